Source: an optimization exercise on an open RTL-to-GDS flow (aim: small area). Production flows keep margins and buffers that such runs may drop. The RTL was checked by simulation tests, not by an equivalence proof against the original design. Order is by start time. A run may have started before the one above it ended, and the first run may already hold edits. Some runs may be left out. An edit can pass the tests and still lose a function that they never use. The flow treats the clock pin as an ideal source, which a real chip does not have.

==> design/flow/design.v <==
package wimax_pkg;
  localparam int DATA_W_DEF    = 16;
  localparam int BURST_LEN_DEF = 96;
  localparam int N_GUARD_DEF   = 8;
  typedef enum logic [1:0] {
    ST_IDLE  = 2'd0,
    ST_GUARD = 2'd1,
    ST_DATA  = 2'd2
  } bb_state_t;
endpackage
module iq_bank_mem #(
  parameter int DATA_W = 16,
  parameter int DEPTH  = 96,
  parameter int AW     = 7
) (
  input  logic              clk,
  input  logic              we,
  input  logic              w_bank,
  input  logic [AW-1:0]     w_idx,
  input  logic [DATA_W-1:0] w_i,
  input  logic [DATA_W-1:0] w_q,
  input  logic              r_bank,
  input  logic [AW-1:0]     r_idx,
  output logic [DATA_W-1:0] r_i,
  output logic [DATA_W-1:0] r_q
);
  logic [1:0][2*DATA_W-1:0] rd_word;
  for (genvar b = 0; b < 2; b++) begin : g_bank
    logic [2*DATA_W-1:0] row [DEPTH];
    always_ff @(posedge clk)
      if (we && (w_bank == 1'(b))) row[w_idx] <= {w_i, w_q};
    assign rd_word[b] = row[r_idx];
  end
  assign {r_i, r_q} = rd_word[r_bank];
endmodule
import wimax_pkg::*;
module iq_burst_buffer #(
  parameter int DATA_W    = DATA_W_DEF,
  parameter int BURST_LEN = BURST_LEN_DEF,
  parameter int N_GUARD   = N_GUARD_DEF
) (
  input  logic              clk,
  input  logic              rst_n,
  input  logic [DATA_W-1:0] s_i,
  input  logic [DATA_W-1:0] s_q,
  input  logic              s_valid,
  output logic              s_ready,
  output logic [DATA_W-1:0] m_i,
  output logic [DATA_W-1:0] m_q,
  output logic              m_valid,
  input  logic              m_ready,
  output logic              m_sob,
  output logic              m_eob,
  output logic              overflow
);
  localparam int CW = $clog2(BURST_LEN);
  localparam logic [CW-1:0] LAST_IDX = CW'(BURST_LEN - 1);
  localparam bit USE_GUARD = 1'b0;
  localparam wimax_pkg::bb_state_t START_ST = (USE_GUARD && N_GUARD > 0) ? ST_GUARD : ST_DATA;
  logic [1:0]        full, full_n;
  logic              w_bank, r_bank, r_bank_n;
  logic [CW-1:0]     w_cnt, r_cnt, r_cnt_n;
  wimax_pkg::bb_state_t state, state_n;
  logic              accept, w_last, rd_done, next_ready;
  logic [DATA_W-1:0] rd_i, rd_q;
  assign s_ready = ~full[w_bank];
  assign accept  = s_valid & s_ready;
  assign w_last  = accept & (w_cnt == LAST_IDX);
  always_ff @(posedge clk or negedge rst_n)
    if (!rst_n) begin
      w_bank   <= 1'b0;
      w_cnt    <= '0;
      overflow <= 1'b0;
    end else begin
      if (s_valid & ~s_ready) overflow <= 1'b1;
      if (accept) begin
        if (w_last) begin
          w_cnt  <= '0;
          w_bank <= ~w_bank;
        end else begin
          w_cnt  <= w_cnt + 1'b1;
        end
      end
    end
  always_comb begin
    full_n = full;
    if (w_last)  full_n[w_bank] = 1'b1;
    if (rd_done) full_n[r_bank] = 1'b0;
  end
  iq_bank_mem #(
    .DATA_W (DATA_W),
    .DEPTH  (BURST_LEN),
    .AW     (CW)
  ) u_mem (
    .clk    (clk),
    .we     (accept),
    .w_bank (w_bank),
    .w_idx  (w_cnt),
    .w_i    (s_i),
    .w_q    (s_q),
    .r_bank (r_bank),
    .r_idx  (r_cnt),
    .r_i    (rd_i),
    .r_q    (rd_q)
  );
  assign next_ready = full[~r_bank] | (w_last & (w_bank != r_bank));
  always_comb begin
    state_n  = state;
    r_cnt_n  = r_cnt;
    r_bank_n = r_bank;
    rd_done  = 1'b0;
    m_valid  = 1'b0;
    m_i      = '0;
    m_q      = '0;
    m_sob    = 1'b0;
    m_eob    = 1'b0;
    unique case (state)
      ST_IDLE: begin
        if (full[r_bank]) begin
          state_n = START_ST;
          r_cnt_n = '0;
        end
      end
      ST_DATA: begin
        m_valid = 1'b1;
        m_i     = rd_i;
        m_q     = rd_q;
        m_sob   = (r_cnt == '0);
        m_eob   = (r_cnt == LAST_IDX);
        if (m_ready) begin
          if (r_cnt == LAST_IDX) begin
            rd_done  = 1'b1;
            r_cnt_n  = '0;
            r_bank_n = ~r_bank;
            state_n  = next_ready ? START_ST : ST_IDLE;
          end else begin
            r_cnt_n  = r_cnt + 1'b1;
          end
        end
      end
      default: state_n = ST_IDLE;
    endcase
  end
  always_ff @(posedge clk or negedge rst_n)
    if (!rst_n) begin
      state  <= ST_IDLE;
      r_cnt  <= '0;
      r_bank <= 1'b0;
      full   <= '0;
    end else begin
      state  <= state_n;
      r_cnt  <= r_cnt_n;
      r_bank <= r_bank_n;
      full   <= full_n;
    end
endmodule
==> design/flow/run.sh <==
#!/bin/bash
# synth_recipe.tcl (not shown) runs the flow's synth.tcl, then flattens the netlist and writes it again
# the make line also repeats each setting of config.mk as NAME=value (left out here)
make -C /OpenROAD-flow-scripts/flow DESIGN_CONFIG=/design/flow/config.mk WORK_HOME=/design/flow/orfs CLKGATE_MAP_FILE= SYNTH_SCRIPT=/design/flow/synth_recipe.tcl finish
==> design/flow/config.mk <==
export PLATFORM = sky130hd
export DESIGN_NAME = iq_burst_buffer
export DESIGN_NICKNAME = iq_burst_buffer
export VERILOG_FILES = /design/flow/design.v
export SDC_FILE = /design/flow/constraint.sdc
export NUM_CORES = 4
export LEC_CHECK = 0
export CAP_MARGIN = 20
export CORE_MARGIN = 2
export CORE_UTILIZATION = 40
export SLEW_MARGIN = 20
==> design/flow/constraint.sdc <==
create_clock -name core_clock -period 10.0 [get_ports {clk}]
set_input_delay 2.0000 -clock core_clock [delete_from_list [all_inputs] [get_ports {clk}]]
set_output_delay 2.0000 -clock core_clock [all_outputs]
set_load 0.01 [all_outputs]
==> reports/results.txt, run 1 <==
Clock Path Buffers: 4
Seq/Total Area, Yosys: 0.782
Synth Net Count: 9966
Placed cell area: 249000 µm²
CTS tree: built
Multi-input gate area: 49500 µm²
Wire per inst: 37.4 µm
Die height: 773 µm
Primary FF master, synth: edfxtp_1
Clk sinks: 6164
Area Overhead vs Synth: 13.6%
Initial Utilization: 0.401
Drt drc: 0
GR Layer Usage met1: 0.316
Number of flops mapped to enable cells by yosys: 6144
Outcome: complete, no violations
Minimum clock period: 8.85 ns
Worst-Skew Late Latency: 1.10 ns
Final hold violations: 0
Num CTS Buffers: 626
Rel. slew slack: 0.129
Fin Setup TNS: 0 ns
Number of antenna-violating nets in the routed design: 0
Port-buffer cells: 72
GR Overflow Total: 0
Final WL: 706000 µm
Die Area: 597000 µm²
Post-CTS Repair Setup Buffers: 0
#FFs+latches synth: 6164
Vias in the first global route: 114396
Largest net degree at the start of global routing: 140
DRT Pass-1 Iters: 6
Min-Delay Path Class: reg -> reg
Final Hold Slack: 0.496 ns
Number of I/O pins: 73
Kind of start point of the critical path: register
Final Skew: 0.0575 ns
Count of cell types in the netlist: 82
Share of cells above drive strength 1: 0.295
Syn Std Cell Area: 236000 µm²
Core Area: 589000 µm²
Critical path class: reg -> out
Via count: 116471
Die Width: 773 µm
CP max FO: 66
Met3 usage: 0.0471
Critical Path Sink Type: output pin
Root buffer cell: clkbuf_16
Post-cts sizing count: 0
Maxcap violations: 0
Fmax: 0.113 GHz
Vias per Instance: 6.17
HPWL after detailed placement: 394000 µm
Mapped Cells: 9927
Gr busiest metal: met2
Slew @ Worst Pin: 1.31 ns
Final period util: 0.885
Req. time, crit path: 8.00 ns
Critical path data arrival time: 6.85 ns
Clock Pin Slew Worst Setup and Hold Paths: 0.06 ns
FF/Latch Area: 185000 µm²
Hold-fix buffers, CTS: 0
Core Rows: 282
Nets: 10575
RSZ-0062 raised after global routing: false
GR Util met2: 0.360
Initial antenna violation count: 66
Iteration-0 DRC Markers: 18061
Final setup fails: 0
CTS H-tree depth: 6
Slew Viols, Final: 0
Final GP Congestion: 0.881
Fraction of registers with async set/reset: 0.00324
YS warnings: 2
Syn avg cell area: 23.8 µm²
First-pass GRT wire length: 958000 µm
Layout filler cell count: 48186
Tot GR Track Use: 0.230
Finished Cell Area: 269000 µm²
## state kept, by name (all words and copies together), names as in the netlist
name,count
u_mem.g_bank.row,6144
full,2
overflow,1
r_bank,1
state,1
w_cnt,7
r_cnt,7
w_bank,1
## stage by stage
| stage | setup slack, ns | std cells | util |
|---|---|---|---|
| 2_1_floorplan | 5.51 | 9927 | - |
| 3_3_place_gp | 1.83 | 17712 | 0.422 |
| 3_5_place_dp | 2.46 | 17714 | 0.423 |
| 4_1_cts | 1.27 | 18850 | 0.455 |
| 5_1_grt | 1.23 | 18862 | 0.456 |
| 6_report | 1.15 | 18891 | 0.456 |
## cells by family (layout without fill, tap and decap cells)
kind of cell,Yosys count,count (layout),synth area share
DFF,6164,6164,0.782
AOI/OAI and AO/OA,564,564,0.0169
adders and majority gates,3,3,0.000159
other,0,37,0
muxes,1986,1986,0.173
buffers and inverters,562,1679,0.0155
and+or+nand+nor,643,643,0.0118
xor gates and xnor gates,5,5,0.000185
## cell usage after synthesis (8+ instances only)
master,count,share of area
edfxtp_1,6144,0.78
mux4_2,1675,0.16
mux2i_1,289,0.012
nor2_1,258,0.0041
nand2_1,224,0.0036
buf_2,170,0.0036
clkbuf_1,169,0.0027
a21oi_1,81,0.0017
buf_4,78,0.0025
buf_6,76,0.0036
a22oi_1,73,0.0023
o21ai_0,65,0.0014
o22ai_1,55,0.0015
a221oi_1,44,0.0016
a211oi_1,36,0.0011
a31oi_1,34,0.00090
nand3_1,33,0.00070
o221ai_1,30,0.0011
and3_1,23,0.00061
buf_1,23,0.00037
nor3_1,22,0.00047
a22o_1,20,0.00074
dfrtp_1,20,0.0021
a32oi_1,19,0.00070
mux2_2,19,0.00090
buf_12,18,0.0015
buf_8,17,0.0011
nor2b_1,16,0.00042
nor4_1,12,0.00032
and2_1,11,0.00029
o21ai_1,11,0.00023
nand2b_1,10,0.00026
o211ai_1,10,0.00032
a211o_1,9,0.00033
or3_1,8,0.00021
## cell type report
cell class                      instances  share of cell area
Inverter                               10            0.000196
Clock buffer                          794              0.0610
Sequential cell                      6164               0.689
Tap cell                             7810              0.0364
Antenna cell                           37            0.000345
Timing Repair Buffer                  533              0.0178
Multi-Input combinational cell       3201               0.184
Clock inverter                        342              0.0111
## metal layers
metal  wire length [µm]  share of wire
met3              75900           0.11
met1             266000           0.38
met2             329000           0.47
met5                137        0.00019
met4              35700          0.050
## worst paths after layout
check / startpoint / to / slack [ns] / cells past startpoint
max: r_cnt[0]$_DFFE_PN0P_ / m_q[1] / 1.15 / 8
min: overflow$_DFFE_PN0P_ / overflow$_DFFE_PN0P_ / 0.50 / 1
max reg2reg: r_cnt[3]$_DFFE_PN0P_ / full[1]$_DFF_PN0_ / 6.22 / 8
min reg2reg: overflow$_DFFE_PN0P_ / overflow$_DFFE_PN0P_ / 0.50 / 1
max in group asynchronous: rst_n / r_cnt[1]$_DFFE_PN0P_ / 8.23 / 2
min in group asynchronous: rst_n / overflow$_DFFE_PN0P_ / 1.31 / 2
## placed cells by master (no fill, tap or decap), types with 19 or more instances in the layout
cell type,netlist,routed
clkbuf_16,0,630
clkinv_16,0,25
buf_12,18,40
mux2i_1,289,288
o21ai_0,65,64
buf_4,78,413
nor2_1,258,52
a21oi_1,81,80
nor2_4,0,196
a31oi_1,34,31
clkinv_1,1,173
edfxtp_1,6144,6144
nand2_1,224,220
and3_1,23,23
o221ai_1,30,30
a32oi_1,19,19
a211oi_1,36,28
clkdlybuf4s50_1,0,40
a22oi_1,73,73
mux4_2,1675,1675
bufinv_16,0,19
nand3_1,33,30
clkbuf_1,169,164
mux2_2,19,19
clkinv_2,0,78
a22o_1,20,20
o22ai_1,55,54
nor3_1,22,19
buf_6,76,37
diode_2,0,37
a221oi_1,44,44
## critical path, cell delays in order, from the launching register on
cell             delay (ns)
dfrtp_4                1.00
buf_4                  0.51
buf_12                 0.50
mux4_2                 0.59
mux4_2                 0.50
o21ai_0                0.94
a21oi_1                0.59
o211a_1                0.44
clkdlybuf4s50_1        0.56
Power of run 1 is not shown: the default activity estimate is doubtful for this run.
==> run 2, diff against run 1 <==
--- a/design/flow/design.v
+++ b/design/flow/design.v
@@ -11,26 +11,25 @@
 module iq_bank_mem #(
   parameter int DATA_W = 16,
-  parameter int DEPTH  = 96,
-  parameter int AW     = 7
+  parameter int DEPTH  = 96
 ) (
   input  logic              clk,
-  input  logic              we,
-  input  logic              w_bank,
-  input  logic [AW-1:0]     w_idx,
+  input  logic [1:0]        shift,
   input  logic [DATA_W-1:0] w_i,
   input  logic [DATA_W-1:0] w_q,
   input  logic              r_bank,
-  input  logic [AW-1:0]     r_idx,
   output logic [DATA_W-1:0] r_i,
   output logic [DATA_W-1:0] r_q
 );
-  logic [1:0][2*DATA_W-1:0] rd_word;
+  logic [1:0][2*DATA_W-1:0] head;
   for (genvar b = 0; b < 2; b++) begin : g_bank
     logic [2*DATA_W-1:0] row [DEPTH];
     always_ff @(posedge clk)
-      if (we && (w_bank == 1'(b))) row[w_idx] <= {w_i, w_q};
-    assign rd_word[b] = row[r_idx];
+      if (shift[b]) begin
+        row[0] <= {w_i, w_q};
+        for (int k = 1; k < DEPTH; k++) row[k] <= row[k-1];
+      end
+    assign head[b] = row[DEPTH-1];
   end
-  assign {r_i, r_q} = rd_word[r_bank];
+  assign {r_i, r_q} = head[r_bank];
 endmodule
 import wimax_pkg::*;
@@ -88,17 +87,18 @@
     if (rd_done) full_n[r_bank] = 1'b0;
   end
+  logic [1:0] shift;
+  logic       rd_adv;
+  assign rd_adv = (state == ST_DATA) & m_ready;
+  assign shift[0] = (accept & ~w_bank) | (rd_adv & ~r_bank);
+  assign shift[1] = (accept &  w_bank) | (rd_adv &  r_bank);
   iq_bank_mem #(
     .DATA_W (DATA_W),
-    .DEPTH  (BURST_LEN),
-    .AW     (CW)
+    .DEPTH  (BURST_LEN)
   ) u_mem (
     .clk    (clk),
-    .we     (accept),
-    .w_bank (w_bank),
-    .w_idx  (w_cnt),
+    .shift  (shift),
     .w_i    (s_i),
     .w_q    (s_q),
     .r_bank (r_bank),
-    .r_idx  (r_cnt),
     .r_i    (rd_i),
     .r_q    (rd_q)
==> run 2 against run 1 <==
Worst setup slack improved by 3.9 ns. First-iteration DRC count is 68% lower. Critical endpoint is now m_eob. Register-to-register slack better by 0.05 ns. Utilization grew 0.57 points. Sequential share of layout area up 18 points.
==> reports/results.txt, run 2 <==
Slew Viols, Final: 0 (unchanged)
Fraction of registers with async set/reset: 0.00324 (unchanged)
Count leader, synth: edfxtp_1
Maxcap violations: 0 (unchanged)
Top cells by area, synth: edfxtp_1 (99%), dfrtp_1 (0.27%), mux2i_1 (0.18%)
Final GP Congestion: 0.691 (-22%)
Syn Std Cell Area: 186000 µm² (-21%)
Seq/Total Area, Yosys: 0.994 (+0.211)
Port-buffer cells: 72 (unchanged)
Final period util: 0.493 (-0.392)
Final worst slack: 5.07 ns (+3.92 ns)
Die height: 686 µm (-11%)
Initial Utilization: 0.402 (about the same)
Nets: 7101 (-33%)
CP Cell Sequence: ha_1 -> nand3_1 -> or3_1 -> nor2_1 -> clkdlybuf4s50_1
Primary FF master, synth: edfxtp_1
Number of I/O pins: 73 (unchanged)
#FFs+latches synth: 6164 (unchanged)
Final setup fails: 0 (unchanged)
Critical path data arrival time: 2.93 ns (-3.92 ns)
Worst-Skew Late Latency: 1.02 ns (-0.08 ns)
Die Width: 686 µm (-11%)
Vias in the first global route: 59805 (-48%)
Hold path cells: 0 (-1)
Layout filler cell count: 37393 (-22%)
CTS tree: built
Initial antenna violation count: 14 (-79%)
Req. time, crit path: 8.00 ns (about the same)
Synth Net Count: 6374 (-36%)
Hold-fix buffers, CTS: 0 (unchanged)
RSZ-0062 raised after global routing: false
Reg2reg path depth: 6 (-2)
Kind of start point of the critical path: register
Top Registers: u_mem.g_bank.row x6144, r_cnt x7, w_cnt x7
Final WL: 199000 µm (-72%)
CP max stage cell: clkdlybuf4s50_1
Min-Delay Path Class: reg -> reg
Area Overhead vs Synth: 14.9%
Core Area: 464000 µm² (-21%)
Clk sinks: 6164 (unchanged)
Minimum clock period: 4.93 ns (-3.92 ns)
Num CTS Buffers: 591 (-5.6%)
First-pass GRT wire length: 319000 µm (-67%)
GR Overflow Total: 0 (unchanged)
Clock Pin Slew Worst Setup and Hold Paths: 0.06 ns (about the same)
Synth top area share: 0.991 (+0.211)
Share of cells above drive strength 1: 0.116 (-0.180)
Fmax: 0.203 GHz (+80%)
Clock Path Buffers: 4 (unchanged)
YS warnings: 4 (+2)
R2r setup slk: 6.27 ns (+0.05 ns)
Root buffer cell: clkbuf_16
Syn avg cell area: 29.4 µm² (+23%)
Final Util: 0.461 (+0.00565)
Slew @ Worst Pin: 1.16 ns (-0.148 ns)
Rel. slew slack: 0.228 (+0.0986)
Iteration-0 DRC Markers: 5777 (-68%)
Delay of the slowest critical-path stage: 0.54 ns (-0.46 ns)
Via count: 59235 (-49%)
Drt drc: 0 (unchanged)
Pre-CTS setup slack: 4.34 ns (+1.88 ns)
Critical path class: reg -> out
Commonest non-fill, non-tap cell in the layout: edfxtp_1
Core Rows: 250 (-11%)
Mapped Cells: 6335 (-36%)
Tot GR Track Use: 0.0809 (-0.149)
Number of antenna-violating nets in the routed design: 0 (unchanged)
Largest net degree at the start of global routing: 201 (+44%)
Largest Register: u_mem.g_bank.row
Final Skew: 0.0534 ns (-0.00410 ns)
Post-CTS Repair Setup Buffers: 0 (unchanged)
Post-cts sizing count: 0 (unchanged)
Critical Path Sink Type: output pin
DRT Pass-1 Iters: 7 (+1)
Commonest cells after routing, fill and taps aside: edfxtp_1 (6144), clkbuf_16 (605), clkinv_1 (154), clkbuf_1 (132), clkinv_2 (79)
Outcome: complete, no violations
CP max FO: 5 (-92%)
Number of flops mapped to enable cells by yosys: 6144 (unchanged)
Final hold violations: 0 (unchanged)
Vias per Instance: 4.32 (-30%)
HPWL after detailed placement: 85300 µm (-78%)
CTS H-tree depth: 6 (unchanged)
Fin Setup TNS: 0 ns (unchanged)
Die Area: 471000 µm² (-21%)
Wire per inst: 14.5 µm (-61%)
Synth cell count leaders: edfxtp_1 (6144), nor2_1 (36), mux2i_1 (34)
Count of cell types in the netlist: 45 (-45%)
Synth area leader: edfxtp_1
Largest register FFs: 6144 (unchanged)
run 2: final cells by class:
| class | count | area, µm² | share of cell area |
|---|---|---|---|
| flip-flops and latches | 6164 | 185000 | 0.865 |
| clock buffers | 737 | 15600 | 0.0731 |
| well taps | 6174 | 7720 | 0.0361 |
| clock inverters | 326 | 2750 | 0.0129 |
| repair buffers | 148 | 1680 | 0.00785 |
| multi-input cells | 153 | 1100 | 0.00514 |
| inverters | 4 | 15.0 | 0.0000702 |
| diodes | 3 | 7.51 | 0.0000351 |
run 2: per-stage QoR:
| stage | hold slack [ns] | area [µm²] | instances |
|---|---|---|---|
| after detailed placement | 0.405 | 196000 | 12643 |
| after CTS | 0.381 | 214000 | 13706 |
| final | 0.380 | 214000 | 13709 |
| after floorplan | 0.400 | 186000 | 6335 |
| after global routing | 0.394 | 214000 | 13707 |
| after global placement | 0.400 | 196000 | 12643 |
run 2: kinds of logic after synthesis:
group,count (synthesis),share of synthesized area
buf+inv,18,0.000497
fa+ha+maj,3,0.000202
compound gates,22,0.000847
xor+xnor,5,0.000235
flops,6164,0.994
simple gates,85,0.00224
mux,38,0.00213
run 2: critical path: cells and delay by family, from the launching register on:
| family | cells | cell delay, ns |
|---|---|---|
| AND/OR/NAND/NOR | 3 | 0.74 |
| buffers and inverters | 1 | 0.54 |
| flip-flops | 1 | 0.41 |
| adder cells (fa/ha/maj) | 1 | 0.28 |
run 2: path summary, 6_finish.rpt:
kind	to	start
setup / recovery	m_eob	r_cnt[1]$_DFFE_PN0P_
hold / removal	u_mem.g_bank[1].row[52][9]$_DFFE_PP_	u_mem.g_bank[1].row[51][9]$_DFFE_PP_
setup reg to reg	u_mem.g_bank[1].row[67][23]$_DFFE_PP_	r_bank$_DFFE_PN0P_
hold reg to reg	u_mem.g_bank[1].row[52][9]$_DFFE_PP_	u_mem.g_bank[1].row[51][9]$_DFFE_PP_
max in group asynchronous	r_bank$_DFFE_PN0P_	rst_n
min in group asynchronous	r_cnt[3]$_DFFE_PN0P_	rst_n
run 2: routing by layer:
metal | part of all wire | track usage | wire (µm)
met3 | 0.050 | 0.0220 | 10000
met2 | 0.43 | 0.114 | 85100
met1 | 0.49 | 0.119 | 97200
met5 | 0.00037 | 0 | 73
met4 | 0.034 | 0.0342 | 6830
Power of run 2 is not shown: the default activity estimate is doubtful for this run.
==> run 3, diff against run 2 <==
--- a/design/flow/config.mk
+++ b/design/flow/config.mk
@@ -8,4 +8,8 @@
 export CAP_MARGIN = 20
 export CORE_MARGIN = 2
-export CORE_UTILIZATION = 40
+export CORE_UTILIZATION = 75
+export CTS_BUF_LIST = sky130_fd_sc_hd__clkbuf_8
+export CTS_CLUSTER_DIAMETER = 60
+export CTS_CLUSTER_SIZE = 20
+export PLACE_DENSITY = 0.82
 export SLEW_MARGIN = 20
==> run 3 against run 2 <==
Worst hold slack better by 0.017 ns. Register-to-register slack better by 0.08 ns. Largest cell class unchanged. Utilization is 34 points higher. First-iteration DRC count is 4.4% lower. Synthesized cell count stayed put. Critical endpoint unchanged. Still clean on timing, DRC and antenna.
==> reports/results.txt, run 3 <==
Outcome: complete, no violations
Final WL: 201000 µm (+1.0%)
Reg2reg end: u_mem.g_bank[1].row[95][24]$_DFFE_PP_
Final period util: 0.506 (+0.0127)
Synth area leader: edfxtp_1
Minimum clock period: 5.06 ns (+0.127 ns)
FF/Latch Area: 185000 µm² (unchanged)
GR Util met2: 0.239 (+0.125)
Min-Delay Path Class: reg -> reg
Finished Cell Area: 197000 µm² (-7.9%)
Count of cell types in the netlist: 45 (unchanged)
Final Skew: 0.0487 ns (-0.00469 ns)
CP max FO: 5 (unchanged)
Hold EP: u_mem.g_bank[1].row[35][28]$_DFFE_PP_
Vias per Instance: 5.59 (+29%)
Largest net degree at the start of global routing: 211 (+5.0%)
Critical path class: reg -> out
Met3 usage: 0.0247 (+0.00271)
CTS tree: built
#FFs+latches synth: 6164 (unchanged)
Hold-fix buffers, CTS: 0 (unchanged)
First-pass GRT wire length: 306000 µm (-4.1%)
Clock Pin Slew Worst Setup and Hold Paths: 0.11 ns (+0.05 ns)
GR Overflow Total: 0 (unchanged)
Syn avg cell area: 29.4 µm² (unchanged)
Core Area: 246000 µm² (-47%)
Synth top area share: 0.991 (unchanged)
Root buffer cell: clkbuf_8
CP max stage cell: clkdlybuf4s50_1
Maxcap violations: 0 (unchanged)
Multi-input gate area: 1100 µm² (unchanged)
Core Rows: 182 (-27%)
RSZ-0062 raised after global routing: false
Slew Viols, Final: 0 (unchanged)
Clock Path Buffers: 4 (unchanged)
CP Cell Sequence: ha_1 -> nand3_1 -> or3_1 -> nor2_1 -> clkdlybuf4s50_1
YS warnings: 4 (unchanged)
RR Startpoint: r_bank$_DFFE_PN0P_
Seq/Total Area, Yosys: 0.994 (unchanged)
Req. time, crit path: 8.00 ns (about the same)
Layout filler cell count: 10555 (-72%)
Top cells by area, synth: edfxtp_1 (99%), dfrtp_1 (0.27%), mux2i_1 (0.18%)
Largest register FFs: 6144 (unchanged)
Tot GR Track Use: 0.156 (+0.0753)
Fraction of registers with async set/reset: 0.00324 (unchanged)
Final Util: 0.800 (+0.339)
DRT Pass-1 Iters: 6 (-1)
HP Start: u_mem.g_bank[1].row[34][28]$_DFFE_PP_
Initial antenna violation count: 6 (-8)
Num CTS Buffers: 361 (-39%)
Number of I/O pins: 73 (unchanged)
Largest Register: u_mem.g_bank.row
Mapped Cells: 6335 (unchanged)
Synth cell count leaders: edfxtp_1 (6144), nor2_1 (36), mux2i_1 (34)
Worst-Skew Late Latency: 1.09 ns (+0.07 ns)
Primary FF master, synth: edfxtp_1
Port-buffer cells: 72 (unchanged)
Final setup fails: 0 (unchanged)
Number of antenna-violating nets in the routed design: 0 (unchanged)
Number of flops mapped to enable cells by yosys: 6144 (unchanged)
Drt drc: 0 (unchanged)
Top Registers: u_mem.g_bank.row x6144, r_cnt x7, w_cnt x7
Wire per inst: 19.8 µm (+36%)
CTS H-tree depth: 5 (-1)
Hold path cells: 0 (unchanged)
Final hold violations: 0 (unchanged)
Die height: 502 µm (-27%)
Critical path data arrival time: 3.06 ns (+0.13 ns)
Commonest non-fill, non-tap cell in the layout: edfxtp_1
Kind of start point of the critical path: register
Synth Net Count: 6374 (unchanged)
Iteration-0 DRC Markers: 5520 (-4.4%)
Syn Std Cell Area: 186000 µm² (unchanged)
Critical Path Sink Type: output pin
Post-CTS Repair Setup Buffers: 0 (unchanged)
Area Overhead vs Synth: 5.89%
Nets: 6854 (-3.5%)
Vias in the first global route: 55989 (-6.4%)
Final GP Congestion: 0.721 (+4.4%)
HPWL after detailed placement: 96800 µm (+14%)
Fmax: 0.198 GHz (-2.5%)
Clk sinks: 6164 (unchanged)
GR Layer Usage met1: 0.245 (+0.126)
Slew @ Worst Pin: 1.16 ns (-0.00305 ns)
Placed cell area: 192000 µm² (-1.9%)
Die Width: 502 µm (-27%)
R2r setup slk: 6.35 ns (+0.08 ns)
Count leader, synth: edfxtp_1
Fin Setup TNS: 0 ns (unchanged)
Commonest cells after routing, fill and taps aside: edfxtp_1 (6144), clkbuf_8 (367), clkdlybuf4s50_1 (72), nor2_1 (36), mux2i_1 (34)
Via count: 56799 (-4.1%)
Reg2reg path depth: 5 (-1)
Gr busiest metal: met1
Die Area: 252000 µm² (-46%)
Share of cells above drive strength 1: 0.0677 (-0.0478)
Initial Utilization: 0.755 (+0.354)
Post-cts sizing count: 0 (unchanged)
Rel. slew slack: 0.230 (+0.00203)
Delay of the slowest critical-path stage: 0.54 ns (about the same)
==> run 3: cell counts after synthesis <==
No cell type changed its count.
==> run 3: worst max path at each step <==
stage / from / to
after global routing: r_cnt[1]$_DFFE_PN0P_ / m_eob
final: r_cnt[1]$_DFFE_PN0P_ / m_eob
after floorplan: s_valid / u_mem.g_bank[1].row[0][0]$_DFFE_PP_
after CTS: r_cnt[1]$_DFFE_PN0P_ / m_eob
after detailed placement: s_valid / u_mem.g_bank[1].row[0][2]$_DFFE_PP_
after global placement: s_valid / u_mem.g_bank[1].row[31][0]$_DFFE_PP_
==> run 3: per-layer routing <==
metal / vias to the layer above / part of all wire
li1: 26337 / -
met1: 29202 / 0.47
met2: 885 / 0.47
met3: 375 / 0.035
met4: 0 / 0.023
met5: - / 0
==> run 3: cell families (layout without fill, tap and decap cells) <==
group | count (synthesis) | after routing | share of synthesized area
XOR/XNOR | 5 | 5 | 0.000235
multiplexers | 38 | 38 | 0.00213
other | 0 | 6 | 0
adder cells (fa/ha/maj) | 3 | 3 | 0.000202
AO/OA/AOI/OAI | 22 | 22 | 0.000847
flip-flops | 6164 | 6164 | 0.994
AND/OR/NAND/NOR | 85 | 85 | 0.00224
buffers and inverters | 18 | 532 | 0.000497
==> run 3: layout make-up <==
cell class / count / share of cell area
Timing Repair Buffer: 131 / 0.00786
Clock buffer: 367 / 0.0256
Multi-Input combinational cell: 153 / 0.00557
Inverter: 4 / 0.0000762
Antenna cell: 6 / 0.0000762
Sequential cell: 6164 / 0.939
Clock inverter: 30 / 0.00119
Tap cell: 3312 / 0.0210
==> run 3: worst max-delay path, delay by kind of cell, from the launching register on <==
| kind | cells | cell delay [ns] |
|---|---|---|
| buf+inv | 1 | 0.54 |
| simple gates | 3 | 0.75 |
| flops | 1 | 0.42 |
| fa+ha+maj | 1 | 0.28 |
==> run 3: metrics by stage <==
stage | hold slack (ns) | setup slack (ns) | instances
finish | 0.397 | 4.94 | 10167
global route | 0.394 | 4.75 | 10163
CTS | 0.393 | 4.85 | 10161
detailed placement | 0.405 | 4.10 | 9764
global placement | 0.400 | 4.16 | 9764
floorplan | 0.400 | -42.07 | 6335
Power of run 3 is not shown: the default activity estimate is doubtful for this run.
==> run 4, diff against run 3 <==
==> design/flow/flow/run.sh (new file) <==
#!/bin/bash
# Standard ORFS layout (standard.sh, unchanged synthesis), with two
# changes: clock tree synthesis without dummy loads, and the smallest buffer
# for the port buffers. The make output goes to flow_make.log here; ORFS's
# per-step logs stay under orfs/logs/.
set -euo pipefail
export CTS_ARGS="-sink_clustering_enable -repair_clock_nets -dont_use_dummy_load -buf_list sky130_fd_sc_hd__clkbuf_8 -sink_clustering_size 18 -sink_clustering_max_diameter 50"
export BUFFER_PORTS_ARGS="-buffer_cell sky130_fd_sc_hd__buf_1"
bash standard.sh finish > flow_make.log 2>&1
==> design/flow/standard.sh (new file) <==
#!/bin/bash
# synth_recipe.tcl (not shown) runs the flow's synth.tcl, then flattens the netlist and writes it again
# the make line also repeats each setting of config.mk as NAME=value (left out here)
make -C /OpenROAD-flow-scripts/flow DESIGN_CONFIG=/design/flow/config.mk WORK_HOME=/design/flow/orfs CLKGATE_MAP_FILE= SYNTH_SCRIPT=/design/flow/synth_recipe.tcl "${@:-finish}"
--- a/design/flow/config.mk
+++ b/design/flow/config.mk
@@ -8,8 +8,8 @@
 export CAP_MARGIN = 20
 export CORE_MARGIN = 2
-export CORE_UTILIZATION = 75
+export CORE_UTILIZATION = 80
 export CTS_BUF_LIST = sky130_fd_sc_hd__clkbuf_8
-export CTS_CLUSTER_DIAMETER = 60
-export CTS_CLUSTER_SIZE = 20
-export PLACE_DENSITY = 0.82
+export CTS_CLUSTER_DIAMETER = 50
+export CTS_CLUSTER_SIZE = 18
+export PLACE_DENSITY = 0.86
 export SLEW_MARGIN = 20
removed: design/flow/run.sh
==> run 4 against run 3 <==
The run now fails in 3_5_place_dp. Area after synthesis did not move. Synthesized cell count did not move.
==> reports/results.txt, run 4 <==
Outcome: aborted with a tool error
Halt Stage: 3_5_place_dp
Err: [ERROR DPL-0033] detailed placement checks failed during check placement.
Primary FF master, synth: edfxtp_1
Mapped Cells: 6335 (unchanged)
Seq/Total Area, Yosys: 0.994 (unchanged)
Syn avg cell area: 29.4 µm² (unchanged)
Die Width: 486 µm (-3.2%)
Port-buffer cells: 72 (unchanged)
Count of cell types in the netlist: 45 (unchanged)
Die height: 486 µm (-3.2%)
Fraction of registers with async set/reset: 0.00324 (unchanged)
Final GP Congestion: 0.709 (-1.7%)
YS warnings: 4 (unchanged)
Top cells by area, synth: edfxtp_1 (99%), dfrtp_1 (0.27%), mux2i_1 (0.18%)
Initial Utilization: 0.803 (+0.0473)
Synth top area share: 0.991 (unchanged)
Number of I/O pins: 73 (unchanged)
Syn Std Cell Area: 186000 µm² (unchanged)
HPWL after detailed placement: 131000 µm (+35%)
Number of flops mapped to enable cells by yosys: 6144 (unchanged)
Count leader, synth: edfxtp_1
Synth Net Count: 6374 (unchanged)
Synth cell count leaders: edfxtp_1 (6144), nor2_1 (36), mux2i_1 (34)
Core Rows: 177 (-2.7%)
Synth area leader: edfxtp_1
#FFs+latches synth: 6164 (unchanged)
[run 4: cell counts after synthesis]
Identical to the previous run, type by type.
[run 4: cell families after synthesis]
logic type	share of synthesized area
AND/OR/NAND/NOR	0.00224
XOR/XNOR	0.000235
flip-flops	0.994
multiplexers	0.00213
adder cells (fa/ha/maj)	0.000202
buffers and inverters	0.000497
AO/OA/AOI/OAI	0.000847
[run 4: worst min-delay path by stage]
| stage | startpoint | to | slack [ns] | depth (start not counted) |
|---|---|---|---|---|
| floorplan | u_mem.g_bank[0].row[9][0]$_DFFE_PP_ | u_mem.g_bank[0].row[10][0]$_DFFE_PP_ | 0.40 | 0 |
| global placement | u_mem.g_bank[0].row[37][22]$_DFFE_PP_ | u_mem.g_bank[0].row[38][22]$_DFFE_PP_ | 0.40 | 0 |
[run 4: stage by stage]
| step | worst slack, ns | hold WS [ns] | area, µm² |
|---|---|---|---|
| after floorplan | -42.07 | 0.400 | 186000 |
| after global placement | 4.76 | 0.400 | 191000 |
==> run 5, diff against run 4 <==
==> design/flow/run.sh (new file) <==
#!/bin/bash
# synth_recipe.tcl (not shown) runs the flow's synth.tcl, then flattens the netlist and writes it again
# the make line also repeats each setting of config.mk as NAME=value (left out here)
make -C /OpenROAD-flow-scripts/flow DESIGN_CONFIG=/design/flow/config.mk WORK_HOME=/design/flow/orfs CLKGATE_MAP_FILE= SYNTH_SCRIPT=/design/flow/synth_recipe.tcl finish
removed: design/flow/flow/run.sh
removed: design/flow/standard.sh
==> run 5 against run 4 <==
The run again fails in 3_5_place_dp. Synthesized cell count stayed put. Area after synthesis stayed put.
==> reports/results.txt, run 5 <==
Final GP Congestion: 0.709 (about the same)
Top cells by area, synth: edfxtp_1 (99%), dfrtp_1 (0.27%), mux2i_1 (0.18%)
Number of I/O pins: 73 (unchanged)
Synth cell count leaders: edfxtp_1 (6144), nor2_1 (36), mux2i_1 (34)
Primary FF master, synth: edfxtp_1
Halt Stage: 3_5_place_dp
Syn Std Cell Area: 186000 µm² (unchanged)
Initial Utilization: 0.803 (unchanged)
Syn avg cell area: 29.4 µm² (unchanged)
Synth area leader: edfxtp_1
#FFs+latches synth: 6164 (unchanged)
Err: Error: detail_place.tcl, 38 bad optional access
Fraction of registers with async set/reset: 0.00324 (unchanged)
Synth top area share: 0.991 (unchanged)
Port-buffer cells: 72 (unchanged)
Number of flops mapped to enable cells by yosys: 6144 (unchanged)
Core Rows: 177 (unchanged)
YS warnings: 4 (unchanged)
Count of cell types in the netlist: 45 (unchanged)
Synth Net Count: 6374 (unchanged)
Outcome: aborted with a tool error
Die Width: 486 µm (unchanged)
Count leader, synth: edfxtp_1
Die height: 486 µm (unchanged)
Seq/Total Area, Yosys: 0.994 (unchanged)
Mapped Cells: 6335 (unchanged)
run 5: per-stage QoR:
| step | std cells | setup WS [ns] | hold WS [ns] |
|---|---|---|---|
| after floorplan | 6335 | -42.07 | 0.400 |
| after global placement | 9489 | 4.31 | 0.400 |
run 5: how the worst max path moves through the flow:
stage / slack, ns / endpoint
global placement: 4.31 / u_mem.g_bank[0].row[4][11]$_DFFE_PP_
floorplan: -42.07 / u_mem.g_bank[1].row[0][0]$_DFFE_PP_
run 5: logic make-up after synthesis:
kind of cell	synth area share
xor+xnor	0.000235
simple gates	0.00224
mux	0.00213
compound gates	0.000847
fa+ha+maj	0.000202
flops	0.994
buf+inv	0.000497
==> run 6, diff against run 5 <==
==> design/flow/design.v (replaced) <==
package wimax_pkg;
  localparam int DATA_W_DEF    = 16;
  localparam int BURST_LEN_DEF = 96;
  localparam int N_GUARD_DEF   = 8;
  typedef enum logic [1:0] {
    ST_IDLE  = 2'd0,
    ST_GUARD = 2'd1,
    ST_DATA  = 2'd2
  } bb_state_t;
endpackage
module iq_bank_mem #(
  parameter int DATA_W = 16,
  parameter int DEPTH  = 96
) (
  input  logic              clk,
  input  logic [1:0]        shift,
  input  logic [1:0]        hold,
  input  logic [DATA_W-1:0] w_i,
  input  logic [DATA_W-1:0] w_q,
  output logic [DATA_W-1:0] h0_i,
  output logic [DATA_W-1:0] h0_q,
  output logic [DATA_W-1:0] h1_i,
  output logic [DATA_W-1:0] h1_q
);
  localparam int W = 2 * DATA_W;
  logic [1:0][W-1:0] head;
  for (genvar b = 0; b < 2; b++) begin : g_bank
    logic [W-1:0] row [DEPTH];
    logic [W-1:0] s_m, h_m;
    assign s_m = {W{shift[b]}};
    assign h_m = {W{hold[b]}};
    always_ff @(posedge clk) begin
      row[0] <= (s_m & {w_i, w_q}) | (h_m & row[0]);
      for (int k = 1; k < DEPTH; k++) row[k] <= (s_m & row[k-1]) | (h_m & row[k]);
    end
    assign head[b] = row[DEPTH-1];
  end
  assign {h0_i, h0_q} = head[0];
  assign {h1_i, h1_q} = head[1];
endmodule
import wimax_pkg::*;
module iq_burst_buffer #(
  parameter int DATA_W    = DATA_W_DEF,
  parameter int BURST_LEN = BURST_LEN_DEF,
  parameter int N_GUARD   = N_GUARD_DEF
) (
  input  logic              clk,
  input  logic              rst_n,
  input  logic [DATA_W-1:0] s_i,
  input  logic [DATA_W-1:0] s_q,
  input  logic              s_valid,
  output logic              s_ready,
  output logic [DATA_W-1:0] m_i,
  output logic [DATA_W-1:0] m_q,
  output logic              m_valid,
  input  logic              m_ready,
  output logic              m_sob,
  output logic              m_eob,
  output logic              overflow
);
  localparam int CW = $clog2(BURST_LEN);
  localparam logic [CW-1:0] LAST_IDX = CW'(BURST_LEN - 1);
  logic [1:0]        full;
  logic              w_bank, r_bank;
  logic [CW-1:0]     w_cnt, r_cnt;
  logic              busy;           
  logic              accept, w_last, rd_adv, r_last, rd_done, next_ready;
  logic [1:0]        shift, hold;
  logic [1:0]        full_c;
  logic              w_bank_c, r_bank_c, busy_c;
  logic              accept_c, w_last_c, rd_done_c;
  logic [DATA_W-1:0] rd_i, rd_q;
  logic [DATA_W-1:0] h0_i, h0_q, h1_i, h1_q;
  assign s_ready = ~full[w_bank];
  assign accept  = s_valid & s_ready;
  assign w_last  = accept & (w_cnt == LAST_IDX);
  always_ff @(posedge clk or negedge rst_n)
    if (!rst_n) begin
      w_bank   <= 1'b0;
      w_cnt    <= '0;
      overflow <= 1'b0;
    end else begin
      if (s_valid & ~s_ready) overflow <= 1'b1;
      if (accept) begin
        if (w_last) begin
          w_cnt  <= '0;
          w_bank <= ~w_bank;
        end else begin
          w_cnt  <= w_cnt + 1'b1;
        end
      end
    end
  assign rd_adv  = busy & m_ready;
  assign r_last  = (r_cnt == LAST_IDX);
  assign rd_done = rd_adv & r_last;
  assign next_ready = full[~r_bank] | (w_last & (w_bank != r_bank));
  always_ff @(posedge clk or negedge rst_n)
    if (!rst_n) begin
      full   <= '0;
      busy   <= 1'b0;
      r_cnt  <= '0;
      r_bank <= 1'b0;
    end else begin
      if (w_last)  full[w_bank] <= 1'b1;
      if (rd_done) full[r_bank] <= 1'b0;
      if (!busy) begin
        busy <= full[r_bank];
      end else if (rd_done) begin
        busy   <= next_ready;
        r_cnt  <= '0;
        r_bank <= ~r_bank;
      end else if (m_ready) begin
        r_cnt  <= r_cnt + 1'b1;
      end
    end
  assign shift[0] = (accept & ~w_bank) | (rd_adv & ~r_bank);
  assign shift[1] = (accept &  w_bank) | (rd_adv &  r_bank);
  assign accept_c  = s_valid & ~full_c[w_bank_c];
  assign w_last_c  = accept_c & (w_cnt == LAST_IDX);
  assign rd_done_c = busy_c & m_ready & r_last;
  always_ff @(posedge clk or negedge rst_n)
    if (!rst_n) begin
      full_c   <= '0;
      busy_c   <= 1'b0;
      w_bank_c <= 1'b0;
      r_bank_c <= 1'b0;
    end else begin
      if (w_last_c)  full_c[w_bank_c] <= 1'b1;
      if (rd_done_c) full_c[r_bank_c] <= 1'b0;
      if (w_last_c)  w_bank_c <= ~w_bank_c;
      if (!busy_c) begin
        busy_c <= full_c[r_bank_c];
      end else if (rd_done_c) begin
        busy_c   <= full_c[~r_bank_c] | (w_last_c & (w_bank_c != r_bank_c));
        r_bank_c <= ~r_bank_c;
      end
    end
  assign hold[0] = ~((accept_c & ~w_bank_c) | (busy_c & m_ready & ~r_bank_c));
  assign hold[1] = ~((accept_c &  w_bank_c) | (busy_c & m_ready &  r_bank_c));
  iq_bank_mem #(
    .DATA_W (DATA_W),
    .DEPTH  (BURST_LEN)
  ) u_mem (
    .clk    (clk),
    .shift  (shift),
    .hold   (hold),
    .w_i    (s_i),
    .w_q    (s_q),
    .h0_i   (h0_i),
    .h0_q   (h0_q),
    .h1_i   (h1_i),
    .h1_q   (h1_q)
  );
  logic sel0, sel1;
  assign sel0 = busy & ~r_bank;
  assign sel1 = busy &  r_bank;
  assign m_valid = busy;
  assign m_i     = ({DATA_W{sel0}} & h0_i) | ({DATA_W{sel1}} & h1_i);
  assign m_q     = ({DATA_W{sel0}} & h0_q) | ({DATA_W{sel1}} & h1_q);
  assign m_sob   = busy & (r_cnt == '0);
  assign m_eob   = busy & r_last;
endmodule
==> design/flow/flow/run.sh (new file) <==
#!/bin/bash
# Standard ORFS layout (standard.sh, unchanged synthesis), with two
# changes: clock tree synthesis without dummy loads, and the smallest buffer
# for the port buffers. The make output goes to flow_make.log here; ORFS's
# per-step logs stay under orfs/logs/.
set -euo pipefail
export CTS_ARGS="-sink_clustering_enable -repair_clock_nets -dont_use_dummy_load -buf_list sky130_fd_sc_hd__clkbuf_8 -sink_clustering_size 18 -sink_clustering_max_diameter 50"
export BUFFER_PORTS_ARGS="-buffer_cell sky130_fd_sc_hd__buf_1"
bash standard.sh finish > flow_make.log 2>&1
==> design/flow/standard.sh (new file) <==
#!/bin/bash
# synth_recipe.tcl (not shown) runs the flow's synth.tcl, then flattens the netlist and writes it again
# the make line also repeats each setting of config.mk as NAME=value (left out here)
make -C /OpenROAD-flow-scripts/flow DESIGN_CONFIG=/design/flow/config.mk WORK_HOME=/design/flow/orfs CLKGATE_MAP_FILE= SYNTH_SCRIPT=/design/flow/synth_recipe.tcl "${@:-finish}"
--- a/design/flow/config.mk
+++ b/design/flow/config.mk
@@ -8,8 +8,8 @@
 export CAP_MARGIN = 20
 export CORE_MARGIN = 2
-export CORE_UTILIZATION = 80
+export CORE_UTILIZATION = 75
 export CTS_BUF_LIST = sky130_fd_sc_hd__clkbuf_8
 export CTS_CLUSTER_DIAMETER = 50
 export CTS_CLUSTER_SIZE = 18
-export PLACE_DENSITY = 0.86
+export PLACE_DENSITY = 0.82
 export SLEW_MARGIN = 20
removed: design/flow/run.sh
==> run 6 against run 5 <==
Now clean on timing, DRC and antenna. Synthesized cell count grew 120%. Area after synthesis shrank 0.55%.
==> reports/results.txt, run 6 <==
Outcome: complete, no violations
Fraction of registers with async set/reset: 0.00405 (+0.000808)
Commonest cells after routing, fill and taps aside: a22o_1 (6144), dfxtp_1 (6144), clkbuf_8 (449), buf_1 (72), buf_12 (51)
Core Rows: 182 (+2.8%)
Fin Setup TNS: 0 ns
Final WL: 288000 µm
Synth top area share: 0.664 (-0.327)
Final GP Congestion: 0.744 (+4.9%)
Largest Register: u_mem.g_bank.row
Top cells by area, synth: dfxtp_1 (66%), a22o_1 (29%), buf_2 (2.6%)
Vias per Instance: 6.47
Syn avg cell area: 13.4 µm² (-55%)
Share of cells above drive strength 1: 0.0422
Req. time, crit path: 8.00 ns
Num CTS Buffers: 449
Area Overhead vs Synth: 2.87%
Root buffer cell: clkbuf_8
Nets: 13135
Final setup fails: 0
Iteration-0 DRC Markers: 8153
Critical Path Sink Type: output pin
Syn Std Cell Area: 185000 µm² (-0.55%)
Vias in the first global route: 101422
Largest register FFs: 6144
RSZ-0062 raised after global routing: false
Critical path data arrival time: 2.92 ns
Initial antenna violation count: 10
Final Skew: 0.0907 ns
Fmax: 0.203 GHz
Slew @ Worst Pin: 1.45 ns
GR Overflow Total: 0
Maxcap violations: 0
Hold-fix buffers, CTS: 0
Tot GR Track Use: 0.221
Port-buffer cells: 72 (unchanged)
Number of flops mapped to enable cells by yosys: 0 (-100%)
Clock Pin Slew Worst Setup and Hold Paths: 0.10 ns
Wire per inst: 17.6 µm
CP max FO: 34
First-pass GRT wire length: 492000 µm
Clock Path Buffers: 4
Critical path class: reg -> out
CTS tree: built
Seq/Total Area, Yosys: 0.668 (-0.326)
Post-CTS Repair Setup Buffers: 0
Synth cell count leaders: a22o_1 (6144), dfxtp_1 (6144), buf_2 (973)
Drt drc: 0
Number of I/O pins: 73 (unchanged)
Post-cts sizing count: 0
Initial Utilization: 0.753 (-0.0494)
Clk sinks: 6169
Via count: 105556
Mapped Cells: 13862 (+120%)
Top Registers: u_mem.g_bank.row x6144, r_cnt x7, w_cnt x7
Synth Net Count: 13901 (+120%)
YS warnings: 4 (unchanged)
Largest net degree at the start of global routing: 271
Slew Viols, Final: 0
Count of cell types in the netlist: 45 (unchanged)
DRT Pass-1 Iters: 5
Min-Delay Path Class: reg -> reg
Number of antenna-violating nets in the routed design: 0
Minimum clock period: 4.92 ns
Kind of start point of the critical path: register
Final hold violations: 0
Die Width: 501 µm (+3.0%)
Final period util: 0.492
HPWL after detailed placement: 157000 µm
Worst-Skew Late Latency: 1.11 ns
#FFs+latches synth: 6169 (+0.081%)
CTS H-tree depth: 5
Primary FF master, synth: dfxtp_1
Core Area: 246000 µm²
Die height: 501 µm (+3.0%)
Synth area leader: dfxtp_1
Rel. slew slack: 0.0339
Die Area: 251000 µm²
-- run 6: cell types whose count changed after synthesis, sizes merged, moves of 4 or more --
| cell | previous run | this run |
|---|---|---|
| dfxtp | 0 | 6144 |
| dfrtp | 20 | 25 |
| a22o | 3 | 6144 |
| edfxtp | 6144 | 0 |
| clkbuf | 5 | 296 |
| buf | 9 | 1083 |
| nor2 | 36 | 40 |
-- run 6: per-layer routing --
| layer | part of all wire | GRT usage | wire [µm] |
|---|---|---|---|
| met5 | 0.000045 | 0 | 13 |
| met4 | 0.023 | 0.0620 | 6570 |
| met3 | 0.026 | 0.0288 | 7390 |
| met2 | 0.46 | 0.360 | 133000 |
| met1 | 0.49 | 0.310 | 141000 |
-- run 6: path summary, 6_finish.rpt --
| check | slack [ns] | from | to | cells past startpoint |
|---|---|---|---|---|
| min reg2reg | 0.38 | u_mem.g_bank[0].row[70][24]$_DFF_P_ | u_mem.g_bank[0].row[71][24]$_DFF_P_ | 1 |
| max reg2reg | 6.33 | r_bank$_DFFE_PN0P_ | u_mem.g_bank[1].row[85][8]$_DFF_P_ | 5 |
| max | 5.08 | busy$_DFF_PN0_ | m_sob | 3 |
| min | 0.38 | u_mem.g_bank[0].row[70][24]$_DFF_P_ | u_mem.g_bank[0].row[71][24]$_DFF_P_ | 1 |
| min in group asynchronous | 0.88 | rst_n | w_cnt[5]$_DFFE_PN0P_ | 2 |
| max in group asynchronous | 8.83 | rst_n | r_bank$_DFFE_PN0P_ | 2 |
-- run 6: final cells by class --
class | count | area, µm²
multi-input cells | 6309 | 54900
repair buffers | 162 | 1620
well taps | 3220 | 4030
inverters | 5 | 18.8
clock buffers | 449 | 6180
diodes | 9 | 22.5
flip-flops and latches | 6169 | 124000
fillers | 15239 | 55300
-- run 6: cell families (layout without fill, tap and decap cells) --
logic type,Yosys count,count (layout),synth area share
other,0,9,0
and+or+nand+nor,89,89,0.00226
muxes,36,36,0.00196
buffers and inverters,1384,616,0.0356
adders and majority gates,3,3,0.000203
AOI/OAI and AO/OA,6172,6172,0.292
DFF,6169,6169,0.668
xor gates and xnor gates,9,9,0.000426
-- run 6: stage by stage --
step	hold slack, ns	worst slack [ns]	util	area [µm²]	std cells
after CTS	0.361	4.93	0.775	190000	16312
after global routing	0.388	4.80	0.775	190000	16322
after detailed placement	0.450	4.83	0.750	184000	15863
after global placement	0.451	4.90	0.750	184000	15863
after floorplan	0.443	6.49	-	185000	13862
final	0.379	5.08	0.775	190000	16323
-- run 6: critical path: stages, from the launching register on --
cell,delay (ns)
dfrtp_1,0.46
clkinv_1,0.69
nor4_1,0.49
buf_1,0.20
Power of run 6 is not shown: the default activity estimate is doubtful for this run.
==> run 7, diff against run 6 <==
==> design/flow/flow/run.sh (replaced) <==
#!/bin/bash
set -euo pipefail
export CTS_ARGS="-sink_clustering_enable -repair_clock_nets -dont_use_dummy_load -buf_list sky130_fd_sc_hd__clkbuf_8 -sink_clustering_size 18 -sink_clustering_max_diameter 50"
export BUFFER_PORTS_ARGS="-buffer_cell sky130_fd_sc_hd__buf_1"
export POST_CTS_TCL="$PWD/flow/post_cts.tcl"
export LEAF_SLEW_LIMIT=0.106
bash standard.sh finish > flow_make.log 2>&1
==> design/flow/flow/post_cts.tcl (new file) <==
# Upsize clock-tree leaf buffers whose flip-flop clock pins would see a slow
# slew after routing. The prediction is linear in the leaf net's fanout and
# half-perimeter, fitted on routed layouts of this design (clkbuf_8 leaves).
set block [ord::get_db_block]
set n_up 0
foreach inst [$block getInsts] {
  if {![string match clkbuf_leaf_* [$inst getName]]} continue
  if {[[$inst getMaster] getName] ne "sky130_fd_sc_hd__clkbuf_8"} continue
  set onet ""
  foreach it [$inst getITerms] {
    if {[$it isOutputSignal]} { set onet [$it getNet] }
  }
  if {$onet eq "" || $onet eq "NULL"} continue
  set xs {}; set ys {}; set n 0
  foreach it [$onet getITerms] {
    set bb [[$it getInst] getBBox]
    lappend xs [$bb xMin] [$bb xMax]; lappend ys [$bb yMin] [$bb yMax]
    if {![$it isOutputSignal]} { incr n }
  }
  set hp [expr {([tcl::mathfunc::max {*}$xs] - [tcl::mathfunc::min {*}$xs] + [tcl::mathfunc::max {*}$ys] - [tcl::mathfunc::min {*}$ys]) / 1000.0}]
  set pred [expr {0.0156 + 0.0038 * $n + 0.00025 * $hp}]
  if {$pred > $::env(LEAF_SLEW_LIMIT)} {
    replace_cell [get_cells [$inst getName]] sky130_fd_sc_hd__clkbuf_16
    incr n_up
    puts "post_cts: upsized [$inst getName] fanout $n hpwl $hp predicted slew $pred"
  }
}
puts "post_cts: upsized $n_up leaf buffers"
if {$n_up > 0} {
  detailed_placement
  check_placement -verbose
  estimate_parasitics -placement
}
--- a/design/flow/config.mk
+++ b/design/flow/config.mk
@@ -8,8 +8,8 @@
 export CAP_MARGIN = 20
 export CORE_MARGIN = 2
-export CORE_UTILIZATION = 75
+export CORE_UTILIZATION = 65
 export CTS_BUF_LIST = sky130_fd_sc_hd__clkbuf_8
 export CTS_CLUSTER_DIAMETER = 50
 export CTS_CLUSTER_SIZE = 18
-export PLACE_DENSITY = 0.82
+export PLACE_DENSITY = 0.72
 export SLEW_MARGIN = 20
==> run 7 against run 6 <==
Still clean on timing, DRC and antenna. Count of clock-buffer cells in the layout increased by 32. Worst hold slack gained 0.0071 ns. Synthesized cell count unchanged. Cell count grew 3.5%. Largest cell class unchanged. Highest routed layer unchanged.
==> reports/results.txt, run 7 <==
Delay of the slowest critical-path stage: 0.79 ns (+0.10 ns)
Final Util: 0.678 (-0.0974)
Synth Net Count: 13901 (unchanged)
Clock Pin Slew Worst Setup and Hold Paths: 0.10 ns (about the same)
Min-Delay Path Class: reg -> reg
Slew Viols, Final: 0 (unchanged)
Fin Setup TNS: 0 ns (unchanged)
Final period util: 0.506 (+0.0135)
Seq/Total Area, Yosys: 0.668 (unchanged)
Drt drc: 0 (unchanged)
Core Area: 283000 µm² (+15%)
Primary FF master, synth: dfxtp_1
CP max FO: 41 (+21%)
Count of cell types in the netlist: 45 (unchanged)
Outcome: complete, no violations
Finished Cell Area: 192000 µm² (+0.62%)
Layout filler cell count: 20300 (+33%)
Critical path class: reg -> out
Fmax: 0.198 GHz (-2.7%)
Commonest cells after routing, fill and taps aside: a22o_1 (6144), dfxtp_1 (6144), clkbuf_8 (481), buf_1 (72), buf_12 (57)
Initial antenna violation count: 16 (+6)
Number of I/O pins: 73 (unchanged)
First-pass GRT wire length: 487000 µm (-0.94%)
HPWL after detailed placement: 152000 µm (-3.4%)
Syn Std Cell Area: 185000 µm² (unchanged)
Final WL: 283000 µm (-1.6%)
Final setup fails: 0 (unchanged)
Largest Register: u_mem.g_bank.row
Share of cells above drive strength 1: 0.0449 (+0.00277)
Synth top area share: 0.664 (unchanged)
Synth cell count leaders: a22o_1 (6144), dfxtp_1 (6144), buf_2 (973)
Iteration-0 DRC Markers: 7721 (-5.3%)
Vias per Instance: 6.22 (-3.9%)
Rel. slew slack: 0.220 (+0.186)
Critical Path Sink Type: output pin
Initial Utilization: 0.655 (-0.0988)
Minimum clock period: 5.06 ns (+0.135 ns)
Maxcap violations: 0 (unchanged)
GR Overflow Total: 0 (unchanged)
Largest register FFs: 6144 (unchanged)
Wire per inst: 16.8 µm (-4.9%)
Tot GR Track Use: 0.189 (-0.0317)
Number of antenna-violating nets in the routed design: 0 (unchanged)
Number of flops mapped to enable cells by yosys: 0 (unchanged)
Final GP Congestion: 0.733 (-1.5%)
Worst-Skew Late Latency: 1.09 ns (-0.02 ns)
CP max stage cell: mux2i_1
Syn avg cell area: 13.4 µm² (unchanged)
Fraction of registers with async set/reset: 0.00405 (unchanged)
CP Cell Sequence: buf_4 -> mux2i_1 -> nor2_1 -> buf_1
Largest net degree at the start of global routing: 250 (-7.7%)
Placed cell area: 185000 µm² (+0.43%)
Top Registers: u_mem.g_bank.row x6144, r_cnt x7, w_cnt x7
Via count: 104993 (-0.53%)
Kind of start point of the critical path: register
Nets: 13173 (+0.29%)
Die height: 538 µm (+7.4%)
#FFs+latches synth: 6169 (unchanged)
Critical path data arrival time: 3.06 ns (+0.14 ns)
Final hold violations: 0 (unchanged)
Final Skew: 0.0919 ns (+0.00112 ns)
Multi-input gate area: 54900 µm² (unchanged)
Port-buffer cells: 72 (unchanged)
Clk sinks: 6169 (unchanged)
Core Rows: 195 (+7.1%)
FF/Latch Area: 124000 µm² (unchanged)
Top cells by area, synth: dfxtp_1 (66%), a22o_1 (29%), buf_2 (2.6%)
YS warnings: 4 (unchanged)
Area Overhead vs Synth: 3.51%
DRT Pass-1 Iters: 5 (unchanged)
Mapped Cells: 13862 (unchanged)
Die Width: 538 µm (+7.4%)
Die Area: 289000 µm² (+15%)
CTS tree: built
Req. time, crit path: 8.00 ns (about the same)
Vias in the first global route: 100587 (-0.82%)
Synth area leader: dfxtp_1
Slew @ Worst Pin: 1.17 ns (-0.279 ns)
RSZ-0062 raised after global routing: false
-- run 7: path summary, 6_finish.rpt --
kind,startpoint,to,slack [ns],cells past startpoint
worst min-delay path,u_mem.g_bank[1].row[62][28]$_DFF_P_,u_mem.g_bank[1].row[63][28]$_DFF_P_,0.39,1
worst max-delay path,r_bank$_DFFE_PN0P_,m_i[7],4.94,4
worst max register to register,r_bank$_DFFE_PN0P_,u_mem.g_bank[1].row[50][26]$_DFF_P_,6.47,5
worst min register to register,u_mem.g_bank[1].row[62][28]$_DFF_P_,u_mem.g_bank[1].row[63][28]$_DFF_P_,0.39,1
max in group asynchronous,rst_n,w_cnt[4]$_DFFE_PN0P_,8.81,2
min in group asynchronous,rst_n,r_bank$_DFFE_PN0P_,0.90,2
-- run 7: cell families (layout without fill, tap and decap cells) --
| kind of cell | Yosys count | count (layout) | share of synthesized area |
|---|---|---|---|
| other | 0 | 14 | 0 |
| AND/OR/NAND/NOR | 89 | 89 | 0.00226 |
| XOR/XNOR | 9 | 9 | 0.000426 |
| multiplexers | 36 | 36 | 0.00196 |
| AO/OA/AOI/OAI | 6172 | 6172 | 0.292 |
| buffers and inverters | 1384 | 654 | 0.0356 |
| adder cells (fa/ha/maj) | 3 | 3 | 0.000203 |
| flip-flops | 6169 | 6169 | 0.668 |
-- run 7: worst max-delay path, delay by kind of cell, from the launching register on --
family / cells / cell delay, ns
mux: 1 / 0.79
buf+inv: 2 / 0.73
flops: 1 / 0.35
simple gates: 1 / 0.10
-- run 7: per-stage QoR --
step | setup WS, ns | hold slack [ns] | std cells
after global placement | 4.93 | 0.452 | 16394
after floorplan | 6.49 | 0.443 | 13862
after global routing | 4.76 | 0.386 | 16888
final | 4.94 | 0.386 | 16889
after detailed placement | 4.83 | 0.451 | 16394
-- run 7: final cells by class --
class / count / share of cell area
diodes: 14 / 0.000183
clock buffers: 481 / 0.0345
inverters: 5 / 0.0000979
multi-input cells: 6309 / 0.287
flip-flops and latches: 6169 / 0.645
well taps: 3743 / 0.0244
repair buffers: 168 / 0.00889
-- run 7: layer usage --
layer  GRT usage  routed length [µm]  vias up
met5           0                  28        -
met4      0.0602                7270        4
met3      0.0238                7670      483
met2       0.309              125000     1058
met1       0.262              143000    51825
li1            -                   -    51623
Power of run 7 is not shown: the default activity estimate is doubtful for this run.
==> run 8, diff against run 7 <==
--- a/design/flow/design.v
+++ b/design/flow/design.v
@@ -67,7 +67,5 @@
   logic              accept, w_last, rd_adv, r_last, rd_done, next_ready;
   logic [1:0]        shift, hold;
-  logic [1:0]        full_c;
-  logic              w_bank_c, r_bank_c, busy_c;
-  logic              accept_c, w_last_c, rd_done_c;
+  logic              w_bank_c;
   logic [DATA_W-1:0] rd_i, rd_q;
   logic [DATA_W-1:0] h0_i, h0_q, h1_i, h1_q;
@@ -78,4 +76,5 @@
     if (!rst_n) begin
       w_bank   <= 1'b0;
+      w_bank_c <= 1'b0;
       w_cnt    <= '0;
       overflow <= 1'b0;
@@ -85,5 +84,6 @@
         if (w_last) begin
           w_cnt  <= '0;
-          w_bank <= ~w_bank;
+          w_bank   <= ~w_bank;
+          w_bank_c <= ~w_bank_c;
         end else begin
           w_cnt  <= w_cnt + 1'b1;
@@ -116,26 +116,6 @@
   assign shift[0] = (accept & ~w_bank) | (rd_adv & ~r_bank);
   assign shift[1] = (accept &  w_bank) | (rd_adv &  r_bank);
-  assign accept_c  = s_valid & ~full_c[w_bank_c];
-  assign w_last_c  = accept_c & (w_cnt == LAST_IDX);
-  assign rd_done_c = busy_c & m_ready & r_last;
-  always_ff @(posedge clk or negedge rst_n)
-    if (!rst_n) begin
-      full_c   <= '0;
-      busy_c   <= 1'b0;
-      w_bank_c <= 1'b0;
-      r_bank_c <= 1'b0;
-    end else begin
-      if (w_last_c)  full_c[w_bank_c] <= 1'b1;
-      if (rd_done_c) full_c[r_bank_c] <= 1'b0;
-      if (w_last_c)  w_bank_c <= ~w_bank_c;
-      if (!busy_c) begin
-        busy_c <= full_c[r_bank_c];
-      end else if (rd_done_c) begin
-        busy_c   <= full_c[~r_bank_c] | (w_last_c & (w_bank_c != r_bank_c));
-        r_bank_c <= ~r_bank_c;
-      end
-    end
-  assign hold[0] = ~((accept_c & ~w_bank_c) | (busy_c & m_ready & ~r_bank_c));
-  assign hold[1] = ~((accept_c &  w_bank_c) | (busy_c & m_ready &  r_bank_c));
+  assign hold[0] = ~((accept & ~w_bank_c) | (rd_adv & ~r_bank));
+  assign hold[1] = ~((accept &  w_bank_c) | (rd_adv &  r_bank));
   iq_bank_mem #(
     .DATA_W (DATA_W),
==> design/flow/flow/run.sh (replaced) <==
#!/bin/bash
set -euo pipefail
export CTS_ARGS="-sink_clustering_enable -repair_clock_nets -dont_use_dummy_load -buf_list sky130_fd_sc_hd__clkbuf_8 -sink_clustering_size 20 -sink_clustering_max_diameter 60"
export BUFFER_PORTS_ARGS="-buffer_cell sky130_fd_sc_hd__buf_1"
export POST_CTS_TCL="$PWD/flow/post_cts.tcl"
export LEAF_SLEW_LIMIT=0.117
bash standard.sh finish > flow_make.log 2>&1
--- a/design/flow/flow/post_cts.tcl
+++ b/design/flow/flow/post_cts.tcl
@@ -1,5 +1,6 @@
 # Upsize clock-tree leaf buffers whose flip-flop clock pins would see a slow
 # slew after routing. The prediction is linear in the leaf net's fanout and
-# half-perimeter, fitted on routed layouts of this design (clkbuf_8 leaves).
+# half-perimeter, fitted on routed layouts of this design (clkbuf_8 leaves
+# driving dfxtp_1 clock pins).
 set block [ord::get_db_block]
 set n_up 0
@@ -19,5 +20,5 @@
   }
   set hp [expr {([tcl::mathfunc::max {*}$xs] - [tcl::mathfunc::min {*}$xs] + [tcl::mathfunc::max {*}$ys] - [tcl::mathfunc::min {*}$ys]) / 1000.0}]
-  set pred [expr {0.0156 + 0.0038 * $n + 0.00025 * $hp}]
+  set pred [expr {0.0173 + 0.00414 * $n + 0.000184 * $hp}]
   if {$pred > $::env(LEAF_SLEW_LIMIT)} {
     replace_cell [get_cells [$inst getName]] sky130_fd_sc_hd__clkbuf_16
--- a/design/flow/config.mk
+++ b/design/flow/config.mk
@@ -8,8 +8,8 @@
 export CAP_MARGIN = 20
 export CORE_MARGIN = 2
-export CORE_UTILIZATION = 65
+export CORE_UTILIZATION = 75
 export CTS_BUF_LIST = sky130_fd_sc_hd__clkbuf_8
-export CTS_CLUSTER_DIAMETER = 50
-export CTS_CLUSTER_SIZE = 18
-export PLACE_DENSITY = 0.72
+export CTS_CLUSTER_DIAMETER = 60
+export CTS_CLUSTER_SIZE = 20
+export PLACE_DENSITY = 0.82
 export SLEW_MARGIN = 20
==> run 8 against run 7 <==
Global-route usage is 3.1 points higher. Still clean. Area after synthesis hardly changed. Count of clock-buffer cells in the layout is 121 lower. Via count hardly changed. Synthesized cell count is 0.17% lower. Die area is 13% lower. Register-to-register slack worse by 0.67 ns. Maximum frequency is 0.85% higher. Critical endpoint is now m_q[7]. Non-clock buffer count is 7 higher. Critical path type unchanged. Utilization is 9.2 points higher. Worst setup slack better by 0.043 ns. Flip-flop and latch count is 4 lower.
==> reports/results.txt, run 8 <==
Largest net degree at the start of global routing: 273 (+9.2%)
Slew Viols, Final: 0 (unchanged)
Initial antenna violation count: 13 (-3)
Layout filler cell count: 15550 (-23%)
Number of I/O pins: 73 (unchanged)
Req. time, crit path: 8.00 ns (about the same)
DRT Pass-1 Iters: 6 (+1)
Final setup fails: 0 (unchanged)
Port-buffer cells: 72 (unchanged)
Primary FF master, synth: dfxtp_1
Synth area leader: dfxtp_1
Minimum clock period: 5.01 ns (-0.0428 ns)
CTS tree: built
Synth Net Count: 13878 (-0.17%)
Drt drc: 0 (unchanged)
Initial Utilization: 0.753 (+0.0985)
Delay of the slowest critical-path stage: 0.66 ns (-0.13 ns)
Die Area: 251000 µm² (-13%)
Kind of cell adding the most delay to the critical path: buffers and inverters
Die height: 501 µm (-6.9%)
Fin Setup TNS: 0 ns (unchanged)
Share of cells above drive strength 1: 0.0364 (-0.00853)
HPWL after detailed placement: 158000 µm (+4.2%)
Vias in the first global route: 98582 (-2.0%)
Clock Pin Slew Worst Setup and Hold Paths: 0.11 ns (about the same)
Outcome: complete, no violations
Largest register FFs: 6144 (unchanged)
Synth cell count leaders: a22o_1 (6144), dfxtp_1 (6144), clkbuf_1 (673)
Commonest cells after routing, fill and taps aside: a22o_1 (6144), dfxtp_1 (6144), clkbuf_8 (360), buf_1 (71), buf_4 (50)
Hold path cells: 1 (unchanged)
CP Cell Sequence: buf_4 -> mux2i_1 -> nor2b_1 -> buf_1
Syn Std Cell Area: 185000 µm² (about the same)
Placed Instances: 15853 (-3.3%)
Critical Path Sink Type: output pin
Number of flops mapped to enable cells by yosys: 0 (unchanged)
RR Startpoint: busy$_DFF_PN0_
Nets: 13037 (-1.0%)
Syn avg cell area: 13.4 µm² (+0.12%)
Area Overhead vs Synth: 2.25%
Crit path from: r_bank$_DFFE_PN0P_
Critical path data arrival time: 3.01 ns (-0.05 ns)
Critical path class: reg -> out
Final hold violations: 0 (unchanged)
Fraction of registers with async set/reset: 0.00341 (-0.000646)
First-pass GRT wire length: 490000 µm (+0.56%)
Number of antenna-violating nets in the routed design: 0 (unchanged)
YS warnings: 4 (unchanged)
Tot GR Track Use: 0.220 (+0.0312)
CP max stage cell: dfrtp_2
GR Overflow Total: 0 (unchanged)
Wire per inst: 17.8 µm (+6.1%)
Slew @ Worst Pin: 1.30 ns (+0.127 ns)
Largest Register: u_mem.g_bank.row
CP max FO: 28 (-32%)
Final Util: 0.770 (+0.0924)
Maxcap violations: 0 (unchanged)
Vias per Instance: 6.47 (+4.1%)
Hold EP: u_mem.g_bank[1].row[50][5]$_DFF_P_
Top Registers: u_mem.g_bank.row x6144, r_cnt x7, w_cnt x7
R2r setup slk: 5.80 ns (-0.67 ns)
Clk sinks: 6165 (-0.065%)
Top cells by area, synth: dfxtp_1 (66%), a22o_1 (29%), clkbuf_1 (1.4%)
Kind of start point of the critical path: register
Reg2reg path depth: 5 (unchanged)
HP Start: u_mem.g_bank[1].row[49][5]$_DFF_P_
Final Skew: 0.0747 ns (-0.0171 ns)
Mapped Cells: 13839 (-0.17%)
Fmax: 0.199 GHz (+0.85%)
Core Rows: 182 (-6.7%)
Final period util: 0.501 (-0.00428)
Seq/Total Area, Yosys: 0.668 (about the same)
Reg2reg end: u_mem.g_bank[1].row[37][29]$_DFF_P_
Final WL: 289000 µm (+2.0%)
Crit path buf inv count: 2 (unchanged)
Post-Layout Cell Count: 16231 (-3.9%)
Core Area: 246000 µm² (-13%)
Iteration-0 DRC Markers: 8145 (+5.5%)
Rel. slew slack: 0.136 (-0.0844)
Via count: 105017 (+0.023%)
Count of cell types in the netlist: 43 (-4.4%)
Final Hold Slack: 0.403 ns (+0.0169 ns)
#FFs+latches synth: 6165 (-0.065%)
Die Width: 501 µm (-6.9%)
Min-Delay Path Class: reg -> reg
Final GP Congestion: 0.725 (-1.1%)
Synth top area share: 0.665 (about the same)
Worst-Skew Late Latency: 1.09 ns (about the same)
RSZ-0062 raised after global routing: false
run 8: cell count changes in the layout (fill, tap and decap cells not counted), sizes merged, moves of 3 or more:
cell / previous run / this run
clkbuf: 481 / 361
buf: 168 / 174
or3b: 3 / 0
dfrtp: 25 / 21
a21oi: 6 / 2
nor2: 40 / 5
nor2b: 2 / 35
run 8: metrics by stage:
step           cell area [µm²]  setup slack, ns
2_1_floorplan           185000             6.40
3_3_place_gp            184000             4.68
3_5_place_dp            184000             4.84
5_1_grt                 189000             4.84
6_report                189000             4.99
run 8: logic make-up (layout without fill, tap and decap cells):
family                   count (synthesis)  in the layout  synth area share
AO/OA/AOI/OAI                         6165           6165             0.292
flip-flops                            6165           6165             0.668
buffers and inverters                 1382            539            0.0358
AND/OR/NAND/NOR                         82             82           0.00250
multiplexers                            35             35           0.00197
XOR/XNOR                                 7              7          0.000331
adder cells (fa/ha/maj)                  3              3          0.000203
other                                    0             15                 0
run 8: per-layer routing:
metal  vias up  GRT usage  wire length, µm
li1      51346          -                -
met2      1140      0.348           132000
met5         -          0                0
met4         0     0.0564             6440
met1     52069      0.324           143000
met3       462     0.0259             7230
run 8: layout make-up:
type / instances / area, µm² / share of cell area
repair buffers: 175 / 1720 / 0.00910
multi-input cells: 6292 / 54900 / 0.290
inverters: 4 / 15.0 / 0.0000794
well taps: 3220 / 4030 / 0.0213
clock buffers: 360 / 4950 / 0.0262
diodes: 15 / 37.5 / 0.000198
flip-flops and latches: 6165 / 124000 / 0.653
run 8: worst register-to-register path, cell delays in order, from the launching register on:
cell	delay [ns]
dfrtp_1	0.88
and2_1	0.52
a32o_4	0.84
buf_12	0.67
buf_12	0.89
a22o_1	0.35
run 8: how the worst max path moves through the flow:
stage / to / slack, ns / cells past startpoint
6_report: m_q[7] / 4.99 / 4
5_1_grt: m_q[7] / 4.84 / 4
3_5_place_dp: u_mem.g_bank[1].row[15][23]$_DFF_P_ / 4.84 / 6
3_3_place_gp: u_mem.g_bank[1].row[65][5]$_DFF_P_ / 4.68 / 6
2_1_floorplan: m_q[10] / 6.40 / 5
Power of run 8 is not shown: the default activity estimate is doubtful for this run.
==> run 9, diff against run 8 <==
--- a/design/flow/config.mk
+++ b/design/flow/config.mk
@@ -6,4 +6,5 @@
 export NUM_CORES = 4
 export LEC_CHECK = 0
+export ABC_AREA = 1
 export CAP_MARGIN = 20
 export CORE_MARGIN = 2
==> run 9 against run 8 <==
The layout now fails its checks (max-slew violations). Via count rose by 50%. Utilization down 0.70 points. Flip-flop and latch count unchanged. Highest routed layer is now met5. Critical path depth up 4. Worst hold slack got worse by 0.00078 ns. Non-clock buffer count up 41. Largest cell class unchanged. First-iteration DRC count is 51% higher. Clock skew is 0.019 ns lower. Cell count is 79% higher. Die area up 14%. Design area increased by 13%.
==> reports/results.txt, run 9 <==
Outcome: finished with violations
SO Viols: max-slew violations
Vias per Instance: 5.41 (-16%)
GR Util met2: 0.422 (+0.0742)
Share of cells above drive strength 1: 0.0202 (-0.0162)
Final WL: 354000 µm (+22%)
RR Startpoint: busy$_DFF_PN0_
Wire per inst: 12.1 µm (-32%)
YS warnings: 4 (unchanged)
Top cells by area, synth: dfxtp_1 (58%), nand2_1 (22%), nand3_1 (15%)
#FFs+latches synth: 6165 (unchanged)
RSZ-0062 raised after global routing: false
CP max stage cell: nand2_4
Final setup fails: 0 (unchanged)
Crit path buf inv count: 4 (+2)
Reg2reg end: u_mem.g_bank[0].row[19][6]$_DFF_P_
Mapped Cells: 26886 (+94%)
First-pass GRT wire length: 619000 µm (+26%)
Primary FF master, synth: dfxtp_1
Critical path data arrival time: 5.77 ns (+2.76 ns)
Port-buffer cells: 72 (unchanged)
Nets: 25439 (+95%)
Largest register FFs: 6144 (unchanged)
Initial antenna violation count: 2 (-11)
Gr busiest metal: met2
Delay of the slowest critical-path stage: 0.77 ns (+0.11 ns)
Clock Pin Slew Worst Setup and Hold Paths: 0.11 ns (about the same)
Number of flops mapped to enable cells by yosys: 0 (unchanged)
Slew Viols, Final: 29 (+29)
Critical Path Sink: u_mem.g_bank[0].row[11][8]$_DFF_P_
Die Area: 286000 µm² (+14%)
Synth Net Count: 26925 (+94%)
Final period util: 0.482 (-0.0190)
Number of I/O pins: 73 (unchanged)
Critical Path Sink Type: register
Commonest cells after routing, fill and taps aside: nand2_1 (12356), nand3_1 (6222), dfxtp_1 (6144), clkbuf_8 (358), buf_12 (72)
Cell mode on critical path: buf_12
Slew @ Worst Pin: 1.51 ns (+0.215 ns)
CTS tree: built
Commonest non-fill, non-tap cell in the layout: nand2_1
Crit path depth: 8 (+4)
Drt drc: 0 (unchanged)
R2r setup slk: 5.37 ns (-0.43 ns)
Core Rows: 194 (+6.6%)
Fmax: 0.207 GHz (+3.9%)
Die height: 534 µm (+6.7%)
GR Overflow Total: 0 (unchanged)
Die Width: 534 µm (+6.7%)
Reg2reg path depth: 8 (+3)
Kind of start point of the critical path: input port
DRT Pass-1 Iters: 8 (+2)
CP Cell Sequence: buf_1 -> inv_1 -> nor2_1 -> nand2_4 -> buf_12 -> buf_12 -> nand3_1 -> nand2_1
Core Area: 280000 µm² (+14%)
Final Skew: 0.0559 ns (-0.0188 ns)
Largest net degree at the start of global routing: 261 (-4.4%)
Layout filler cell count: 21836 (+40%)
Fin Setup TNS: 0 ns (unchanged)
Count of cell types in the netlist: 25 (-42%)
Initial Utilization: 0.755 (+0.00139)
Count leader, synth: nand2_1
Clk sinks: 6165 (unchanged)
HPWL after detailed placement: 185000 µm (+17%)
Number of antenna-violating nets in the routed design: 0 (unchanged)
Top Registers: u_mem.g_bank.row x6144, r_cnt x7, w_cnt x7
Tot GR Track Use: 0.238 (+0.0176)
Syn Std Cell Area: 211000 µm² (+14%)
Via count: 157626 (+50%)
Critical path class: in -> reg
CP max FO: 260 (+830%)
Kind of cell adding the most delay to the critical path: simple AND/OR/NAND/NOR gates
Min-Delay Path Class: reg -> reg
Req. time, crit path: 10.94 ns (+2.94 ns)
Syn avg cell area: 7.85 µm² (-41%)
Iteration-0 DRC Markers: 12324 (+51%)
Met3 usage: 0.0208 (-0.00512)
Final hold violations: 0 (unchanged)
Seq/Total Area, Yosys: 0.585 (-0.0821)
Fraction of registers with async set/reset: 0.00341 (unchanged)
Minimum clock period: 4.82 ns (-0.190 ns)
Synth top area share: 0.583 (-0.0817)
Synth cell count leaders: nand2_1 (12358), nand3_1 (6222), dfxtp_1 (6144)
Largest Register: u_mem.g_bank.row
Crit path from: s_valid
Final GP Congestion: 0.734 (+1.2%)
Vias in the first global route: 139966 (+42%)
Maxcap violations: 0 (unchanged)
GR Layer Usage met1: 0.315 (-0.00828)
Synth area leader: dfxtp_1
Area Overhead vs Synth: 1.13%
Rel. slew slack: -0.00757 (-0.143)
Worst-Skew Late Latency: 1.08 ns (about the same)
## run 9: routing by layer
metal / part of all wire / vias up
met5: 0.000037 / -
met4: 0.018 / 2
met3: 0.031 / 441
met2: 0.47 / 2086
met1: 0.49 / 72844
li1: - / 82253
## run 9: final cells by class
class / count / area, µm² / area share
Inverter: 27 / 116 / 0.000545
Clock buffer: 358 / 4930 / 0.0231
Timing Repair Buffer: 216 / 2280 / 0.0107
Tap cell: 3724 / 4660 / 0.0218
Multi-Input combinational cell: 18632 / 77900 / 0.365
Sequential cell: 6165 / 124000 / 0.579
Antenna cell: 2 / 5.00 / 0.0000235
## run 9: cells by family (layout without fill, tap and decap cells)
family	count (synthesis)	count (layout)	share of synthesized area
AND/OR/NAND/NOR	18605	18605	0.368
flip-flops	6165	6165	0.585
buffers and inverters	2089	601	0.0457
AO/OA/AOI/OAI	21	21	0.000563
adder cells (fa/ha/maj)	3	3	0.000178
XOR/XNOR	3	3	0.000125
other	0	2	0
## run 9: per-stage QoR
step | instances | instance area (µm²) | util | hold slack, ns | setup WS, ns
2_1_floorplan | 26886 | 211000 | - | 0.420 | 6.78
3_3_place_gp | 28763 | 208000 | 0.745 | 0.423 | 4.38
3_5_place_dp | 28763 | 208000 | 0.745 | 0.428 | 4.36
5_1_grt | 29124 | 213000 | 0.763 | 0.424 | 5.12
6_report | 29124 | 213000 | 0.763 | 0.403 | 5.18
## run 9: worst min-delay path by stage
| stage | start | end | slack [ns] | depth (start not counted) |
|---|---|---|---|---|
| final | u_mem.g_bank[0].row[1][31]$_DFF_P_ | u_mem.g_bank[0].row[2][31]$_DFF_P_ | 0.40 | 2 |
| after floorplan | u_mem.g_bank[0].row[9][0]$_DFF_P_ | u_mem.g_bank[0].row[10][0]$_DFF_P_ | 0.42 | 2 |
| after global placement | u_mem.g_bank[0].row[30][29]$_DFF_P_ | u_mem.g_bank[0].row[31][29]$_DFF_P_ | 0.42 | 2 |
| after detailed placement | u_mem.g_bank[0].row[88][20]$_DFF_P_ | u_mem.g_bank[0].row[89][20]$_DFF_P_ | 0.43 | 2 |
| after global routing | u_mem.g_bank[0].row[72][5]$_DFF_P_ | u_mem.g_bank[0].row[73][5]$_DFF_P_ | 0.42 | 2 |
## run 9: worst min-delay path, delay by kind of cell (launching register included)
kind / cells / cell delay [ns]
flip-flops: 1 / 0.32
AND/OR/NAND/NOR: 2 / 0.10
Power of run 9 is not shown: the default activity estimate is doubtful for this run.
==> run 10, diff against run 9 <==
--- a/design/flow/design.v
+++ b/design/flow/design.v
@@ -64,9 +64,9 @@
   logic              w_bank, r_bank;
   logic [CW-1:0]     w_cnt, r_cnt;
-  logic              busy;           
+  logic [1:0]        play;
+  logic              busy;
   logic              accept, w_last, rd_adv, r_last, rd_done, next_ready;
   logic [1:0]        shift, hold;
   logic              w_bank_c;
-  logic [DATA_W-1:0] rd_i, rd_q;
   logic [DATA_W-1:0] h0_i, h0_q, h1_i, h1_q;
   assign s_ready = ~full[w_bank];
@@ -83,12 +83,13 @@
       if (accept) begin
         if (w_last) begin
-          w_cnt  <= '0;
+          w_cnt    <= '0;
           w_bank   <= ~w_bank;
           w_bank_c <= ~w_bank_c;
         end else begin
-          w_cnt  <= w_cnt + 1'b1;
+          w_cnt    <= w_cnt + 1'b1;
         end
       end
     end
+  assign busy    = play[0] | play[1];
   assign rd_adv  = busy & m_ready;
   assign r_last  = (r_cnt == LAST_IDX);
@@ -98,5 +99,5 @@
     if (!rst_n) begin
       full   <= '0;
-      busy   <= 1'b0;
+      play   <= '0;
       r_cnt  <= '0;
       r_bank <= 1'b0;
@@ -105,7 +106,8 @@
       if (rd_done) full[r_bank] <= 1'b0;
       if (!busy) begin
-        busy <= full[r_bank];
+        play[r_bank] <= full[r_bank];
       end else if (rd_done) begin
-        busy   <= next_ready;
+        play[r_bank]  <= 1'b0;
+        play[~r_bank] <= next_ready;
         r_cnt  <= '0;
         r_bank <= ~r_bank;
@@ -114,8 +116,8 @@
       end
     end
-  assign shift[0] = (accept & ~w_bank) | (rd_adv & ~r_bank);
-  assign shift[1] = (accept &  w_bank) | (rd_adv &  r_bank);
-  assign hold[0] = ~((accept & ~w_bank_c) | (rd_adv & ~r_bank));
-  assign hold[1] = ~((accept &  w_bank_c) | (rd_adv &  r_bank));
+  assign shift[0] = (accept & ~w_bank)   | (m_ready & play[0]);
+  assign shift[1] = (accept &  w_bank)   | (m_ready & play[1]);
+  assign hold[0]  = ~((accept & ~w_bank_c) | (rd_adv & ~r_bank));
+  assign hold[1]  = ~((accept &  w_bank_c) | (rd_adv &  r_bank));
   iq_bank_mem #(
     .DATA_W (DATA_W),
@@ -132,10 +134,7 @@
     .h1_q   (h1_q)
   );
-  logic sel0, sel1;
-  assign sel0 = busy & ~r_bank;
-  assign sel1 = busy &  r_bank;
   assign m_valid = busy;
-  assign m_i     = ({DATA_W{sel0}} & h0_i) | ({DATA_W{sel1}} & h1_i);
-  assign m_q     = ({DATA_W{sel0}} & h0_q) | ({DATA_W{sel1}} & h1_q);
+  assign m_i     = ({DATA_W{play[0]}} & h0_i) | ({DATA_W{play[1]}} & h1_i);
+  assign m_q     = ({DATA_W{play[0]}} & h0_q) | ({DATA_W{play[1]}} & h1_q);
   assign m_sob   = busy & (r_cnt == '0);
   assign m_eob   = busy & r_last;
--- a/design/flow/config.mk
+++ b/design/flow/config.mk
@@ -6,5 +6,4 @@
 export NUM_CORES = 4
 export LEC_CHECK = 0
-export ABC_AREA = 1
 export CAP_MARGIN = 20
 export CORE_MARGIN = 2
==> run 10 against run 9 <==
Now clean on timing, DRC and antenna. Flip-flop and latch count increased by 1. Via count decreased by 34%. Worst setup slack improved by 0.15 ns. Cell count decreased by 44%. Largest cell class unchanged.
==> reports/results.txt, run 10 <==
Final period util: 0.467 (-0.0154)
Die Width: 500 µm (-6.4%)
Final Hold Slack: 0.415 ns (+0.0125 ns)
YS warnings: 4 (unchanged)
Area Overhead vs Synth: 2.18%
Layout filler cell count: 15570 (-29%)
Initial Utilization: 0.753 (-0.00158)
GR Overflow Total: 0 (unchanged)
Fmax: 0.214 GHz (+3.3%)
CTS tree: built
Synth Net Count: 13845 (-49%)
Largest register FFs: 6144 (unchanged)
Crit path from: r_cnt[0]$_DFFE_PN0P_
Synth area leader: dfxtp_1
Req. time, crit path: 8.00 ns (-2.94 ns)
Share of cells above drive strength 1: 0.0355 (+0.0153)
Synth top area share: 0.665 (+0.0825)
Nets: 12993 (-49%)
#FFs+latches synth: 6166 (+0.016%)
Seq/Total Area, Yosys: 0.668 (+0.0830)
Clock Pin Slew Worst Setup and Hold Paths: 0.11 ns (about the same)
Rel. slew slack: 0.220 (+0.227)
Vias per Instance: 6.46 (+19%)
Vias in the first global route: 98172 (-30%)
Final setup fails: 0 (unchanged)
RSZ-0062 raised after global routing: false
Critical Path Sink Type: output pin
Wire per inst: 17.6 µm (+45%)
Final Util: 0.769 (+0.00628)
Count leader, synth: a22o_1
DRT Pass-1 Iters: 7 (-1)
Number of I/O pins: 73 (unchanged)
Core Area: 245000 µm² (-12%)
First-pass GRT wire length: 486000 µm (-21%)
Critical path data arrival time: 2.67 ns (-3.10 ns)
HPWL after detailed placement: 157000 µm (-15%)
Syn avg cell area: 13.4 µm² (+71%)
Mapped Cells: 13806 (-49%)
Die height: 500 µm (-6.4%)
Tot GR Track Use: 0.218 (-0.0200)
Syn Std Cell Area: 185000 µm² (-12%)
Count of cell types in the netlist: 42 (+68%)
Top cells by area, synth: dfxtp_1 (67%), a22o_1 (29%), clkbuf_1 (1.3%)
Drt drc: 0 (unchanged)
Core Rows: 182 (-6.2%)
Number of antenna-violating nets in the routed design: 0 (unchanged)
Fraction of registers with async set/reset: 0.00357 (+0.000162)
Minimum clock period: 4.67 ns (-0.154 ns)
CP max FO: 4 (-98%)
Synth cell count leaders: a22o_1 (6176), dfxtp_1 (6144), clkbuf_1 (660)
Critical path class: reg -> out
Final GP Congestion: 0.729 (-0.61%)
Commonest cells after routing, fill and taps aside: a22o_1 (6176), dfxtp_1 (6144), clkbuf_8 (360), buf_1 (71), buf_12 (53)
Final hold violations: 0 (unchanged)
Die Area: 250000 µm² (-12%)
Slew Viols, Final: 0 (-100%)
Maxcap violations: 0 (unchanged)
Primary FF master, synth: dfxtp_1
Port-buffer cells: 72 (unchanged)
Largest net degree at the start of global routing: 251 (-3.8%)
Min-Delay Path Class: reg -> reg
Initial antenna violation count: 9 (+7)
Worst-Skew Late Latency: 1.10 ns (+0.02 ns)
HP Start: u_mem.g_bank[0].row[61][22]$_DFF_P_
Final Skew: 0.0786 ns (+0.0227 ns)
Kind of start point of the critical path: register
Clk sinks: 6166 (+0.016%)
Iteration-0 DRC Markers: 8892 (-28%)
Top Registers: u_mem.g_bank.row x6144, r_cnt x7, w_cnt x7
Largest Register: u_mem.g_bank.row
Number of flops mapped to enable cells by yosys: 0 (unchanged)
Placed cell area: 184000 µm² (-12%)
Finished Cell Area: 189000 µm² (-11%)
Fin Setup TNS: 0 ns (unchanged)
Slew @ Worst Pin: 1.17 ns (-0.341 ns)
Via count: 104450 (-34%)
Final WL: 285000 µm (-20%)
Commonest non-fill, non-tap cell in the layout: a22o_1
Outcome: complete, no violations
[run 10: cell count changes after synthesis, moves of 9 or more]
cell,change
nand2_1,-12339
buf_6,+9
a22o_1,+6176
nand3_1,-6217
buf_4,+185
buf_1,-30
buf_2,-872
nor2_1,-15
clkbuf_1,+21
inv_1,-16
[run 10: final cells by class]
class | count | area (µm²) | share of cell area
multi-input cells | 6256 | 54700 | 0.289
repair buffers | 160 | 1600 | 0.00847
well taps | 3220 | 4030 | 0.0213
inverters | 9 | 33.8 | 0.000179
diodes | 2 | 5.00 | 0.0000265
flip-flops and latches | 6166 | 124000 | 0.654
clock buffers | 361 | 4980 | 0.0264
[run 10: cells by family (layout without fill, tap and decap cells)]
kind of cell             after synthesis  count (layout)  synth area share
other                                  0               2                 0
AND/OR/NAND/NOR                       44              44           0.00118
flip-flops                          6166            6166             0.668
XOR/XNOR                               7               7          0.000332
AO/OA/AOI/OAI                       6198            6198             0.294
buffers and inverters               1384             530            0.0360
multiplexers                           4               4          0.000291
adder cells (fa/ha/maj)                3               3          0.000203
[run 10: critical path, cell delays in order, from the launching register on]
cell	delay [ns]
dfrtp_1	0.42
ha_1	0.24
nand3_1	0.15
or3_1	0.40
nor2_1	0.23
buf_1	0.18
[run 10: path summary, 6_finish.rpt]
| check | endpoint | slack, ns | depth (start not counted) |
|---|---|---|---|
| setup / recovery | m_eob | 5.33 | 5 |
| hold / removal | u_mem.g_bank[0].row[62][22]$_DFF_P_ | 0.42 | 1 |
| setup reg to reg | u_mem.g_bank[1].row[64][12]$_DFF_P_ | 5.85 | 7 |
| hold reg to reg | u_mem.g_bank[0].row[62][22]$_DFF_P_ | 0.42 | 1 |
| max in group asynchronous | w_bank_c$_DFFE_PN0P_ | 8.73 | 1 |
| min in group asynchronous | w_bank$_DFFE_PN0P_ | 0.90 | 1 |
[run 10: metal layers]
layer | vias to the layer above | routed length (µm) | track usage
met3 | 445 | 7070 | 0.0254
met2 | 1045 | 130000 | 0.347
met1 | 51747 | 141000 | 0.319
met5 | - | 13 | 0
li1 | 51211 | - | -
met4 | 2 | 5970 | 0.0524
[run 10: metrics by stage]
step           worst slack (ns)  cells
2_1_floorplan              6.62  13806
6_report                   5.33  16174
5_1_grt                    5.14  16174
3_3_place_gp               4.81  15810
3_5_place_dp               4.73  15811
Power of run 10 is not shown: the default activity estimate is doubtful for this run.
==> run 11, diff against run 10 <==
--- a/design/flow/config.mk
+++ b/design/flow/config.mk
@@ -8,8 +8,8 @@
 export CAP_MARGIN = 20
 export CORE_MARGIN = 2
-export CORE_UTILIZATION = 75
+export CORE_UTILIZATION = 78
 export CTS_BUF_LIST = sky130_fd_sc_hd__clkbuf_8
 export CTS_CLUSTER_DIAMETER = 60
 export CTS_CLUSTER_SIZE = 20
-export PLACE_DENSITY = 0.82
+export PLACE_DENSITY = 0.84
 export SLEW_MARGIN = 20
==> run 11 against run 10 <==
Still clean. Design area barely moved. Critical path depth did not move. Global-route usage increased by 1.0 points. Count of clock-buffer cells in the layout decreased by 3. Cell count down 0.30%. Maximum frequency shrank 0.69%. Register-to-register slack improved by 0.11 ns.
==> reports/results.txt, run 11 <==
Outcome: complete, no violations
#FFs+latches synth: 6166 (unchanged)
Count of cell types in the netlist: 42 (unchanged)
Number of I/O pins: 73 (unchanged)
CP Cell Sequence: ha_1 -> nand3_1 -> or3_1 -> nor2_1 -> buf_1
HPWL after detailed placement: 158000 µm (+0.34%)
Largest net degree at the start of global routing: 253 (+0.80%)
Kind of cell adding the most delay to the critical path: simple AND/OR/NAND/NOR gates
Die Area: 241000 µm² (-3.8%)
Crit path depth: 5 (unchanged)
Final hold violations: 0 (unchanged)
CP max FO: 4 (unchanged)
Worst-Skew Late Latency: 1.12 ns (+0.02 ns)
Die Width: 491 µm (-1.9%)
DRT Pass-1 Iters: 7 (unchanged)
Mapped Cells: 13806 (unchanged)
Area Overhead vs Synth: 2.14% (about the same)
GR Overflow Total: 0 (unchanged)
Slew @ Worst Pin: 1.21 ns (+0.0358 ns)
R2r setup slk: 5.96 ns (+0.11 ns)
First-pass GRT wire length: 489000 µm (+0.63%)
Fraction of registers with async set/reset: 0.00357 (unchanged)
Final setup fails: 0 (unchanged)
Mux contribution to synthesized area: 0.000291 (unchanged)
Primary FF master, synth: dfxtp_1
Wire per inst: 17.7 µm (+0.72%)
Count leader, synth: a22o_1
Maxcap violations: 0 (unchanged)
Syn Std Cell Area: 185000 µm² (unchanged)
Synth top area share: 0.665 (unchanged)
Post-synthesis adder-cell area fraction: 0.000203 (unchanged)
Crit path buf inv count: 1 (unchanged)
Commonest cells after routing, fill and taps aside: a22o_1 (6176), dfxtp_1 (6144), clkbuf_8 (357), buf_1 (71), buf_4 (54)
Reg2reg path depth: 7 (unchanged)
Min-Delay Path Class: reg -> reg
Tot GR Track Use: 0.228 (+0.0102)
Initial Utilization: 0.785 (+0.0322)
Synth area leader: dfxtp_1
Vias per Instance: 6.48 (+0.36%)
Critical path class: reg -> out
Hold path cells: 1 (unchanged)
XOR/XNOR share of the synthesized area: 0.000332 (unchanged)
Top cells by area, synth: dfxtp_1 (67%), a22o_1 (29%), clkbuf_1 (1.3%)
CTS tree: built
Final period util: 0.470 (+0.00323)
Clk sinks: 6166 (unchanged)
Largest Register: u_mem.g_bank.row
Compound-Gate Fraction of Synth Area: 0.294 (unchanged)
Minimum clock period: 4.70 ns (+0.0323 ns)
RSZ-0062 raised after global routing: false
Synth Net Count: 13845 (unchanged)
Fin Setup TNS: 0 ns (unchanged)
YS warnings: 4 (unchanged)
Port-buffer cells: 72 (unchanged)
Number of antenna-violating nets in the routed design: 0 (unchanged)
Final WL: 286000 µm (+0.42%)
CP max stage cell: dfrtp_1
Iteration-0 DRC Markers: 8717 (-2.0%)
Delay of the slowest critical-path stage: 0.42 ns (about the same)
Syn avg cell area: 13.4 µm² (unchanged)
Share of cells above drive strength 1: 0.0366 (+0.00105)
Number of flops mapped to enable cells by yosys: 0 (unchanged)
Vias in the first global route: 98425 (+0.26%)
Nets: 13005 (+0.092%)
Seq/Total Area, Yosys: 0.668 (unchanged)
Critical Path Sink: m_eob
Reg2reg end: u_mem.g_bank[0].row[92][19]$_DFF_P_
Commonest non-fill, non-tap cell in the layout: a22o_1
Largest register FFs: 6144 (unchanged)
Critical Path Sink Type: output pin
Simple-gate portion of the synthesized area: 0.00118 (unchanged)
Initial antenna violation count: 9 (unchanged)
Drt drc: 0 (unchanged)
Rel. slew slack: 0.196 (-0.0239)
Kind of start point of the critical path: register
Core Area: 235000 µm² (-4.1%)
Core Rows: 178 (-2.2%)
Req. time, crit path: 8.00 ns (about the same)
Final GP Congestion: 0.744 (+2.0%)
Final Skew: 0.0541 ns (-0.0246 ns)
Crit path from: r_cnt[0]$_DFFE_PN0P_
Clock Pin Slew Worst Setup and Hold Paths: 0.11 ns (about the same)
Via count: 104508 (+0.056%)
Die height: 491 µm (-1.9%)
Slew Viols, Final: 0 (unchanged)
Synth cell count leaders: a22o_1 (6176), dfxtp_1 (6144), clkbuf_1 (660)
Critical path data arrival time: 2.70 ns (+0.03 ns)
Main combinational cell family by area after synthesis: compound AO/OA/AOI/OAI gates
Top Registers: u_mem.g_bank.row x6144, r_cnt x7, w_cnt x7
Fmax: 0.213 GHz (-0.69%)
==> run 11: area by class of cell <==
| cell class | count | area, µm² |
|---|---|---|
| multi-input cells | 6256 | 54700 |
| fillers | 13956 | 46600 |
| clock buffers | 358 | 4940 |
| repair buffers | 175 | 1630 |
| inverters | 9 | 33.8 |
| flip-flops and latches | 6166 | 124000 |
| diodes | 11 | 27.5 |
| well taps | 3150 | 3940 |
==> run 11: layer usage <==
layer | vias up | routed length [µm] | GRT usage
li1 | 51216 | - | -
met1 | 51731 | 141000 | 0.335
met2 | 1107 | 132000 | 0.361
met3 | 454 | 7140 | 0.0262
met4 | 0 | 6280 | 0.0582
met5 | - | 0 | 0
==> run 11: worst min-delay path by stage <==
stage / slack (ns) / endpoint / start
3_5_place_dp: 0.45 / u_mem.g_bank[1].row[20][31]$_DFF_P_ / u_mem.g_bank[1].row[19][31]$_DFF_P_
6_report: 0.43 / u_mem.g_bank[0].row[31][2]$_DFF_P_ / u_mem.g_bank[0].row[30][2]$_DFF_P_
3_3_place_gp: 0.45 / u_mem.g_bank[1].row[50][26]$_DFF_P_ / u_mem.g_bank[1].row[49][26]$_DFF_P_
2_1_floorplan: 0.44 / u_mem.g_bank[1].row[1][0]$_DFF_P_ / u_mem.g_bank[1].row[0][0]$_DFF_P_
5_1_grt: 0.44 / u_mem.g_bank[0].row[32][27]$_DFF_P_ / u_mem.g_bank[0].row[31][27]$_DFF_P_
==> run 11: worst reg2reg max path, cell delays in order, from the launching register on <==
cell and delay (ns):
dfrtp_2 0.40, buf_4 0.27, nor2_2 0.28, nor2b_1 0.21
a2bb2oi_4 0.78, buf_4 0.78, buf_4 0.92, a22o_1 0.33
==> run 11: cells by family after synthesis <==
logic type | Yosys count
AO/OA/AOI/OAI | 6198
flip-flops | 6166
buffers and inverters | 1384
AND/OR/NAND/NOR | 44
XOR/XNOR | 7
multiplexers | 4
adder cells (fa/ha/maj) | 3
==> run 11: through the flow <==
| step | instances | utilization | area, µm² | setup slack [ns] | hold WS, ns |
|---|---|---|---|---|---|
| finish | 16125 | 0.802 | 189000 | 5.30 | 0.426 |
| global route | 16124 | 0.802 | 189000 | 5.11 | 0.445 |
| detailed placement | 15756 | 0.781 | 184000 | 4.66 | 0.450 |
| global placement | 15754 | 0.781 | 184000 | 4.68 | 0.451 |
| floorplan | 13806 | - | 185000 | 6.62 | 0.443 |
Power of run 11 is not shown: the default activity estimate is doubtful for this run.
==> run 12, diff against run 11 <==
--- a/design/flow/config.mk
+++ b/design/flow/config.mk
@@ -8,8 +8,9 @@
 export CAP_MARGIN = 20
 export CORE_MARGIN = 2
-export CORE_UTILIZATION = 78
+export CORE_UTILIZATION = 75
 export CTS_BUF_LIST = sky130_fd_sc_hd__clkbuf_8
 export CTS_CLUSTER_DIAMETER = 60
 export CTS_CLUSTER_SIZE = 20
-export PLACE_DENSITY = 0.84
+export GPL_TIMING_DRIVEN = 0
+export PLACE_DENSITY = 0.82
 export SLEW_MARGIN = 20
==> run 12 against run 11 <==
Count of clock-buffer cells in the layout rose by 1. Design area grew 2.9%. Critical path type unchanged. Register-to-register slack gained 0.59 ns. First-iteration DRC count down 22%. Flip-flop and latch count stayed put.
==> reports/results.txt, run 12 <==
Outcome: complete, no violations
Fmax: 0.214 GHz (+0.39%)
Primary FF master, synth: dfxtp_1
Core Rows: 182 (+2.2%)
Critical path class: reg -> out
Compound-Gate Fraction of Synth Area: 0.294 (unchanged)
Placed cell area: 189000 µm² (+2.9%)
XOR/XNOR share of the synthesized area: 0.000332 (unchanged)
Vias in the first global route: 110855 (+13%)
Slew @ Worst Pin: 1.10 ns (-0.107 ns)
Reg2reg path depth: 7 (unchanged)
Clock Pin Slew Worst Setup and Hold Paths: 0.12 ns (about the same)
Via count: 111121 (+6.3%)
Main combinational cell family by area after synthesis: compound AO/OA/AOI/OAI gates
CP max FO: 10 (+6)
DRT Pass-1 Iters: 6 (-1)
Slew Viols, Final: 0 (unchanged)
Clk sinks: 6166 (unchanged)
Top cells by area, synth: dfxtp_1 (67%), a22o_1 (29%), clkbuf_1 (1.3%)
Wire per inst: 19.7 µm (+11%)
Hold path cells: 1 (unchanged)
Layout filler cell count: 14705 (+5.4%)
Synth area leader: dfxtp_1
Rel. slew slack: 0.263 (+0.0672)
YS warnings: 4 (unchanged)
Top Registers: u_mem.g_bank.row x6144, r_cnt x7, w_cnt x7
GR Overflow Total: 0 (unchanged)
Syn avg cell area: 13.4 µm² (unchanged)
HP Start: u_mem.g_bank[1].row[42][27]$_DFF_P_
Count leader, synth: a22o_1
Tot GR Track Use: 0.266 (+0.0386)
Simple-gate portion of the synthesized area: 0.00118 (unchanged)
Post-Layout Cell Count: 17466 (+8.3%)
Commonest non-fill, non-tap cell in the layout: a22o_1
Synth top area share: 0.665 (unchanged)
Critical path data arrival time: 2.68 ns (-0.02 ns)
Largest Register: u_mem.g_bank.row
Final hold violations: 0 (unchanged)
First-pass GRT wire length: 569000 µm (+16%)
Finished Cell Area: 194000 µm² (+2.9%)
Min-Delay Path Class: reg -> reg
Syn Std Cell Area: 185000 µm² (unchanged)
RSZ-0062 raised after global routing: false
Count of cell types in the netlist: 42 (unchanged)
HPWL after detailed placement: 246000 µm (+56%)
Nets: 14281 (+9.8%)
R2r setup slk: 6.55 ns (+0.59 ns)
RR Startpoint: w_bank$_DFFE_PN0P_
Initial antenna violation count: 9 (unchanged)
Number of flops mapped to enable cells by yosys: 0 (unchanged)
Vias per Instance: 6.36 (-1.8%)
Seq/Total Area, Yosys: 0.668 (unchanged)
Reg2reg end: u_mem.g_bank[0].row[1][11]$_DFF_P_
Final setup fails: 0 (unchanged)
Post-synthesis adder-cell area fraction: 0.000203 (unchanged)
Minimum clock period: 4.68 ns (-0.0184 ns)
Synth Net Count: 13845 (unchanged)
Mapped Cells: 13806 (unchanged)
Share of cells above drive strength 1: 0.0751 (+0.0386)
Synth cell count leaders: a22o_1 (6176), dfxtp_1 (6144), clkbuf_1 (660)
Hold EP: u_mem.g_bank[1].row[43][27]$_DFF_P_
Fraction of registers with async set/reset: 0.00357 (unchanged)
Drt drc: 0 (unchanged)
Die height: 500 µm (+2.0%)
Number of antenna-violating nets in the routed design: 0 (unchanged)
Maxcap violations: 0 (unchanged)
Core Area: 245000 µm² (+4.3%)
Req. time, crit path: 8.00 ns (about the same)
Iteration-0 DRC Markers: 6812 (-22%)
Mux contribution to synthesized area: 0.000291 (unchanged)
Worst-Skew Late Latency: 1.13 ns (about the same)
Final period util: 0.468 (-0.00184)
Critical Path Sink Type: output pin
Area Overhead vs Synth: 5.06%
CTS tree: built
Largest net degree at the start of global routing: 23 (-91%)
Port-buffer cells: 72 (unchanged)
#FFs+latches synth: 6166 (unchanged)
Final GP Congestion: 0.825 (+11%)
Die Width: 500 µm (+2.0%)
Kind of start point of the critical path: register
Die Area: 250000 µm² (+4.0%)
Placed Instances: 17101 (+8.5%)
Fin Setup TNS: 0 ns (unchanged)
Initial Utilization: 0.753 (-0.0322)
Largest register FFs: 6144 (unchanged)
Commonest cells after routing, fill and taps aside: a22o_1 (6176), dfxtp_1 (6144), clkbuf_1 (660), buf_2 (479), clkbuf_8 (355)
Number of I/O pins: 73 (unchanged)
Final WL: 344000 µm (+20%)
Final Skew: 0.0901 ns (+0.0360 ns)
[run 12: cell counts after synthesis]
No cell type changed its count.
[run 12: final cells by class]
type	count	area [µm²]	area share
Antenna cell	6	15.0	0.0000773
Buffer	1375	6620	0.0341
Clock buffer	359	4990	0.0257
Inverter	9	33.8	0.000174
Multi-Input combinational cell	6256	54600	0.281
Sequential cell	6166	124000	0.636
Tap cell	3220	4030	0.0207
Timing Repair Buffer	75	313	0.00161
[run 12: cell families after synthesis]
family,after synthesis
compound gates,6198
fa+ha+maj,3
mux,4
buf+inv,1384
xor+xnor,7
flops,6166
simple gates,44
[run 12: per-stage QoR]
step                worst slack, ns  utilization  hold slack (ns)
floorplan                      6.62            -            0.443
global placement               3.29        0.770            0.451
detailed placement             4.86        0.771            0.452
global route                   5.17        0.791            0.450
finish                         5.32        0.791            0.423
[run 12: how the worst max path moves through the flow]
stage / slack (ns) / depth (start not counted) / startpoint / endpoint
2_1_floorplan: 6.62 / 7 / s_valid / u_mem.g_bank[0].row[0][0]$_DFF_P_
6_report: 5.32 / 4 / register / m_q[0]
3_5_place_dp: 4.86 / 8 / s_valid / u_mem.g_bank[0].row[0][20]$_DFF_P_
5_1_grt: 5.17 / 5 / r_cnt[0]$_DFFE_PN0P_ / m_eob
3_3_place_gp: 3.29 / 8 / s_valid / u_mem.g_bank[1].row[0][26]$_DFF_P_
[run 12: worst max-delay path: stages (launching register included)]
cell,delay (ns)
dfrtp_1,0.34
buf_2,0.38
buf_1,0.39
a22o_1,0.29
buf_1,0.18
[run 12: metal layers]
layer,vias up,track usage,wire [µm]
li1,54134,-,-
met1,54798,0.365,160000
met2,1616,0.447,162000
met3,569,0.0346,12100
met4,4,0.0738,9120
met5,-,0,27
Power of run 12 is not shown: the default activity estimate is doubtful for this run.

-- separate check: timing with driven ports --
How much do the figures lean on ideal ports? The routed layouts below were timed once more, with nothing changed but the port constraints.
Step 1 sets driving cells, clkbuf_16 on the clock port and buf_2 on the other inputs (assumed; they add their load-dependent delay and slew).
Step 2 times the ports against the registers' clock, not the clock port: input delays grow and output delays shrink by t, the midpoint of the rising clock arrivals with the driver on.
a / b / c = no drivers / after step 1 / after step 2; a / b = the first two.
run | t, ns | setup WS [ns] | worst data-port slew with drivers (ns) | pins driven straight from the clock port
run 1 | 1.215 | 1.153 / 1.021 / 2.236 | 0.27 | 1
run 2 | 1.091 | 5.072 / 4.974 / 4.287 | 0.27 | 1
run 3 | 1.140 | 4.944 / 4.862 / 4.285 | 0.24 | 1
run 6 | 1.162 | 5.078 / 4.987 / 4.737 | 0.24 | 1
run 7 | 1.151 | 4.943 / 4.843 / 4.655 | 0.22 | 1
run 8 | 1.149 | 4.986 / 4.893 / 4.658 | 0.16 | 1
run 9 | 1.154 | 5.176 / 5.246 / 4.092 | 0.08 | 1
run 10 | 1.153 | 5.330 / 5.231 / 4.545 | 0.15 | 1
run 11 | 1.175 | 5.298 / 5.202 / 4.575 | 0.20 | 1
run 12 | 1.165 | 5.316 / 5.227 / 4.734 | 0.21 | 1
For run 9, which loses most, drivers alone change the setup slack by +0.070 ns; drivers and shift together by -1.084 ns.
